Source: an optimization exercise on an open RTL-to-GDS flow (aim: small area). Production flows keep margins and buffers that such runs may drop. RTL that was checked went through simulation tests only; none was proved equivalent to the original. The runs stand in the order in which they began. Some may have run side by side, so a run need not build on the results above it, and the first need not be the original design. Some runs may be left out. An edit can pass the tests and still lose a function that they never use. Function not checked in run 1: the RTL went through the layout flow alone. Power is estimated from default activity; no workload was simulated.

**flow/design.v**
```verilog
package fpu_pkg;
  localparam logic [2:0] OP_AND    = 3'd0;
  localparam logic [2:0] OP_OR     = 3'd1;
  localparam logic [2:0] OP_XOR    = 3'd2;
  localparam logic [2:0] OP_ANDN   = 3'd3;
  localparam logic [2:0] OP_SWAP   = 3'd4;
  localparam logic [2:0] OP_DUP    = 3'd5;
  localparam logic [2:0] OP_INS_LO = 3'd6;
  localparam logic [2:0] OP_INS_HI = 3'd7;
  localparam logic [2:0] CMP_QUIET  = 3'd0;
  localparam logic [2:0] CMP_SIGNAL = 3'd1;
  localparam logic [1:0] SRC_NOW  = 2'd1;
  localparam logic [1:0] SRC_PREV = 2'd2;
endpackage
module operand_forward (
  input  logic [63:0]  reg_val,
  input  logic [3:0]   sel,        
  input  logic [511:0] buses,      
  output logic [63:0]  operand
);
  logic [1:0] src;
  logic [1:0] idx;
  logic       use_reg;
  assign src = sel[3:2];
  assign idx = sel[1:0];
  assign use_reg = (src != fpu_pkg::SRC_NOW) && (src != fpu_pkg::SRC_PREV);
  logic [63:0] term [9];
  assign term[8] = {64{use_reg}} & reg_val;
  for (genvar k = 0; k < 4; k++) begin : g_bus
    assign term[k]     = {64{src == fpu_pkg::SRC_NOW  && idx == k}} & buses[64*k +: 64];
    assign term[4 + k] = {64{src == fpu_pkg::SRC_PREV && idx == k}} & buses[256 + 64*k +: 64];
  end
  assign operand = term[0] | term[1] | term[2] | term[3] | term[4] |
                   term[5] | term[6] | term[7] | term[8];
endmodule
module fpu_lanes (
  input  logic         clk,
  input  logic         rst,
  input  logic [145:0] issue0,
  input  logic [145:0] issue1,
  input  logic [127:0] ext_bus,    
  input  logic [2:0]   fpcsr,
  output logic [70:0]  res0,
  output logic [73:0]  res1
);
  logic [63:0]  p0_data;      
  logic [5:0]   p0_tag;
  logic         p0_valid;
  logic [63:0]  r0_data;      
  logic [5:0]   r0_tag;
  logic         r0_valid;
  logic [63:0]  r0_prev;      
  logic [1:0]   c1_ord;       
  logic         c1_dazeq;     
  logic         c1_inv;
  logic         c1_den;       
  logic [5:0]   c1_tag;
  logic         c1_valid;
  logic [1:0]   r1_ord;       
  logic [1:0]   r1_flags;
  logic         r1_excpt;
  logic [5:0]   r1_tag;
  logic         r1_valid;
  logic [1:0]   r1_prev;      
  logic [127:0] ext_prev;
  logic [3:0]   b1_now;       
  logic [3:0]   b1_prev;
  assign b1_now  = 4'b0001 << r1_ord;
  assign b1_prev = 4'b0001 << r1_prev;
  assign res0 = {r0_valid, r0_tag, r0_data};
  assign res1 = {r1_valid, r1_tag, 60'd0, b1_now, r1_flags, r1_excpt};
  logic [63:0] a0;
  logic [63:0] b0;
  logic [63:0] a1w;
  logic [63:0] b1w;
  logic [31:0] a1;
  logic [31:0] b1;
  logic [511:0] bus_all;     
  assign bus_all = {ext_prev, 60'd0, b1_prev, r0_prev,
                    ext_bus, 60'd0, b1_now, r0_data};
  operand_forward u_fwd_a0 (.reg_val(issue0[135:72]), .sel(issue0[7:4]), .buses(bus_all), .operand(a0));
  operand_forward u_fwd_b0 (.reg_val(issue0[71:8]),   .sel(issue0[3:0]), .buses(bus_all), .operand(b0));
  operand_forward u_fwd_a1 (.reg_val(issue1[135:72]), .sel(issue1[7:4]), .buses(bus_all), .operand(a1w));
  operand_forward u_fwd_b1 (.reg_val(issue1[71:8]),   .sel(issue1[3:0]), .buses(bus_all), .operand(b1w));
  assign a1  = a1w[31:0];
  assign b1  = b1w[31:0];
  logic [63:0] d0;
  always_comb begin
    case (issue0[138:136])
      fpu_pkg::OP_AND:    d0 = a0 & b0;
      fpu_pkg::OP_OR:     d0 = a0 | b0;
      fpu_pkg::OP_XOR:    d0 = a0 ^ b0;
      fpu_pkg::OP_ANDN:   d0 = a0 & ~b0;
      fpu_pkg::OP_SWAP:   d0 = {b0[31:0], b0[63:32]};
      fpu_pkg::OP_DUP:    d0 = {b0[31:0], b0[31:0]};
      fpu_pkg::OP_INS_LO: d0 = {b0[63:32], a0[31:0]};
      default:            d0 = {a0[63:32], b0[31:0]};
    endcase
  end
  logic a_e0, b_e0, a_eff, b_eff, a_m0, b_m0;
  logic a_nan, b_nan, nan, both_zero;
  logic mag_eq, mag_lt;
  logic [1:0] ord_d;
  assign a_e0  = (a1[30:23] == 8'h00);
  assign b_e0  = (b1[30:23] == 8'h00);
  assign a_eff = (a1[30:23] == 8'hff);
  assign b_eff = (b1[30:23] == 8'hff);
  assign a_m0  = (a1[22:0] == 23'd0);
  assign b_m0  = (b1[22:0] == 23'd0);
  assign a_nan = a_eff & ~a_m0;
  assign b_nan = b_eff & ~b_m0;
  assign nan   = a_nan | b_nan;
  assign both_zero = a_e0 & a_m0 & b_e0 & b_m0;
  assign mag_eq = (a1[30:0] == b1[30:0]);
  assign mag_lt = (a1[30:0] <  b1[30:0]);
  always_comb begin
    if (nan)                         ord_d = 2'd3;
    else if (both_zero)              ord_d = 2'd1;
    else if (a1[31] != b1[31])       ord_d = a1[31] ? 2'd0 : 2'd2;
    else if (mag_eq)                 ord_d = 2'd1;
    else if (mag_lt ^ a1[31])        ord_d = 2'd0;
    else                             ord_d = 2'd2;
  end
  always_ff @(posedge clk) begin
    ext_prev <= ext_bus;
    r0_prev  <= r0_data;
    r1_prev  <= r1_ord;
    p0_data  <= d0;
    p0_tag   <= issue0[144:139];
    p0_valid <= issue0[145] & ~rst;
    r0_data  <= p0_data;
    r0_tag   <= p0_tag;
    r0_valid <= p0_valid & ~rst;
    c1_ord   <= ord_d;
    c1_dazeq <= a_e0 & b_e0 & ~(a_m0 & b_m0);
    c1_inv   <= (a_nan & ~a1[22]) | (b_nan & ~b1[22]) |
                ((issue1[138:136] == fpu_pkg::CMP_SIGNAL) & nan);
    c1_den   <= (a_e0 & ~a_m0) | (b_e0 & ~b_m0);
    c1_tag   <= issue1[144:139];
    c1_valid <= issue1[145] & ~rst;
    r1_ord   <= (fpcsr[0] & c1_dazeq) ? 2'd1 : c1_ord;
    r1_flags <= {c1_inv, c1_den & ~fpcsr[0]};
    r1_excpt <= c1_valid & ~rst &
                ((c1_inv & fpcsr[2]) | (c1_den & ~fpcsr[0] & fpcsr[1]));
    r1_tag   <= c1_tag;
    r1_valid <= c1_valid & ~rst;
  end
endmodule
```
**flow/run.sh**
```bash
#!/bin/bash
# synth_recipe.tcl (not shown) runs the flow's synth.tcl, then flattens the netlist and writes it again
# the make line also repeats each setting of config.mk as NAME=value (left out here)
make -C /OpenROAD-flow-scripts/flow DESIGN_CONFIG=/design/flow/config.mk WORK_HOME=/design/flow/orfs CLKGATE_MAP_FILE= SYNTH_SCRIPT=/design/flow/synth_recipe.tcl finish
```
**flow/config.mk**
```make
export PLATFORM = sky130hd
export DESIGN_NAME = fpu_lanes
export DESIGN_NICKNAME = fpu_lanes
export VERILOG_FILES = /design/flow/design.v
export SDC_FILE = /design/flow/constraint.sdc
export NUM_CORES = 4
export LEC_CHECK = 0
export CAP_MARGIN = 20
export CORE_MARGIN = 2
export CORE_UTILIZATION = 40
export PLACE_DENSITY = 0.6
export SLEW_MARGIN = 20
```
**flow/constraint.sdc**
```tcl
create_clock -name core_clock -period 5.5 [get_ports {clk}]
set_input_delay 1.1000 -clock core_clock [delete_from_list [all_inputs] [get_ports {clk}]]
set_output_delay 1.1000 -clock core_clock [all_outputs]
set_load 0.01 [all_outputs]
```
==> results of run 1 <==
-- registers in the layout (all words and copies together) (netlist names) --
name      flops
r1_ord        2
r1_prev       2
p0_valid      1
c1_den        1
r0_prev      64
p0_data      64
r0_tag        6
ext_prev    128
r1_flags      2
p0_tag        6
r1_excpt      1
r1_tag        6
c1_valid      1
r1_valid      1
r0_valid      1
c1_tag        6
c1_dazeq      1
c1_ord        2
r0_data      64
c1_inv        1
-- cell families after synthesis --
logic type | after synthesis | synth area share
compound gates | 1140 | 0.339
mux | 190 | 0.0889
xor+xnor | 1 | 0.000371
buf+inv | 414 | 0.0920
simple gates | 593 | 0.120
flops | 360 | 0.305
fa+ha+maj | 103 | 0.0545
other cells | 1 | 0.000159
-- synthesized netlist by cell type (12+ instances only) --
cell type | n | area share
dfxtp_1 | 360 | 0.31
a22oi_1 | 306 | 0.097
nand2_1 | 295 | 0.047
o21ai_0 | 181 | 0.038
a21oi_1 | 171 | 0.036
a22o_1 | 160 | 0.059
clkbuf_1 | 146 | 0.023
buf_4 | 134 | 0.043
mux2_2 | 124 | 0.059
ha_1 | 103 | 0.055
nor2_1 | 82 | 0.013
mux2i_1 | 58 | 0.025
buf_1 | 47 | 0.0075
o211ai_1 | 43 | 0.014
o21a_1 | 40 | 0.013
buf_2 | 39 | 0.0083
inv_1 | 39 | 0.0062
a211oi_1 | 37 | 0.012
o22ai_1 | 32 | 0.0085
nand2b_1 | 31 | 0.0082
nand3_1 | 30 | 0.0064
a21o_1 | 24 | 0.0076
nand4_1 | 23 | 0.0061
nor3_1 | 23 | 0.0049
o221ai_1 | 23 | 0.0085
nor2b_1 | 20 | 0.0053
a221oi_1 | 18 | 0.0067
o2bb2ai_1 | 18 | 0.0067
and3_1 | 16 | 0.0042
nand3b_1 | 14 | 0.0044
a211o_1 | 12 | 0.0044
-- final cells by class --
type	count	area share
repair buffers	591	0.188
diodes	2	0.000167
flip-flops and latches	360	0.240
clock buffers	60	0.0417
multi-input cells	2087	0.484
well taps	773	0.0323
inverters	39	0.00488
clock inverters	17	0.00872
-- critical path: cells and delay by family --
kind	cells	cell delay [ns]
compound gates	7	1.44
fa+ha+maj	2	0.65
buf+inv	3	0.78
simple gates	4	1.08
-- path summary, 6_finish.rpt --
path | cells past startpoint | to | startpoint | slack [ns]
hold reg to reg | 0 | r0_data[23] | p0_data[23] | 0.32
setup reg to reg | 14 | c1_ord[1] | r1_ord[0] | 2.04
setup / recovery | 16 | c1_ord[1] | issue1[3] | 0.91
hold / removal | 0 | r0_data[23] | p0_data[23] | 0.32
-- layer usage --
layer / wire [microns] / vias up / global-route usage
met5: 39 / - / 0
met4: 4410 / 6 / 0.138
met3: 13400 / 235 / 0.0888
met2: 51100 / 1705 / 0.567
met1: 52900 / 12600 / 0.545
li1: - / 11100 / -
-- cells in the final DEF, fill, tap and decap left out, drive strengths merged, types with 10 or more instances in the layout --
cell type	n
o22ai	32
a22o	160
a211o	12
mux2	129
a22oi	307
nand4	24
conb	60
o21a	40
clkbuf	60
nor3	23
mux2i	58
o221ai	23
a211oi	37
nand3b	14
o2bb2ai	18
a221oi	18
a31oi	10
inv	43
nand2b	31
o21ai	184
nor4	11
and3	17
nand3	30
buf	156
nand2	295
clkdlybuf4s50	435
ha	103
a21oi	171
nor2	82
o211ai	43
a21o	24
nor2b	20
dfxtp	360
-- power breakdown --
| group | switching, mW | internal, mW | leakage [nW] | total (mW) |
|---|---|---|---|---|
| clock network | 1.27 | 1.83 | 0.747 | 3.10 |
| logic | 1.43 | 1.12 | 8.30 | 2.55 |
| registers | 0.333 | 2.91 | 3.03 | 3.25 |
| total | 3.03 | 5.86 | 12.1 | 8.90 |
-- per-stage QoR --
step | utilization | worst slack, ns | power, mW | area [sq um] | hold WS, ns
detailed placement | 0.485 | 0.323 | 5.75 | 28500 | 0.312
CTS | 0.511 | 0.933 | 8.83 | 30000 | 0.321
finish | 0.511 | 0.912 | 8.90 | 30000 | 0.319
global route | 0.511 | 0.811 | 9.20 | 30000 | 0.324
floorplan | - | 1.44 | 4.60 | 23900 | 0.310
global placement | 0.485 | 0.358 | 5.69 | 28500 | 0.310
==> flow_metrics.py, run 1 <==
metrics = {
    "placement": {
        "gp_congestion": 1.03,
        "dp_cells": 3850,
        "hpwl_microns": 91600,
        "port_buffers": 445,
    },
    "pwr": {
        "irDropWorstVdd_v": 0.000260,
        "power.density_nw_per_um2": 297,
        "cellLeakagePower_nw": 12.1,
    },
    "min_path": {
        "hold_path_class": "flip-flop to flip-flop",
    },
    "floorplanning": {
        "io_pins": 570,
        "die-area_sq_um": 61000,
        "rows": 89,
        "start_util": 0.403,
        "die_y_microns": 247,
        "die_w_microns": 247,
        "core_sq_um": 58700,
    },
    "sta": {
        "setup_viol": 0,
        "rsz0062_at_grt": "false",
        "fin_crit_sh": 0.834,
        "slew_violations": 0,
        "hold_violations": 0,
        "finalClockSkew_ns": 0.0312,
        "fin_crit_ns": 4.59,
        "fmax_ghz": 0.218,
        "maxSlewHeadroom": 0.313,
        "worst_pin_slew_ns": 1.03,
        "finalSetupTns_ns": 0,
    },
    "critical_path": {
        "worstSetupStartpointType": "input port",
        "worstPathArrival_ns": 5.08,
        "max_stage_delay_ns": 0.49,
        "crit_type": "input port to flip-flop",
        "endpoint_kind": "flip-flop",
        "crit_chain": "clkdlybuf4s50_1 -> inv_1 -> ha_1 -> buf_12 -> and3_1 -> a22o_1 -> nor3_1 -> ha_1 -> nand4_1 -> nor2_1 -> o221a_2 -> o41ai_1 -> o2111ai_1 -> a21o_1 -> a21oi_1 -> o21ai_0",
        "critPathMaxFanout": 29,
        "cpMaxStageDelayCell": "clkdlybuf4s50_1",
        "crit_top_cell": "ha_1",
        "cp_data_required_time_ns": 6.00,
    },
    "detailed_routing": {
        "drt_pass1_iterations": 8,
        "viasPerCell": 6.52,
        "wl_microns": 122000,
        "drtAntennaViolNets": 0,
        "drt-initial-drc-count": 3174,
        "wire_per_inst_microns": 31.0,
        "vias": 25600,
        "post-route-drc-count": 0,
    },
    "yosys": {
        "synthCells": 2802,
        "ys.flop_type": "dfxtp_1",
        "avgSynthCellArea_sq_um": 8.43,
        "synth_edf_count": 0,
        "netlist_area_sq_um": 23600,
        "synth-async-reset-ratio": 0,
        "yosysUniqueCellTypes": 77,
        "synth-seq-cells": 360,
        "yosys_warnings": 3,
        "yosysSeqAreaShare": 0.305,
    },
    "status": {
        "status": "finished clean",
    },
    "flow_run": {
        "cap_viol_max_count": 0,
    },
    "final_layout": {
        "fillers": 5493,
        "drive_gt1_frac": 0.121,
        "regArea_sq_um": 7210,
        "multi_input_area_sq_um": 14500,
        "syn_to_final_growth_pct": 26.9,
        "fin_cells": 3929,
        "fin_nets": 3650,
    },
    "cts": {
        "h-tree-depth": 2,
        "clockRootBuffer": "clkbuf_16",
        "numCtsBuffers": 43,
        "cts_tree": "done",
        "post_cts_resized": 0,
        "cts.hold.buffers_added": 0,
        "clkLatencyLatePin_ns": 0.61,
        "clkTransAtPathRegs_ns": 0.07,
        "clock_sinks": 360,
        "ctsLongestPathBuffers": 3,
        "cts_setup_buffers": 0,
    },
    "grt": {
        "grt_first_pass_wirelength_microns": 173000,
        "grt_start_max_net_pins": 108,
        "grt_pass1_vias": 24500,
        "antenna_found_initial": 6,
        "grt_remaining_overflow": 0,
        "grt.total_usage": 0.385,
    },
}
==> inputs of run 2 (changes only) <==
==> flow/design.v (replaced) <==
package fpu_pkg;
  localparam logic [2:0] OP_AND    = 3'd0;
  localparam logic [2:0] OP_OR     = 3'd1;
  localparam logic [2:0] OP_XOR    = 3'd2;
  localparam logic [2:0] OP_ANDN   = 3'd3;
  localparam logic [2:0] OP_SWAP   = 3'd4;
  localparam logic [2:0] OP_DUP    = 3'd5;
  localparam logic [2:0] OP_INS_LO = 3'd6;
  localparam logic [2:0] OP_INS_HI = 3'd7;
  localparam logic [2:0] CMP_QUIET  = 3'd0;
  localparam logic [2:0] CMP_SIGNAL = 3'd1;
  localparam logic [1:0] SRC_NOW  = 2'd1;
  localparam logic [1:0] SRC_PREV = 2'd2;
endpackage
module fwd_aoi3 (
  input  logic [2:0] hot,
  input  logic [2:0] src,
  output logic       y_n
);
  assign y_n = ~|(hot & src);
endmodule
module fwd_bit7 (
  input  logic [6:0] hot,
  input  logic [6:0] src,
  output logic       y
);
  logic [2:0] n;
  fwd_aoi3 u_t0 (.hot(hot[2:0]), .src(src[2:0]), .y_n(n[0]));
  fwd_aoi3 u_t1 (.hot(hot[5:3]), .src(src[5:3]), .y_n(n[1]));
  assign n[2] = ~(hot[6] & src[6]);
  assign y = ~&n;
endmodule
module fwd_bit9 (
  input  logic [8:0] hot,
  input  logic [8:0] src,
  output logic       y
);
  logic [2:0] n;
  fwd_aoi3 u_t0 (.hot(hot[2:0]), .src(src[2:0]), .y_n(n[0]));
  fwd_aoi3 u_t1 (.hot(hot[5:3]), .src(src[5:3]), .y_n(n[1]));
  fwd_aoi3 u_t2 (.hot(hot[8:6]), .src(src[8:6]), .y_n(n[2]));
  assign y = ~&n;
endmodule
module fwd_decode (
  input  logic [3:0] sel,
  output logic [8:0] hot
);
  logic now_src, prev_src;
  logic [3:0] idx_hot;
  assign now_src  = ~sel[3] &  sel[2];
  assign prev_src =  sel[3] & ~sel[2];
  assign idx_hot  = {sel[1] & sel[0], sel[1] & ~sel[0], ~sel[1] & sel[0], ~sel[1] & ~sel[0]};
  assign hot[3:0] = {4{now_src}} & idx_hot;
  assign hot[7:4] = {4{prev_src}} & idx_hot;
  assign hot[8]   = ~(now_src | prev_src);
endmodule
module operand_forward #(
  parameter int W = 64
) (
  input  logic [W-1:0]   reg_val,
  input  logic [3:0]     sel,
  input  logic [W-1:0]   now0, now2, now3, prev0, prev2, prev3,
  input  logic [3:0]     now1, prev1,
  output logic [W-1:0]   operand
);
  logic [8:0] hot;
  fwd_decode u_dec (.sel(sel), .hot(hot));
  for (genvar i = 0; i < W; i++) begin : g_bit
    if (i < 4) begin : g_lo
      fwd_bit9 u_bit (
        .hot (hot),
        .src ({reg_val[i], prev3[i], prev2[i], prev1[i], prev0[i], now3[i], now2[i], now1[i], now0[i]}),
        .y   (operand[i])
      );
    end else begin : g_hi
      fwd_bit7 u_bit (
        .hot ({hot[8:6], hot[4:2], hot[0]}),
        .src ({reg_val[i], prev3[i], prev2[i], prev0[i], now3[i], now2[i], now0[i]}),
        .y   (operand[i])
      );
    end
  end
endmodule
module perm_bit (
  input  logic a,
  input  logic b,
  input  logic x,       
  input  logic s,       
  input  logic t11,
  input  logic t10,
  input  logic t01,
  input  logic t00,
  output logic y
);
  logic f;
  always_comb begin
    case ({a, b})
      2'b00:   f = t00;
      2'b01:   f = t01;
      2'b10:   f = t10;
      default: f = t11;
    endcase
  end
  assign y = f | (x & s);
endmodule
module logic_perm_unit (
  input  logic [2:0]  op,
  input  logic [63:0] a,
  input  logic [63:0] b,
  output logic [63:0] y
);
  logic [3:0] th, tl;    
  logic       sh, sl;    
  always_comb begin
    sh = 1'b0;
    sl = 1'b0;
    case (op)
      fpu_pkg::OP_AND:    begin th = 4'b1000; tl = 4'b1000; end
      fpu_pkg::OP_OR:     begin th = 4'b1110; tl = 4'b1110; end
      fpu_pkg::OP_XOR:    begin th = 4'b0110; tl = 4'b0110; end
      fpu_pkg::OP_ANDN:   begin th = 4'b0100; tl = 4'b0100; end
      fpu_pkg::OP_SWAP:   begin th = 4'b0000; tl = 4'b0000; sh = 1'b1; sl = 1'b1; end
      fpu_pkg::OP_DUP:    begin th = 4'b0000; tl = 4'b1010; sh = 1'b1; end
      fpu_pkg::OP_INS_LO: begin th = 4'b1010; tl = 4'b1100; end
      default:            begin th = 4'b1100; tl = 4'b1010; end
    endcase
  end
  for (genvar i = 0; i < 64; i++) begin : g_bit
    localparam int J  = i % 32;          
    localparam int HI = i / 32;          
    localparam int O  = (1 - HI) * 32 + J;    
    perm_bit u_bit (
      .a   (a[i]),
      .b   (b[i]),
      .x   (b[O]),
      .s   (HI ? sh : sl),
      .t11 (HI ? th[3] : tl[3]),
      .t10 (HI ? th[2] : tl[2]),
      .t01 (HI ? th[1] : tl[1]),
      .t00 (HI ? th[0] : tl[0]),
      .y   (y[i])
    );
  end
endmodule
module fp_compare_unit (
  input  logic [31:0] a,
  input  logic [31:0] b,
  input  logic        signal_cmp,
  output logic [1:0]  ord,
  output logic        daz_eq,
  output logic        invalid,
  output logic        den        
);
  logic a_e0, b_e0, a_e1, b_e1, a_m0, b_m0;
  logic a_nan, b_nan, nan, both_zero;
  logic mag_eq, mag_lt;
  assign a_e0  = (a[30:23] == 8'h00);
  assign b_e0  = (b[30:23] == 8'h00);
  assign a_e1  = (a[30:23] == 8'hff);
  assign b_e1  = (b[30:23] == 8'hff);
  assign a_m0  = (a[22:0] == 23'd0);
  assign b_m0  = (b[22:0] == 23'd0);
  assign a_nan = a_e1 & ~a_m0;
  assign b_nan = b_e1 & ~b_m0;
  assign nan   = a_nan | b_nan;
  assign both_zero = a_e0 & a_m0 & b_e0 & b_m0;
  assign mag_eq = (a[30:0] == b[30:0]);
  assign mag_lt = (a[30:0] <  b[30:0]);
  always_comb begin
    if (nan)                     ord = 2'd3;
    else if (both_zero)          ord = 2'd1;
    else if (a[31] != b[31])     ord = a[31] ? 2'd0 : 2'd2;
    else if (mag_eq)             ord = 2'd1;
    else if (mag_lt ^ a[31])     ord = 2'd0;
    else                         ord = 2'd2;
  end
  assign daz_eq  = a_e0 & b_e0 & ~(a_m0 & b_m0);
  assign invalid = (a_nan & ~a[22]) | (b_nan & ~b[22]) | (signal_cmp & nan);
  assign den     = (a_e0 & ~a_m0) | (b_e0 & ~b_m0);
endmodule
module fpu_lanes (
  input  logic         clk,
  input  logic         rst,
  input  logic [145:0] issue0,
  input  logic [145:0] issue1,
  input  logic [127:0] ext_bus,    
  input  logic [2:0]   fpcsr,
  output logic [70:0]  res0,
  output logic [73:0]  res1
);
  logic [63:0]  p0_data;      
  logic [5:0]   p0_tag;
  logic         p0_valid;
  logic [63:0]  r0_data;      
  logic [5:0]   r0_tag;
  logic         r0_valid;
  logic [63:0]  r0_prev;      
  logic [1:0]   c1_ord;       
  logic         c1_dazeq;     
  logic         c1_inv;
  logic         c1_den;       
  logic [5:0]   c1_tag;
  logic         c1_valid;
  logic [1:0]   r1_ord;       
  logic [1:0]   r1_flags;
  logic         r1_excpt;
  logic [5:0]   r1_tag;
  logic         r1_valid;
  logic [1:0]   r1_prev;      
  logic [127:0] ext_prev;     
  logic [3:0]   b1_now;       
  logic [3:0]   b1_prev;
  assign b1_now  = 4'b0001 << r1_ord;
  assign b1_prev = 4'b0001 << r1_prev;
  assign res0 = {r0_valid, r0_tag, r0_data};
  assign res1 = {r1_valid, r1_tag, 60'd0, b1_now, r1_flags, r1_excpt};
  logic [63:0] a0;
  logic [63:0] b0;
  logic [31:0] a1;
  logic [31:0] b1;
  operand_forward #(.W(64)) u_fwd_a0 (
    .reg_val (issue0[135:72]), .sel (issue0[7:4]),
    .now0 (r0_data), .now2 (ext_bus[63:0]), .now3 (ext_bus[127:64]),
    .prev0 (r0_prev), .prev2 (ext_prev[63:0]), .prev3 (ext_prev[127:64]),
    .now1 (b1_now), .prev1 (b1_prev), .operand (a0)
  );
  operand_forward #(.W(64)) u_fwd_b0 (
    .reg_val (issue0[71:8]), .sel (issue0[3:0]),
    .now0 (r0_data), .now2 (ext_bus[63:0]), .now3 (ext_bus[127:64]),
    .prev0 (r0_prev), .prev2 (ext_prev[63:0]), .prev3 (ext_prev[127:64]),
    .now1 (b1_now), .prev1 (b1_prev), .operand (b0)
  );
  operand_forward #(.W(32)) u_fwd_a1 (
    .reg_val (issue1[103:72]), .sel (issue1[7:4]),
    .now0 (r0_data[31:0]), .now2 (ext_bus[31:0]), .now3 (ext_bus[95:64]),
    .prev0 (r0_prev[31:0]), .prev2 (ext_prev[31:0]), .prev3 (ext_prev[95:64]),
    .now1 (b1_now), .prev1 (b1_prev), .operand (a1)
  );
  operand_forward #(.W(32)) u_fwd_b1 (
    .reg_val (issue1[39:8]), .sel (issue1[3:0]),
    .now0 (r0_data[31:0]), .now2 (ext_bus[31:0]), .now3 (ext_bus[95:64]),
    .prev0 (r0_prev[31:0]), .prev2 (ext_prev[31:0]), .prev3 (ext_prev[95:64]),
    .now1 (b1_now), .prev1 (b1_prev), .operand (b1)
  );
  logic [63:0] d0;
  logic [1:0]  ord_d;
  logic        dazeq_d;
  logic        inv_d;
  logic        den_d;
  logic_perm_unit u_lane0 (
    .op (issue0[138:136]), .a (a0), .b (b0), .y (d0)
  );
  fp_compare_unit u_lane1 (
    .a (a1), .b (b1), .signal_cmp (issue1[138:136] == fpu_pkg::CMP_SIGNAL),
    .ord (ord_d), .daz_eq (dazeq_d), .invalid (inv_d), .den (den_d)
  );
  always_ff @(posedge clk) begin
    ext_prev <= ext_bus;
    r0_prev  <= r0_data;
    r1_prev  <= r1_ord;
    p0_data  <= d0;
    p0_tag   <= issue0[144:139];
    p0_valid <= issue0[145] & ~rst;
    r0_data  <= p0_data;
    r0_tag   <= p0_tag;
    r0_valid <= p0_valid & ~rst;
    c1_ord   <= ord_d;
    c1_dazeq <= dazeq_d;
    c1_inv   <= inv_d;
    c1_den   <= den_d;
    c1_tag   <= issue1[144:139];
    c1_valid <= issue1[145] & ~rst;
    r1_ord   <= (fpcsr[0] & c1_dazeq) ? 2'd1 : c1_ord;
    r1_flags <= {c1_inv, c1_den & ~fpcsr[0]};
    r1_excpt <= c1_valid & ~rst &
                ((c1_inv & fpcsr[2]) | (c1_den & ~fpcsr[0] & fpcsr[1]));
    r1_tag   <= c1_tag;
    r1_valid <= c1_valid & ~rst;
  end
endmodule
==> flow/flow/run.sh (new file) <==
#!/bin/bash
# The standard layout, with the port buffers made from the smallest buffer cell
# (sky130_fd_sc_hd__buf_1) instead of the resizer's default pick
set -euo pipefail
export BUFFER_PORTS_ARGS="-buffer_cell sky130_fd_sc_hd__buf_1"
bash standard.sh > standard.log 2>&1
==> flow/standard.sh (new file) <==
#!/bin/bash
# synth_recipe.tcl (not shown) runs the flow's synth.tcl, then flattens the netlist and writes it again
# the make line also repeats each setting of config.mk as NAME=value (left out here)
make -C /OpenROAD-flow-scripts/flow DESIGN_CONFIG=/design/flow/config.mk WORK_HOME=/design/flow/orfs CLKGATE_MAP_FILE= SYNTH_SCRIPT=/design/flow/synth_recipe.tcl "${@:-finish}"
--- a/flow/config.mk
+++ b/flow/config.mk
@@ -7,6 +7,10 @@
 export LEC_CHECK = 0
 export CAP_MARGIN = 20
 export CORE_MARGIN = 2
-export CORE_UTILIZATION = 40
-export PLACE_DENSITY = 0.6
+export CORE_UTILIZATION = 30
+export CTS_BUF_LIST = sky130_fd_sc_hd__clkbuf_16
+export CTS_CLUSTER_DIAMETER = 100
+export CTS_CLUSTER_SIZE = 20
+export PLACE_DENSITY = 0.45
 export SLEW_MARGIN = 20
+export SYNTH_HIERARCHICAL = 1
removed: flow/run.sh
==> run 2 against run 1 <==
Compared with the run above: largest power group unchanged; critical path type unchanged; die area down 4.5%; register-to-register slack better by 0.56 ns; critical endpoint is now c1_ord[1]; worst hold slack better by 0.00065 ns; sequential share of layout area up 11 points; worst setup slack better by 0.61 ns.
==> flow_metrics.py, run 2 <==
metrics = {
    "status": {
        "status": "finished clean",
    },
    "placement": {
        "gp_congestion": 0.829,
        "hpwl_microns": 55800,
        "placed_cell_area_sq_um": 20100,
        "dp_cells": 2853,
        "port_buffers": 445,
    },
    "final_layout": {
        "syn_to_final_growth_pct": 23.4,
        "fin_cells": 2895,
        "fin_nets": 2588,
        "final_area_sq_um": 20900,
        "regMostFlops": "ext_prev",
        "final_core_util": 0.372,
        "drive_gt1_frac": 0.0871,
        "final_common_cell": "buf_1",
        "largest_reg_flops": 128,
        "layout_common_cells": "buf_1 (445), a222oi_1 (400), dfxtp_1 (360)",
    },
    "yosys": {
        "synth-async-reset-ratio": 0,
        "yosysSeqAreaShare": 0.426,
        "synth_edf_count": 0,
        "synth_most_common_cell": "a222oi_1",
        "avgSynthCellArea_sq_um": 10.9,
        "synth.area.top_cells": "dfxtp_1 (43%), a222oi_1 (24%), mux4_2 (8.5%)",
        "yosysUniqueCellTypes": 47,
        "synth_comb_area_leader": "compound AO/OA/AOI/OAI gates",
        "ys.flop_type": "dfxtp_1",
        "synth_xor_area_frac": 0.000518,
        "synth_commonest_cells": "a222oi_1 (400), dfxtp_1 (360), nand3_1 (197), nand2_1 (189), a21o_1 (68)",
        "synth_largest_area_cell": "dfxtp_1",
        "synth-simple-area-share": 0.140,
        "synthCells": 1554,
        "synth_compound_area_frac": 0.282,
        "netlist_area_sq_um": 16900,
        "synth-seq-cells": 360,
        "synth.mux.area_fraction": 0.0853,
        "synth_fa_ha_area_frac": 0.0289,
        "yosys_warnings": 10,
        "synthDominantCellAreaShare": 0.426,
    },
    "critical_path": {
        "crit_chain": "buf_1 -> inv_1 -> ha_1 -> buf_4 -> nand2_1 -> nand3_1 -> inv_1 -> ha_1 -> and2_4 -> a221oi_2 -> nand2_1 -> o31ai_4 -> a31oi_1 -> o31ai_2",
        "cpMaxStageDelayCell": "ha_1",
        "rr_startpoint": "r1_ord[1]",
        "rr_worst_depth": 11,
        "critPathMaxFanout": 16,
        "worstPathArrival_ns": 4.49,
        "endpoint_kind": "flip-flop",
        "worstSetupStartpointType": "input port",
        "crit_end": "c1_ord[1]",
        "max_stage_delay_ns": 0.95,
        "r2r-end": "c1_ord[1]",
        "crit_family": "adder cells",
        "path_depth": 14,
        "startpoint": "issue1[2]",
        "cp.buffers_inverters": 4,
        "crit_type": "input port to flip-flop",
        "cp_data_required_time_ns": 6.01,
        "reg2reg_slack_ns": 2.60,
    },
    "cts": {
        "cts.hold.buffers_added": 0,
        "cts_setup_buffers": 0,
        "post_cts_resized": 0,
        "h-tree-depth": 1,
        "numCtsBuffers": 25,
        "cts_tree": "done",
        "clockRootBuffer": "clkbuf_16",
        "clkLatencyLatePin_ns": 0.58,
        "clock_sinks": 360,
        "ctsLongestPathBuffers": 3,
        "clkTransAtPathRegs_ns": 0.09,
    },
    "min_path": {
        "min_from": "p0_data[46]",
        "hold_path_class": "flip-flop to flip-flop",
    },
    "detailed_routing": {
        "drt-initial-drc-count": 3731,
        "drt_pass1_iterations": 13,
        "vias": 18500,
        "wl_microns": 85400,
        "wire_per_inst_microns": 29.5,
        "post-route-drc-count": 0,
        "drtAntennaViolNets": 0,
        "viasPerCell": 6.39,
    },
    "grt": {
        "grt_first_pass_wirelength_microns": 119000,
        "grt_start_max_net_pins": 65,
        "grt_remaining_overflow": 0,
        "grt_pass1_vias": 17900,
        "antenna_found_initial": 5,
        "grt.total_usage": 0.277,
    },
    "sta": {
        "fmax_ghz": 0.251,
        "fin_crit_sh": 0.724,
        "finalSetupTns_ns": 0,
        "rsz0062_at_grt": "false",
        "fin_crit_ns": 3.98,
        "hold_violations": 0,
        "setup_viol": 0,
        "maxSlewHeadroom": 0.210,
        "finalClockSkew_ns": 0.0220,
        "worst_pin_slew_ns": 1.18,
        "slew_violations": 0,
    },
    "floorplanning": {
        "io_pins": 570,
        "start_util": 0.302,
        "core_sq_um": 56100,
        "die-area_sq_um": 58300,
        "die_w_microns": 241,
        "rows": 87,
        "die_y_microns": 241,
    },
    "pwr": {
        "cellLeakagePower_nw": 8.12,
        "netSwitchingPower_mw": 2.28,
        "finalPower_mw": 6.84,
        "p_int_mw": 4.57,
        "sw_frac_of_total": 0.333,
        "irDropWorstVdd_v": 0.000188,
        "pwr-share-clk": 0.290,
        "combPwrFrac": 0.228,
        "power_frac_seq": 0.482,
        "power.density_nw_per_um2": 328,
    },
    "flow_run": {
        "cap_viol_max_count": 0,
    },
}
[run 2: Yosys stat by module, one instance, submodules excluded, a selection]
module / cells inside / times used
perm_bit: 2 / 64
fwd_decode: 12 / 4
fwd_bit7: 2 / 176
logic_perm_unit: 14 / 1
fwd_aoi3: 1 / 400
fwd_bit9: 1 / 16
fpu_lanes: 443 / 1
fp_compare_unit: 153 / 1
[run 2: power by group through the flow]
stage          Combinational (mW)  Sequential [mW]  Clock [mW]
2_1_floorplan               0.899             3.31           0
3_3_place_gp                 1.53             3.33           0
3_5_place_dp                 1.54             3.34           0
4_1_cts                      1.55             3.29        2.03
5_1_grt                      1.69             3.35        2.12
6_report                     1.56             3.30        1.98
[run 2: worst min-delay path by stage]
stage | end | slack [ns] | depth (start not counted)
4_1_cts | r0_data[46] | 0.33 | 0
6_report | r0_data[46] | 0.32 | 0
3_3_place_gp | r0_tag[0] | 0.31 | 0
3_5_place_dp | r0_data[11] | 0.31 | 0
2_1_floorplan | r0_data[0] | 0.31 | 0
5_1_grt | r0_data[46] | 0.33 | 0
[run 2: layout make-up]
type	count	area [sq um]
clock inverters	13	159
flip-flops and latches	360	7210
clock buffers	25	626
well taps	756	946
repair buffers	484	2060
multi-input cells	1212	9690
fillers	5793	35200
inverters	41	154
diodes	4	10.0
[run 2: cells by family (layout without fill, tap and decap cells)]
| group | Yosys count | after routing |
|---|---|---|
| compound gates | 500 | 500 |
| simple gates | 484 | 484 |
| flops | 360 | 360 |
| buf+inv | 104 | 563 |
| mux | 64 | 64 |
| fa+ha+maj | 39 | 39 |
| other cells | 2 | 128 |
| xor+xnor | 1 | 1 |
[run 2: per-stage QoR]
step | hold slack [ns] | setup WS [ns]
after CTS | 0.328 | 1.60
final | 0.320 | 1.52
after global placement | 0.310 | 0.982
after floorplan | 0.310 | 0.406
after global routing | 0.333 | 1.34
after detailed placement | 0.312 | 0.988
[run 2: worst register-to-register path: cells and delay by family, from the launching register on]
kind                       cells  cell delay [ns]
AOI/OAI and AO/OA              7             1.41
adders and majority gates      1             0.30
buffers and inverters          1             0.06
DFF                            1             0.42
and+or+nand+nor                2             0.63
[run 2: per-layer routing]
layer	vias up	GRT usage	routed length, microns
met5	-	0	8
met3	158	0.0520	9310
li1	7874	-	-
met1	9140	0.363	33700
met2	1324	0.460	40100
met4	2	0.0903	2270
==> inputs of run 3 (changes only) <==
==> flow/flow/run.sh (replaced) <==
#!/bin/bash
# The standard layout (standard.sh, ORFS from synthesis to the final layout) with
# three changes to how cells are added around the design's own logic:
#  - port buffers use the smallest buffer cell (sky130_fd_sc_hd__buf_1)
#  - the tie cells from synthesis are not copied once per load
#  - clock tree: clkbuf_16 only, sink clusters of up to 20 within 100 um, no dummy loads
set -euo pipefail
export BUFFER_PORTS_ARGS="-buffer_cell sky130_fd_sc_hd__buf_1"
export SKIP_REPAIR_TIE_FANOUT=1
export CTS_ARGS="-sink_clustering_enable -repair_clock_nets -dont_use_dummy_load -buf_list sky130_fd_sc_hd__clkbuf_16 -sink_clustering_size 20 -sink_clustering_max_diameter 100"
bash standard.sh > standard.log 2>&1
==> run 3 against run 2 <==
Compared with the run above: still clean on timing, DRC and antenna; design area shrank 2.8%; worst setup slack lost 0.14 ns; combinational power is essentially flat; sequential power is essentially flat; maximum frequency shrank 3.3%; via count shrank 0.37%; clock-buffer cell count shrank 1; first-iteration DRC count shrank 0.56%; area after synthesis is the same; sequential share of layout area grew 1.0 points; utilization shrank 1.1 points; clock skew grew 0.030 ns.
==> flow_metrics.py, run 3 <==
metrics = {
    "yosys": {
        "yosysSeqAreaShare": 0.426,
        "netlist_area_sq_um": 16900,
        "synth_comb_area_leader": "compound AO/OA/AOI/OAI gates",
        "avgSynthCellArea_sq_um": 10.9,
        "synth_edf_count": 0,
        "synth-async-reset-ratio": 0,
        "synthDominantCellAreaShare": 0.426,
        "yosysUniqueCellTypes": 47,
        "synth.area.top_cells": "dfxtp_1 (43%), a222oi_1 (24%), mux4_2 (8.5%)",
        "ys.flop_type": "dfxtp_1",
        "synth_largest_area_cell": "dfxtp_1",
        "synth-simple-area-share": 0.140,
        "synth_commonest_cells": "a222oi_1 (400), dfxtp_1 (360), nand3_1 (197), nand2_1 (189), a21o_1 (68)",
        "synth.mux.area_fraction": 0.0853,
        "yosys_warnings": 10,
        "synth_fa_ha_area_frac": 0.0289,
        "synth_compound_area_frac": 0.282,
        "synth_xor_area_frac": 0.000518,
        "synth-seq-cells": 360,
        "synthCells": 1554,
        "synth_most_common_cell": "a222oi_1",
    },
    "critical_path": {
        "worstSetupStartpointType": "input port",
        "crit_chain": "buf_1 -> inv_1 -> ha_1 -> and3_2 -> buf_4 -> a222oi_1 -> nand3_1 -> ha_1 -> a21oi_1 -> a21oi_1 -> o31a_1 -> o41ai_2 -> a31oi_1 -> o31ai_2",
        "worstPathArrival_ns": 4.60,
        "cp_data_required_time_ns": 5.99,
        "critPathMaxFanout": 17,
        "cpMaxStageDelayCell": "o41ai_2",
        "crit_family": "compound AO/OA/AOI/OAI gates",
        "endpoint_kind": "flip-flop",
        "max_stage_delay_ns": 0.45,
        "cp.buffers_inverters": 3,
        "crit_type": "input port to flip-flop",
    },
    "cts": {
        "cts.hold.buffers_added": 0,
        "clkTransAtPathRegs_ns": 0.09,
        "h-tree-depth": 1,
        "post_cts_resized": 0,
        "clock_sinks": 360,
        "numCtsBuffers": 24,
        "clkLatencyLatePin_ns": 0.58,
        "cts_setup_buffers": 0,
        "ctsLongestPathBuffers": 3,
        "clockRootBuffer": "clkbuf_16",
        "cts_tree": "done",
    },
    "detailed_routing": {
        "drtAntennaViolNets": 0,
        "wl_microns": 86700,
        "post-route-drc-count": 0,
        "viasPerCell": 6.67,
        "drt_pass1_iterations": 14,
        "vias": 18400,
        "wire_per_inst_microns": 31.4,
        "drt-initial-drc-count": 3710,
    },
    "final_layout": {
        "syn_to_final_growth_pct": 19.9,
        "fin_cells": 2761,
        "final_area_sq_um": 20300,
        "drive_gt1_frac": 0.0898,
        "layout_common_cells": "buf_1 (445), a222oi_1 (400), dfxtp_1 (360)",
        "largest_reg_flops": 128,
        "regArea_sq_um": 7210,
        "fin_nets": 2470,
        "multi_input_area_sq_um": 9230,
        "regMostFlops": "ext_prev",
        "final_common_cell": "buf_1",
        "fillers": 5827,
    },
    "sta": {
        "hold_violations": 0,
        "maxSlewHeadroom": 0.189,
        "finalClockSkew_ns": 0.0520,
        "layout_setup_ws_ns": 1.38,
        "slew_violations": 0,
        "fmax_ghz": 0.243,
        "fin_crit_sh": 0.749,
        "worst_pin_slew_ns": 1.21,
        "fin_crit_ns": 4.12,
        "finalSetupTns_ns": 0,
        "setup_viol": 0,
        "rsz0062_at_grt": "false",
    },
    "placement": {
        "gp_congestion": 0.834,
        "dp_cells": 2735,
        "dp_slack_ns": 0.868,
        "port_buffers": 445,
        "hpwl_microns": 55600,
        "placed_cell_area_sq_um": 19600,
    },
    "pwr": {
        "combPwrFrac": 0.239,
        "power_frac_seq": 0.500,
        "sw_frac_of_total": 0.332,
        "netSwitchingPower_mw": 2.19,
        "pwr-share-clk": 0.261,
        "power.density_nw_per_um2": 325,
        "cellLeakagePower_nw": 7.66,
        "finalPower_mw": 6.59,
        "p_int_mw": 4.40,
        "irDropWorstVdd_v": 0.000173,
    },
    "grt": {
        "grt_start_max_net_pins": 65,
        "grt_util_met2": 0.458,
        "grtUsageMet1": 0.377,
        "antenna_found_initial": 5,
        "grt_remaining_overflow": 0,
        "grt_first_pass_wirelength_microns": 121000,
        "grt_most_used_layer": "met2",
        "grt.total_usage": 0.283,
        "grt_pass1_vias": 18000,
        "grt.met3_usage": 0.0509,
    },
    "floorplanning": {
        "die_w_microns": 241,
        "io_pins": 570,
        "die_y_microns": 241,
        "start_util": 0.302,
        "rows": 87,
        "core_sq_um": 56100,
        "die-area_sq_um": 58300,
    },
    "status": {
        "status": "finished clean",
    },
    "flow_run": {
        "cap_viol_max_count": 0,
    },
    "min_path": {
        "hold_path_class": "flip-flop to flip-flop",
    },
}
==> run 3: cell counts after synthesis <==
No cell type changed its count.
==> run 3: routing by layer <==
layer / share of wire / up-vias
met4: 0.030 / 4
li1: - / 7735
met5: 0.00032 / -
met2: 0.46 / 1342
met1: 0.39 / 9156
met3: 0.11 / 192
==> run 3: through the flow <==
step / hold slack (ns) / util
2_1_floorplan: 0.310 / -
3_3_place_gp: 0.310 / 0.350
3_5_place_dp: 0.312 / 0.350
4_1_cts: 0.314 / 0.361
5_1_grt: 0.313 / 0.361
6_report: 0.319 / 0.361
==> run 3: cell type report <==
class | instances | share of cell area
antenna | 1 | 0.000124
clock buffer | 24 | 0.0296
inverter | 41 | 0.00760
multi-input combinational | 1090 | 0.456
sequential | 360 | 0.356
tap | 756 | 0.0467
timing repair buffer | 489 | 0.105
==> run 3: logic make-up after synthesis <==
| family | after synthesis |
|---|---|
| other | 2 |
| DFF | 360 |
| AOI/OAI and AO/OA | 500 |
| muxes | 64 |
| xor gates and xnor gates | 1 |
| adders and majority gates | 39 |
| and+or+nand+nor | 484 |
| buffers and inverters | 104 |
==> run 3: worst paths after layout <==
| kind | start | end | slack (ns) | cells past startpoint |
|---|---|---|---|---|
| max reg2reg | r1_ord[1] | c1_ord[1] | 2.55 | 11 |
| min reg2reg | p0_data[9] | r0_data[9] | 0.32 | 0 |
| min | p0_data[9] | r0_data[9] | 0.32 | 0 |
| max | issue1[7] | c1_ord[1] | 1.38 | 14 |
==> run 3: per-module statistics from Yosys, one instance, submodules excluded, a selection <==
module,cells inside,times used
fpu_lanes,443,1
fp_compare_unit,153,1
fwd_decode,12,4
logic_perm_unit,14,1
perm_bit,2,64
fwd_aoi3,1,400
fwd_bit7,2,176
fwd_bit9,1,16
==> run 3: power by group through the flow <==
stage | Clock (mW) | Combinational, mW | Sequential, mW
6_report | 1.72 | 1.57 | 3.30
2_1_floorplan | 0 | 0.899 | 3.31
4_1_cts | 1.77 | 1.56 | 3.28
5_1_grt | 1.84 | 1.70 | 3.34
3_3_place_gp | 0 | 1.54 | 3.33
3_5_place_dp | 0 | 1.55 | 3.34
==> inputs of run 4 (changes only) <==
--- a/flow/design.v
+++ b/flow/design.v
@@ -164,8 +164,15 @@
   assign b_nan = b_e1 & ~b_m0;
   assign nan   = a_nan | b_nan;
   assign both_zero = a_e0 & a_m0 & b_e0 & b_m0;
-  assign mag_eq = (a[30:0] == b[30:0]);
-  assign mag_lt = (a[30:0] <  b[30:0]);
+  logic [30:0] diff;
+  assign diff   = a[30:0] ^ b[30:0];
+  assign mag_eq = ~|diff;
+  always_comb begin
+    mag_lt = 1'b0;
+    for (int i = 0; i < 31; i++) begin
+      if (diff[i]) mag_lt = b[i];
+    end
+  end
   always_comb begin
     if (nan)                     ord = 2'd3;
     else if (both_zero)          ord = 2'd1;
==> run 4 against run 3 <==
Compared with the run above: maximum frequency increased by 2.7%; register-to-register slack improved by 0.12 ns; utilization rose by 0.064 points; worst hold slack gained 0.0043 ns.
==> flow_metrics.py, run 4 <==
metrics = {
    "grt": {
        "grt.met3_usage": 0.0429,
        "grt_pass1_vias": 17800,
        "grtUsageMet1": 0.377,
        "grt.total_usage": 0.278,
        "antenna_found_initial": 5,
        "grt_remaining_overflow": 0,
        "grt_first_pass_wirelength_microns": 120000,
        "grt_util_met2": 0.453,
        "grt_most_used_layer": "met2",
        "grt_start_max_net_pins": 65,
    },
    "yosys": {
        "synthCells": 1558,
        "synth_edf_count": 0,
        "avgSynthCellArea_sq_um": 10.8,
        "synth_largest_area_cell": "dfxtp_1",
        "synth-seq-cells": 360,
        "synth-async-reset-ratio": 0,
        "yosysUniqueCellTypes": 53,
        "yosys_warnings": 10,
        "synth_most_common_cell": "a222oi_1",
        "netlist_area_sq_um": 16800,
        "ys.flop_type": "dfxtp_1",
        "yosysSeqAreaShare": 0.430,
        "synth.area.top_cells": "dfxtp_1 (43%), a222oi_1 (24%), mux4_2 (8.6%)",
        "synthDominantCellAreaShare": 0.430,
        "synth_commonest_cells": "a222oi_1 (400), dfxtp_1 (360), nand3_1 (196), nand2_1 (191), a21o_1 (66)",
    },
    "min_path": {
        "whs_path_depth": 0,
        "min_from": "p0_data[5]",
        "hold_path_class": "flip-flop to flip-flop",
        "hold_path_end": "r0_data[5]",
    },
    "critical_path": {
        "rr_startpoint": "r1_ord[0]",
        "endpoint_kind": "flip-flop",
        "cp_data_required_time_ns": 5.93,
        "critPathMaxFanout": 32,
        "rr_worst_depth": 10,
        "r2r-end": "c1_inv",
        "reg2reg_slack_ns": 2.67,
        "crit_type": "input port to flip-flop",
        "worstPathArrival_ns": 4.44,
        "worstSetupStartpointType": "input port",
    },
    "cts": {
        "cts_tree": "done",
        "post_cts_resized": 0,
        "clkLatencyLatePin_ns": 0.58,
        "h-tree-depth": 1,
        "numCtsBuffers": 22,
        "clock_sinks": 360,
        "cts_setup_buffers": 0,
        "ctsLongestPathBuffers": 3,
        "cts.hold.buffers_added": 0,
        "clkTransAtPathRegs_ns": 0.09,
        "clockRootBuffer": "clkbuf_16",
    },
    "final_layout": {
        "drive_gt1_frac": 0.0840,
        "syn_to_final_growth_pct": 19.2,
        "largest_reg_flops": 128,
        "layout_common_cells": "buf_1 (445), a222oi_1 (400), dfxtp_1 (360)",
        "regMostFlops": "ext_prev",
        "final_common_cell": "buf_1",
        "fillers": 5701,
        "fin_nets": 2436,
        "final_core_util": 0.362,
        "final_area_sq_um": 20000,
    },
    "detailed_routing": {
        "post-route-drc-count": 0,
        "drt_pass1_iterations": 13,
        "viasPerCell": 6.66,
        "wl_microns": 84900,
        "drt-initial-drc-count": 3669,
        "vias": 18300,
        "drtAntennaViolNets": 0,
        "wire_per_inst_microns": 30.8,
    },
    "sta": {
        "slew_violations": 0,
        "finalSetupTns_ns": 0,
        "maxSlewHeadroom": 0.220,
        "rsz0062_at_grt": "false",
        "whs_ns": 0.323,
        "hold_violations": 0,
        "fmax_ghz": 0.249,
        "finalClockSkew_ns": 0.0454,
        "fin_crit_ns": 4.01,
        "worst_pin_slew_ns": 1.17,
        "fin_crit_sh": 0.729,
        "setup_viol": 0,
    },
    "placement": {
        "hpwl_microns": 55700,
        "gp_congestion": 0.884,
        "placed_cell_area_sq_um": 19400,
        "port_buffers": 445,
    },
    "floorplanning": {
        "io_pins": 570,
        "core_sq_um": 55200,
        "start_util": 0.304,
        "die_w_microns": 240,
        "rows": 86,
        "die-area_sq_um": 57800,
        "die_y_microns": 240,
    },
    "status": {
        "status": "finished clean",
    },
    "pwr": {
        "irDropWorstVdd_v": 0.000221,
        "power.density_nw_per_um2": 326,
        "finalPower_mw": 6.51,
        "cellLeakagePower_nw": 7.41,
    },
    "flow_run": {
        "cap_viol_max_count": 0,
    },
}
run 4: cells by family after synthesis:
group / count (synthesis) / share of synthesized area
other cells: 2 / 0.000448
mux: 64 / 0.0860
buf+inv: 97 / 0.0358
compound gates: 514 / 0.290
fa+ha+maj: 10 / 0.00731
xor+xnor: 2 / 0.00104
flops: 360 / 0.430
simple gates: 509 / 0.149
run 4: worst max-delay path by stage:
stage                   start   endpoint  slack [ns]  cells past startpoint
detailed placement  issue1[6]     c1_inv        0.99                     13
floorplan           issue1[7]  c1_ord[1]        0.54                     12
finish              issue1[6]     c1_inv        1.49                     13
CTS                 issue1[6]     c1_inv        1.57                     13
global placement    issue1[6]     c1_inv        1.06                     13
global route        issue1[7]     c1_inv        1.33                     13
run 4: per-module statistics from Yosys (local to each module, per instance), excerpt:
module	copies in the design	area, sq um
fwd_aoi3	400	10.0
fpu_lanes	1	7810
fwd_bit9	16	5.00
logic_perm_unit	1	76.3
fp_compare_unit	1	951
fwd_bit7	176	8.76
fwd_decode	4	95.1
perm_bit	64	30.0
run 4: stage by stage:
stage,std cells,worst slack (ns)
3_5_place_dp,2726,0.994
6_report,2753,1.49
5_1_grt,2753,1.33
4_1_cts,2748,1.57
2_1_floorplan,1558,0.542
3_3_place_gp,2726,1.06
run 4: final cells by class:
type	count	area, sq um	share of cell area
flip-flops and latches	360	7210	0.361
well taps	748	936	0.0468
diodes	5	12.5	0.000626
inverters	34	128	0.00639
repair buffers	483	2030	0.102
clock buffers	22	551	0.0275
multi-input cells	1101	9120	0.456
run 4: power breakdown:
part	leakage, nW	internal (mW)	switching [mW]
Sequential	3.03	3.00	0.303
Clock	0.271	0.712	0.940
Combinational	4.11	0.622	0.934
run 4: per-layer routing:
layer | vias up | part of all wire
li1 | 7743 | -
met2 | 1374 | 0.46
met5 | - | 0
met3 | 170 | 0.11
met1 | 9055 | 0.40
met4 | 0 | 0.030
run 4: critical path: stages:
cell      delay, ns
buf_1          0.20
inv_1          0.07
ha_1           0.23
and3b_2        0.54
a222oi_1       0.46
nand3_1        0.23
nor4_1         0.49
nand4_1        0.20
nor2_1         0.25
or3_1          0.20
and2_1         0.19
nand2b_1       0.13
o221ai_1       0.12
==> inputs of run 5 (changes only) <==
==> flow/flow/run.sh (replaced) <==
#!/bin/bash
# The standard layout (standard.sh, ORFS from synthesis to the final layout) with
# three changes to how cells are added around the design's own logic:
#  - port buffers use the smallest buffer cell (sky130_fd_sc_hd__buf_1)
#  - the tie cells from synthesis are not copied once per load
#  - clock tree: clkbuf_16 only, sink clusters of up to 24 within 120 um, no dummy loads
set -euo pipefail
export BUFFER_PORTS_ARGS="-buffer_cell sky130_fd_sc_hd__buf_1"
export SKIP_REPAIR_TIE_FANOUT=1
export CTS_ARGS="-sink_clustering_enable -repair_clock_nets -dont_use_dummy_load -buf_list sky130_fd_sc_hd__clkbuf_16 -sink_clustering_size 24 -sink_clustering_max_diameter 120"
bash standard.sh > standard.log 2>&1
--- a/flow/config.mk
+++ b/flow/config.mk
@@ -9,8 +9,8 @@
 export CORE_MARGIN = 2
 export CORE_UTILIZATION = 30
 export CTS_BUF_LIST = sky130_fd_sc_hd__clkbuf_16
-export CTS_CLUSTER_DIAMETER = 100
-export CTS_CLUSTER_SIZE = 20
+export CTS_CLUSTER_DIAMETER = 120
+export CTS_CLUSTER_SIZE = 24
 export PLACE_DENSITY = 0.45
 export SLEW_MARGIN = 20
 export SYNTH_HIERARCHICAL = 1
==> run 5 against run 4 <==
Compared with the run above: via count fell by 0.20%; register-to-register slack lost 0.02 ns; die area unchanged; critical path depth did not move; worst hold slack better by 0.0070 ns; worst setup slack improved by 0.021 ns; synthesized cell count unchanged; first-iteration DRC count is 1.2% lower; cell count fell by 0.11%; critical path type unchanged; largest cell class unchanged; largest power group unchanged.
==> flow_metrics.py, run 5 <==
metrics = {
    "yosys": {
        "avgSynthCellArea_sq_um": 10.8,
        "synthCells": 1558,
        "yosysSeqAreaShare": 0.430,
        "synth_commonest_cells": "a222oi_1 (400), dfxtp_1 (360), nand3_1 (196), nand2_1 (191), a21o_1 (66)",
        "synth.area.top_cells": "dfxtp_1 (43%), a222oi_1 (24%), mux4_2 (8.6%)",
        "yosys_warnings": 10,
        "synth_edf_count": 0,
        "synth-seq-cells": 360,
        "synth_largest_area_cell": "dfxtp_1",
        "synthDominantCellAreaShare": 0.430,
        "synth-async-reset-ratio": 0,
        "ys.flop_type": "dfxtp_1",
        "yosysUniqueCellTypes": 53,
        "synth_most_common_cell": "a222oi_1",
        "netlist_area_sq_um": 16800,
    },
    "final_layout": {
        "fin_cells": 2750,
        "final_area_sq_um": 19900,
        "syn_to_final_growth_pct": 18.6,
        "largest_reg_flops": 128,
        "layout_common_cells": "buf_1 (445), a222oi_1 (400), dfxtp_1 (360)",
        "drive_gt1_frac": 0.0822,
        "regMostFlops": "ext_prev",
        "final_common_cell": "buf_1",
        "fin_nets": 2432,
    },
    "placement": {
        "hpwl_microns": 55700,
        "gp_congestion": 0.884,
        "placed_cell_area_sq_um": 19400,
        "port_buffers": 445,
        "dp_cells": 2726,
    },
    "critical_path": {
        "worstPathArrival_ns": 4.42,
        "reg2reg_slack_ns": 2.65,
        "rr_worst_depth": 10,
        "crit_type": "input port to flip-flop",
        "cp.buffers_inverters": 2,
        "worstSetupStartpointType": "input port",
        "cpMaxStageDelayCell": "nor4_1",
        "max_stage_delay_ns": 0.57,
        "rr_startpoint": "r1_ord[1]",
        "cp_data_required_time_ns": 5.93,
        "critPathMaxFanout": 32,
        "crit_family": "simple AND/OR/NAND/NOR gates",
        "endpoint_kind": "flip-flop",
        "crit_chain": "buf_1 -> inv_1 -> ha_1 -> and3b_2 -> a222oi_1 -> nand3_1 -> nor4_1 -> nand4_1 -> nor2_1 -> or3_1 -> and2_1 -> nand2b_1 -> o221ai_1",
        "r2r-end": "c1_inv",
    },
    "floorplanning": {
        "die_w_microns": 240,
        "die-area_sq_um": 57800,
        "die_y_microns": 240,
        "start_util": 0.304,
        "core_sq_um": 55200,
        "io_pins": 570,
        "rows": 86,
    },
    "cts": {
        "ctsLongestPathBuffers": 3,
        "cts_setup_buffers": 0,
        "clock_sinks": 360,
        "h-tree-depth": 1,
        "numCtsBuffers": 18,
        "clkTransAtPathRegs_ns": 0.10,
        "cts.hold.buffers_added": 0,
        "cts_tree": "done",
        "clkLatencyLatePin_ns": 0.56,
        "post_cts_resized": 0,
        "clockRootBuffer": "clkbuf_16",
    },
    "min_path": {
        "min_from": "p0_data[40]",
        "hold_path_class": "flip-flop to flip-flop",
        "hold_path_end": "r0_data[40]",
        "whs_path_depth": 0,
    },
    "pwr": {
        "combPwrFrac": 0.245,
        "p_int_mw": 4.21,
        "sw_frac_of_total": 0.337,
        "finalPower_mw": 6.35,
        "power.density_nw_per_um2": 319,
        "netSwitchingPower_mw": 2.14,
        "cellLeakagePower_nw": 7.36,
        "irDropWorstVdd_v": 0.000171,
        "power_frac_seq": 0.520,
        "pwr-share-clk": 0.235,
    },
    "sta": {
        "fin_crit_ns": 3.99,
        "finalSetupTns_ns": 0,
        "whs_ns": 0.330,
        "fmax_ghz": 0.251,
        "slew_violations": 0,
        "fin_crit_sh": 0.725,
        "setup_viol": 0,
        "hold_violations": 0,
        "worst_pin_slew_ns": 1.14,
        "rsz0062_at_grt": "false",
        "finalClockSkew_ns": 0.0284,
        "maxSlewHeadroom": 0.237,
    },
    "grt": {
        "grt.total_usage": 0.278,
        "antenna_found_initial": 5,
        "grt_pass1_vias": 17700,
        "grt_start_max_net_pins": 65,
        "grt_remaining_overflow": 0,
        "grt_first_pass_wirelength_microns": 120000,
    },
    "detailed_routing": {
        "route.met3.wl_microns": 9880,
        "viasPerCell": 6.66,
        "top_layer_used": "met4",
        "post-route-drc-count": 0,
        "dr_wl_met2_microns": 39000,
        "wl_met1_microns": 33600,
        "drt-initial-drc-count": 3626,
        "vias": 18300,
        "wire_per_inst_microns": 30.8,
        "wl_microns": 84600,
        "drtAntennaViolNets": 0,
        "drt_pass1_iterations": 12,
    },
    "flow_run": {
        "cap_viol_max_count": 0,
    },
    "status": {
        "status": "finished clean",
    },
}
==> run 5: changes by cell type in the layout (fill, tap and decap cells not counted), sizes merged <==
cell / delta
clkbuf: -4
diode: +1
==> run 5: cell type report <==
| cell class | count | area (sq um) |
|---|---|---|
| diodes | 6 | 15.0 |
| clock buffers | 18 | 450 |
| fillers | 5714 | 35300 |
| inverters | 34 | 128 |
| multi-input cells | 1101 | 9120 |
| flip-flops and latches | 360 | 7210 |
| well taps | 748 | 936 |
| repair buffers | 483 | 2030 |
==> run 5: per-layer routing <==
| metal | up-vias | track usage |
|---|---|---|
| met3 | 152 | 0.0428 |
| met5 | - | 0 |
| met2 | 1407 | 0.454 |
| li1 | 7751 | - |
| met1 | 8996 | 0.377 |
| met4 | 0 | 0.0868 |
==> run 5: worst max-delay path by stage <==
stage               startpoint        end  slack (ns)  cells after the start
finish               issue1[3]     c1_inv        1.51                     13
floorplan            issue1[7]  c1_ord[1]        0.54                     12
detailed placement   issue1[6]     c1_inv        0.99                     13
CTS                  issue1[6]     c1_inv        1.59                     13
global route         issue1[7]     c1_inv        1.35                     13
global placement     issue1[6]     c1_inv        1.06                     13
==> run 5: modules after synthesis, one instance, submodules excluded, a selection <==
module           flops+latches  times used  cells
fwd_bit9                     0          16      1
perm_bit                     0          64      2
fwd_decode                   0           4     12
fpu_lanes                  360           1    443
fwd_bit7                     0         176      2
logic_perm_unit              0           1     14
fp_compare_unit              0           1    157
fwd_aoi3                     0         400      1
==> run 5: logic make-up after synthesis <==
logic type,share of synthesized area
flops,0.430
compound gates,0.290
buf+inv,0.0358
fa+ha+maj,0.00731
other cells,0.000448
simple gates,0.149
xor+xnor,0.00104
mux,0.0860
==> run 5: power by group through the flow <==
stage / Clock [mW] / Sequential, mW / Combinational, mW
5_1_grt: 1.63 / 3.34 / 1.67
3_3_place_gp: 0 / 3.33 / 1.52
6_report: 1.49 / 3.30 / 1.56
3_5_place_dp: 0 / 3.34 / 1.53
4_1_cts: 1.55 / 3.28 / 1.54
2_1_floorplan: 0 / 3.31 / 0.894
==> run 5: per-stage QoR <==
stage          utilization  setup WS [ns]
2_1_floorplan            -          0.542
3_3_place_gp         0.352           1.06
3_5_place_dp         0.352          0.994
4_1_cts              0.360           1.59
5_1_grt              0.360           1.35
6_report             0.360           1.51
==> inputs of run 6 (changes only) <==
==> flow/flow/run.sh (replaced) <==
#!/bin/bash
# The standard layout (standard.sh, ORFS from synthesis to the final layout) with
# three changes to how cells are added around the design's own logic:
#  - port buffers use the smallest buffer cell (sky130_fd_sc_hd__buf_1)
#  - the tie cells from synthesis are not copied once per load
#  - clock tree: clkbuf_16 only, sink clusters of up to 20 within 100 um, no dummy loads
set -euo pipefail
export BUFFER_PORTS_ARGS="-buffer_cell sky130_fd_sc_hd__buf_1"
export SKIP_REPAIR_TIE_FANOUT=1
export CTS_ARGS="-sink_clustering_enable -repair_clock_nets -dont_use_dummy_load -buf_list sky130_fd_sc_hd__clkbuf_16 -sink_clustering_size 20 -sink_clustering_max_diameter 100"
bash standard.sh > standard.log 2>&1
--- a/flow/config.mk
+++ b/flow/config.mk
@@ -7,10 +7,10 @@
 export LEC_CHECK = 0
 export CAP_MARGIN = 20
 export CORE_MARGIN = 2
-export CORE_UTILIZATION = 30
+export CORE_UTILIZATION = 36
 export CTS_BUF_LIST = sky130_fd_sc_hd__clkbuf_16
-export CTS_CLUSTER_DIAMETER = 120
-export CTS_CLUSTER_SIZE = 24
-export PLACE_DENSITY = 0.45
+export CTS_CLUSTER_DIAMETER = 100
+export CTS_CLUSTER_SIZE = 20
+export PLACE_DENSITY = 0.5
 export SLEW_MARGIN = 20
 export SYNTH_HIERARCHICAL = 1
==> run 6 against run 5 <==
Compared with the run above: clock-buffer cell count increased by 3; synthesized cell count unchanged; area after synthesis unchanged; total power increased by 1.4%; critical path depth increased by 1; largest cell class unchanged.
==> flow_metrics.py, run 6 <==
metrics = {
    "status": {
        "status": "finished clean",
    },
    "grt": {
        "grt_pass1_vias": 17900,
        "grt_remaining_overflow": 0,
        "antenna_found_initial": 4,
        "grt_first_pass_wirelength_microns": 115000,
        "grt_start_max_net_pins": 65,
        "grt.total_usage": 0.319,
    },
    "pwr": {
        "finalPower_mw": 6.44,
        "combPwrFrac": 0.242,
        "sw_frac_of_total": 0.330,
        "p_int_mw": 4.31,
        "irDropWorstVdd_v": 0.000248,
        "power.density_nw_per_um2": 323,
        "netSwitchingPower_mw": 2.13,
        "power_frac_seq": 0.513,
        "pwr-share-clk": 0.245,
        "cellLeakagePower_nw": 7.46,
    },
    "detailed_routing": {
        "viasPerCell": 7.09,
        "drt_pass1_iterations": 15,
        "wire_per_inst_microns": 31.1,
        "post-route-drc-count": 0,
        "wl_microns": 81400,
        "drt-initial-drc-count": 4096,
        "drtAntennaViolNets": 0,
        "vias": 18500,
    },
    "sta": {
        "finalSetupTns_ns": 0,
        "fin_crit_sh": 0.736,
        "fmax_ghz": 0.247,
        "setup_viol": 0,
        "whs_ns": 0.308,
        "rsz0062_at_grt": "false",
        "maxSlewHeadroom": 0.186,
        "fin_crit_ns": 4.05,
        "finalClockSkew_ns": 0.0291,
        "slew_violations": 0,
        "hold_violations": 0,
        "worst_pin_slew_ns": 1.22,
    },
    "cts": {
        "cts_setup_buffers": 0,
        "clkLatencyLatePin_ns": 0.56,
        "h-tree-depth": 1,
        "post_cts_resized": 0,
        "cts.hold.buffers_added": 0,
        "cts_tree": "done",
        "numCtsBuffers": 21,
        "clkTransAtPathRegs_ns": 0.10,
        "ctsLongestPathBuffers": 3,
        "clockRootBuffer": "clkbuf_16",
        "clock_sinks": 360,
    },
    "critical_path": {
        "crit_chain": "buf_1 -> inv_1 -> ha_1 -> and3_2 -> buf_4 -> a222oi_1 -> nand3_1 -> nor2b_1 -> a2111oi_2 -> nand2_1 -> o311ai_1 -> o311ai_2 -> and3_1 -> o31ai_2",
        "cp.buffers_inverters": 3,
        "startpoint": "issue1[7]",
        "cp_data_required_time_ns": 5.97,
        "worstPathArrival_ns": 4.52,
        "endpoint_kind": "flip-flop",
        "crit_family": "compound AO/OA/AOI/OAI gates",
        "max_stage_delay_ns": 0.42,
        "rr_startpoint": "r1_ord[0]",
        "worstSetupStartpointType": "input port",
        "critPathMaxFanout": 18,
        "cpMaxStageDelayCell": "and3_2",
        "crit_type": "input port to flip-flop",
    },
    "floorplanning": {
        "rows": 79,
        "start_util": 0.363,
        "die_y_microns": 220,
        "die_w_microns": 220,
        "die-area_sq_um": 48300,
        "io_pins": 570,
        "core_sq_um": 46300,
    },
    "min_path": {
        "hold_path_class": "flip-flop to flip-flop",
        "min_from": "p0_data[25]",
    },
    "final_layout": {
        "final_core_util": 0.430,
        "multi_input_area_sq_um": 9120,
        "fillers": 4639,
        "regArea_sq_um": 7210,
        "layout_common_cells": "buf_1 (445), a222oi_1 (400), dfxtp_1 (360)",
        "syn_to_final_growth_pct": 18.7,
        "regMostFlops": "ext_prev",
        "largest_reg_flops": 128,
        "drive_gt1_frac": 0.0858,
        "final_common_cell": "buf_1",
        "fin_nets": 2440,
    },
    "yosys": {
        "yosys_warnings": 10,
        "synth-seq-cells": 360,
        "yosysSeqAreaShare": 0.430,
        "netlist_area_sq_um": 16800,
        "synth_edf_count": 0,
        "ys.flop_type": "dfxtp_1",
        "avgSynthCellArea_sq_um": 10.8,
        "synthCells": 1558,
        "yosysUniqueCellTypes": 53,
        "synth_commonest_cells": "a222oi_1 (400), dfxtp_1 (360), nand3_1 (196), nand2_1 (191), a21o_1 (66)",
        "synth.area.top_cells": "dfxtp_1 (43%), a222oi_1 (24%), mux4_2 (8.6%)",
        "synth_largest_area_cell": "dfxtp_1",
        "synthDominantCellAreaShare": 0.430,
        "synth_most_common_cell": "a222oi_1",
        "synth-async-reset-ratio": 0,
    },
    "placement": {
        "gp_congestion": 0.943,
        "hpwl_microns": 54200,
        "port_buffers": 445,
    },
    "flow_run": {
        "cap_viol_max_count": 0,
    },
}
[run 6: cell counts after synthesis]
No cell type changed its count.
[run 6: final timing paths]
| path | endpoint | depth (start not counted) | slack, ns |
|---|---|---|---|
| hold reg to reg | r0_data[25] | 0 | 0.31 |
| setup / recovery | c1_ord[1] | 14 | 1.45 |
| hold / removal | r0_data[25] | 0 | 0.31 |
| setup reg to reg | c1_inv | 10 | 2.58 |
[run 6: per-layer routing]
layer  GRT usage  vias up  part of all wire  wire, microns
met5           0        -           0.00014             11
met4       0.112        2             0.033           2670
met3      0.0625      206              0.12          10200
met2       0.499     1534              0.45          36200
met1       0.439     9028              0.40          32300
li1            -     7757                 -              -
[run 6: per-stage QoR]
step	area (sq um)	cells	setup slack, ns
after CTS	19800	2608	1.53
after global routing	19900	2612	1.28
after detailed placement	19300	2587	0.960
after floorplan	16800	1558	0.542
after global placement	19300	2587	0.898
final	19900	2614	1.45
[run 6: per-module statistics from Yosys (local to each module, per instance), a selection]
module	cell area, sq um	flip-flops and latches
logic_perm_unit	76.3	0
fpu_lanes	7810	360
fwd_decode	95.1	0
fwd_bit9	5.00	0
fp_compare_unit	951	0
fwd_bit7	8.76	0
perm_bit	30.0	0
fwd_aoi3	10.0	0
[run 6: power by group through the flow]
stage	registers (mW)	clock network, mW	logic [mW]
global placement	3.33	0	1.51
finish	3.30	1.58	1.56
global route	3.34	1.70	1.67
CTS	3.29	1.60	1.52
floorplan	3.31	0	0.894
detailed placement	3.35	0	1.51
[run 6: layout make-up]
type	instances	area share
antenna	3	0.000377
inverter	34	0.00641
tap	607	0.0382
clock buffer	21	0.0264
sequential	360	0.362
timing repair buffer	488	0.108
multi-input combinational	1101	0.458
[run 6: kinds of logic after synthesis]
family / count (synthesis) / synth area share
AOI/OAI and AO/OA: 514 / 0.290
adders and majority gates: 10 / 0.00731
xor gates and xnor gates: 2 / 0.00104
muxes: 64 / 0.0860
DFF: 360 / 0.430
and+or+nand+nor: 509 / 0.149
other: 2 / 0.000448
buffers and inverters: 97 / 0.0358

==> re-timing with driven ports <==
The flow's constraints put no driver on any port. The routed layouts listed below were extracted and timed again, unchanged, in two steps. Step 1 (the two cells are an assumption about what drives the block):
set clk [get_ports {clk}]
set_driving_cell -lib_cell sky130_fd_sc_hd__clkbuf_16 $clk
set_driving_cell -lib_cell sky130_fd_sc_hd__buf_2 [delete_from_list [all_inputs] $clk]
Step 2 also shifts input and output timing later by t, the mid clock arrival at the registers, as if the neighbouring blocks saw the same clock. Three values: ideal, step 1, step 2; two values: the first two.
| run | t (ns) | setup WS [ns] | worst setup path at the end | worst slew at a driven data input, ns |
|---|---|---|---|---|
| run 1 | 0.659 | 0.912 / 0.949 / 0.289 | input to register | 0.11 |
| run 2 | 0.636 | 1.519 / 1.555 / 0.919 | input to register | 0.10 |
| run 3 | 0.618 | 1.382 / 1.406 / 0.788 | input to register | 0.09 |
| run 4 | 0.613 | 1.489 / 1.517 / 0.904 | input to register | 0.10 |
| run 5 | 0.609 | 1.510 / 1.545 / 0.936 | input to register | 0.10 |
| run 6 | 0.607 | 1.454 / 1.488 / 0.881 | input to register | 0.10 |
After both steps setup and hold are still met in every run listed. The setup slack of run 1, which loses most, moves by +0.037 ns with the drivers and by -0.623 ns with both steps.
